This design comes from an exercise in tuning for small area and few clock cycles on the open sky130 flow, not from production work.
RTL that was checked went through simulation tests only; none was proved equivalent to the original.
Order is by start time. A run may have started before the one above it ended, and the first run may already hold edits.
Some runs may be left out. An edit can pass the tests and still lose a function that they never use.
No functional check of the RTL was part of runs 1 and 2.
No activity file was given, so power comes from the tool's default toggle rates.

==> flow/design.v <==
package cdf_pkg;
  localparam int FRAME_W     = 16;
  localparam int COEF_W      = 5;
  localparam int CEP_W       = 16;
  localparam int DELTA_W     = 17;
  localparam int CFG_W       = 6;
  localparam int BACK_W      = 4;
  localparam int QUEUE_DEPTH = 4;
  localparam int LEVEL_W     = $clog2(QUEUE_DEPTH + 1);
  localparam logic [CFG_W-1:0] COEF_COUNT_RESET = 6'd13;
  localparam int CMD_W = FRAME_W + COEF_W + DELTA_W + 2 + 2 * BACK_W;
  typedef struct packed {
    logic [FRAME_W-1:0]        frame;
    logic [COEF_W-1:0]         coef;
    logic signed [DELTA_W-1:0] delta;
    logic                      short_err;
    logic                      end_flag;
    logic [BACK_W-1:0]         back_first;
    logic [BACK_W-1:0]         back_last;
  } cmd_t;
endpackage
module cdf_ram #(
  parameter int DATA_W = 16,
  parameter int DEPTH  = 32
) (
  input  logic                                    clk,
  input  logic                                    wr_en,
  input  logic [((DEPTH > 1) ? $clog2(DEPTH) : 1)-1:0] wr_addr,
  input  logic [DATA_W-1:0]                       wr_data,
  input  logic [((DEPTH > 1) ? $clog2(DEPTH) : 1)-1:0] rd_addr,
  output logic [DATA_W-1:0]                       rd_data
);
  logic [DATA_W-1:0] mem [DEPTH];
  logic [DATA_W-1:0] rd_data_r;
  always_ff @(posedge clk) begin
    if (wr_en) begin
      mem[wr_addr] <= wr_data;
    end
    rd_data_r <= mem[rd_addr];
  end
  assign rd_data = rd_data_r;
endmodule
module cdf_queue #(
  parameter int WIDTH = 64,
  parameter int DEPTH = 4
) (
  input  logic                             clk,
  input  logic                             rst_n,
  input  logic                             push,
  input  logic [WIDTH-1:0]                 push_data,
  input  logic                             pop,
  output logic [WIDTH-1:0]                 pop_data,
  output logic                             empty,
  output logic [$clog2(DEPTH + 1)-1:0]     level
);
  localparam int PW = (DEPTH > 1) ? $clog2(DEPTH) : 1;
  localparam int LW = $clog2(DEPTH + 1);
  logic [DEPTH-1:0][WIDTH-1:0] mem_r;
  logic [PW-1:0]               wr_ptr_r, wr_ptr_nxt;
  logic [PW-1:0]               rd_ptr_r, rd_ptr_nxt;
  logic [LW-1:0]               level_r, level_nxt;
  always_comb begin
    wr_ptr_nxt = wr_ptr_r;
    rd_ptr_nxt = rd_ptr_r;
    level_nxt  = level_r;
    if (push) begin
      wr_ptr_nxt = (wr_ptr_r == PW'(DEPTH - 1)) ? '0 : wr_ptr_r + PW'(1);
    end
    if (pop) begin
      rd_ptr_nxt = (rd_ptr_r == PW'(DEPTH - 1)) ? '0 : rd_ptr_r + PW'(1);
    end
    if (push && !pop) begin
      level_nxt = level_r + LW'(1);
    end else if (pop && !push) begin
      level_nxt = level_r - LW'(1);
    end
  end
  always_ff @(posedge clk) begin
    if (!rst_n) begin
      wr_ptr_r <= '0;
      rd_ptr_r <= '0;
      level_r  <= '0;
    end else begin
      wr_ptr_r <= wr_ptr_nxt;
      rd_ptr_r <= rd_ptr_nxt;
      level_r  <= level_nxt;
    end
  end
  always_ff @(posedge clk) begin
    if (push) begin
      mem_r[wr_ptr_r] <= push_data;
    end
  end
  assign pop_data = mem_r[rd_ptr_r];
  assign empty    = (level_r == '0);
  assign level    = level_r;
endmodule
module cdf_front #(
  parameter int MAX_COEFS   = 32,
  parameter int HALF_WINDOW = 2
) (
  input  logic                                          clk,
  input  logic                                          rst_n,
  input  logic                                          push,
  output logic                                          full,
  input  logic signed [cdf_pkg::CEP_W-1:0]              in_cep_value,
  input  logic                                          in_final_frame,
  input  logic                                          cfg_wr_en,
  input  logic [cdf_pkg::CFG_W-1:0]                     cfg_wr_data,
  input  logic [cdf_pkg::LEVEL_W-1:0]                   q_level,
  output logic                                          q_push,
  output cdf_pkg::cmd_t                                 q_cmd,
  output logic [2*HALF_WINDOW:0][cdf_pkg::CEP_W-1:0]    q_vals
);
  localparam int SLOTS = 2 * HALF_WINDOW;
  localparam int HPW   = $clog2(SLOTS);
  localparam int AW    = (MAX_COEFS > 1) ? $clog2(MAX_COEFS) : 1;
  localparam int NW    = ($clog2(MAX_COEFS + 1) > 6) ? $clog2(MAX_COEFS + 1) : 6;
  logic [cdf_pkg::CFG_W-1:0]   coef_count_r;
  logic [cdf_pkg::COEF_W-1:0]  coef_cnt_r, coef_cnt_nxt;
  logic [cdf_pkg::FRAME_W-1:0] frame_cnt_r, frame_cnt_nxt;
  logic [HPW-1:0]              hist_ptr_r, hist_ptr_nxt;
  logic                        enough_r, enough_nxt;
  logic                              s1_valid_r;
  logic [cdf_pkg::FRAME_W-1:0]       s1_frame_r;
  logic [cdf_pkg::COEF_W-1:0]        s1_coef_r;
  logic signed [cdf_pkg::CEP_W-1:0]  s1_cur_r;
  logic                              s1_short_r, s1_lead_r, s1_fin_r, s1_last_r;
  logic [HPW-1:0]                    s1_hp_r;
  logic                              accept;
  logic [NW-1:0]                     active_n;
  logic                              last;
  logic                              short_case;
  logic                              lead_case;
  logic [AW-1:0]                     addr;
  logic [SLOTS-1:0][cdf_pkg::CEP_W-1:0] rd_data;
  assign full   = ({1'b0, q_level} + (cdf_pkg::LEVEL_W + 1)'(s1_valid_r))
                  >= (cdf_pkg::LEVEL_W + 1)'(cdf_pkg::QUEUE_DEPTH);
  assign accept = push && !full;
  always_comb begin
    if (coef_count_r == '0) begin
      active_n = NW'(1);
    end else if (NW'(coef_count_r) > NW'(MAX_COEFS)) begin
      active_n = NW'(MAX_COEFS);
    end else begin
      active_n = NW'(coef_count_r);
    end
  end
  assign last       = (NW'(coef_cnt_r) + NW'(1)) >= active_n;
  assign short_case = !enough_r && (frame_cnt_r < cdf_pkg::FRAME_W'(SLOTS));
  assign lead_case  = !enough_r && (frame_cnt_r == cdf_pkg::FRAME_W'(SLOTS));
  assign addr       = AW'(coef_cnt_r);
  always_comb begin
    coef_cnt_nxt  = coef_cnt_r;
    frame_cnt_nxt = frame_cnt_r;
    hist_ptr_nxt  = hist_ptr_r;
    enough_nxt    = enough_r;
    if (accept) begin
      if (!last) begin
        coef_cnt_nxt = coef_cnt_r + cdf_pkg::COEF_W'(1);
      end else begin
        coef_cnt_nxt = '0;
        if (in_final_frame) begin
          frame_cnt_nxt = '0;
          hist_ptr_nxt  = '0;
          enough_nxt    = 1'b0;
        end else begin
          if (frame_cnt_r >= cdf_pkg::FRAME_W'(SLOTS)) begin
            enough_nxt = 1'b1;
          end
          frame_cnt_nxt = frame_cnt_r + cdf_pkg::FRAME_W'(1);
          hist_ptr_nxt  = (hist_ptr_r == HPW'(SLOTS - 1)) ? '0 : hist_ptr_r + HPW'(1);
        end
      end
    end
  end
  always_ff @(posedge clk) begin
    if (!rst_n) begin
      coef_count_r <= cdf_pkg::COEF_COUNT_RESET;
      coef_cnt_r   <= '0;
      frame_cnt_r  <= '0;
      hist_ptr_r   <= '0;
      enough_r     <= 1'b0;
      s1_valid_r   <= 1'b0;
    end else begin
      if (cfg_wr_en) begin
        coef_count_r <= cfg_wr_data;
      end
      coef_cnt_r  <= coef_cnt_nxt;
      frame_cnt_r <= frame_cnt_nxt;
      hist_ptr_r  <= hist_ptr_nxt;
      enough_r    <= enough_nxt;
      s1_valid_r  <= accept;
    end
  end
  always_ff @(posedge clk) begin
    if (accept) begin
      s1_frame_r <= frame_cnt_r;
      s1_coef_r  <= coef_cnt_r;
      s1_cur_r   <= in_cep_value;
      s1_short_r <= short_case;
      s1_lead_r  <= lead_case;
      s1_fin_r   <= in_final_frame;
      s1_last_r  <= last;
      s1_hp_r    <= hist_ptr_r;
    end
  end
  for (genvar s = 0; s < SLOTS; s++) begin : g_slot
    cdf_ram #(
      .DATA_W (cdf_pkg::CEP_W),
      .DEPTH  (MAX_COEFS)
    ) u_ram (
      .clk     (clk),
      .wr_en   (accept && (hist_ptr_r == HPW'(s))),
      .wr_addr (addr),
      .wr_data (in_cep_value),
      .rd_addr (addr),
      .rd_data (rd_data[s])
    );
  end
  always_comb begin
    logic [HPW:0] sl;
    sl        = '0;
    q_vals[0] = s1_cur_r;
    for (int b = 1; b <= SLOTS; b++) begin
      sl = (HPW + 1)'(s1_hp_r) + (HPW + 1)'(SLOTS - b);
      if (sl >= (HPW + 1)'(SLOTS)) begin
        sl = sl - (HPW + 1)'(SLOTS);
      end
      q_vals[b] = rd_data[sl[HPW-1:0]];
    end
  end
  always_comb begin
    q_cmd.frame     = s1_frame_r;
    q_cmd.coef      = s1_coef_r;
    q_cmd.delta     = s1_short_r ? '0 :
                      $signed({s1_cur_r[cdf_pkg::CEP_W-1], s1_cur_r})
                      - $signed({q_vals[SLOTS][cdf_pkg::CEP_W-1], q_vals[SLOTS]});
    q_cmd.short_err = s1_short_r;
    q_cmd.end_flag  = s1_fin_r && s1_last_r;
    q_cmd.back_first = (s1_short_r || s1_lead_r) ? cdf_pkg::BACK_W'(s1_frame_r)
                                                 : cdf_pkg::BACK_W'(HALF_WINDOW);
    q_cmd.back_last  = s1_fin_r ? '0 : cdf_pkg::BACK_W'(HALF_WINDOW);
  end
  assign q_push = s1_valid_r && !(s1_short_r && !s1_fin_r);
endmodule
module cdf_back #(
  parameter int HALF_WINDOW = 2
) (
  input  logic                                          clk,
  input  logic                                          rst_n,
  input  logic                                          q_empty,
  input  cdf_pkg::cmd_t                                 q_cmd,
  input  logic [2*HALF_WINDOW:0][cdf_pkg::CEP_W-1:0]    q_vals,
  output logic                                          q_pop,
  output logic                                          empty,
  input  logic                                          pop,
  output logic [cdf_pkg::FRAME_W-1:0]                   out_frame_index,
  output logic [cdf_pkg::COEF_W-1:0]                    out_coef_index,
  output logic signed [cdf_pkg::CEP_W-1:0]              out_cep_out,
  output logic signed [cdf_pkg::DELTA_W-1:0]            out_delta_out,
  output logic                                          out_utterance_end,
  output logic                                          out_short_error
);
  localparam int SLOTS = 2 * HALF_WINDOW;
  localparam int BW    = $clog2(SLOTS + 1);
  logic                              mid_r, mid_nxt;
  logic [BW-1:0]                     back_r, back_nxt;
  logic                              out_valid_r, out_valid_nxt;
  logic [cdf_pkg::FRAME_W-1:0]       frame_r;
  logic [cdf_pkg::COEF_W-1:0]        coef_r;
  logic [cdf_pkg::CEP_W-1:0]         cep_r;
  logic signed [cdf_pkg::DELTA_W-1:0] delta_r;
  logic                              end_r, short_r;
  logic          load;
  logic          done;
  logic [BW-1:0] cur_b;
  assign cur_b = mid_r ? back_r : q_cmd.back_first[BW-1:0];
  assign load  = !q_empty && (!out_valid_r || pop);
  assign done  = (cur_b == q_cmd.back_last[BW-1:0]);
  assign q_pop = load && done;
  always_comb begin
    mid_nxt  = mid_r;
    back_nxt = back_r;
    if (load) begin
      mid_nxt  = !done;
      back_nxt = cur_b - BW'(1);
    end
    if (load) begin
      out_valid_nxt = 1'b1;
    end else if (pop) begin
      out_valid_nxt = 1'b0;
    end else begin
      out_valid_nxt = out_valid_r;
    end
  end
  always_ff @(posedge clk) begin
    if (!rst_n) begin
      mid_r       <= 1'b0;
      back_r      <= '0;
      out_valid_r <= 1'b0;
    end else begin
      mid_r       <= mid_nxt;
      back_r      <= back_nxt;
      out_valid_r <= out_valid_nxt;
    end
  end
  always_ff @(posedge clk) begin
    if (load) begin
      frame_r <= q_cmd.frame - cdf_pkg::FRAME_W'(cur_b);
      coef_r  <= q_cmd.coef;
      cep_r   <= q_vals[cur_b];
      delta_r <= q_cmd.delta;
      end_r   <= q_cmd.end_flag && done;
      short_r <= q_cmd.short_err;
    end
  end
  assign empty             = !out_valid_r;
  assign out_frame_index   = frame_r;
  assign out_coef_index    = coef_r;
  assign out_cep_out       = cep_r;
  assign out_delta_out     = delta_r;
  assign out_utterance_end = end_r;
  assign out_short_error   = short_r;
endmodule
module cepstral_delta_features_unit #(
  parameter int MAX_COEFS   = 32,
  parameter int HALF_WINDOW = 2
) (
  input  logic                                clk,
  input  logic                                rst_n,
  input  logic                                push,
  output logic                                full,
  input  logic signed [cdf_pkg::CEP_W-1:0]    in_cep_value,
  input  logic                                in_final_frame,
  output logic                                empty,
  input  logic                                pop,
  output logic [cdf_pkg::FRAME_W-1:0]         out_frame_index,
  output logic [cdf_pkg::COEF_W-1:0]          out_coef_index,
  output logic signed [cdf_pkg::CEP_W-1:0]    out_cep_out,
  output logic signed [cdf_pkg::DELTA_W-1:0]  out_delta_out,
  output logic                                out_utterance_end,
  output logic                                out_short_error,
  input  logic                                cfg_wr_en,
  input  logic [cdf_pkg::CFG_W-1:0]           cfg_wr_data
);
  localparam int SLOTS = 2 * HALF_WINDOW;
  localparam int QW    = cdf_pkg::CMD_W + (SLOTS + 1) * cdf_pkg::CEP_W;
  logic                                 q_push;
  cdf_pkg::cmd_t                        push_cmd;
  logic [SLOTS:0][cdf_pkg::CEP_W-1:0]   push_vals;
  logic [QW-1:0]                        push_data;
  logic [QW-1:0]                        pop_data;
  cdf_pkg::cmd_t                        head_cmd;
  logic [SLOTS:0][cdf_pkg::CEP_W-1:0]   head_vals;
  logic                                 q_pop;
  logic                                 q_empty;
  logic [cdf_pkg::LEVEL_W-1:0]          q_level;
  cdf_front #(
    .MAX_COEFS   (MAX_COEFS),
    .HALF_WINDOW (HALF_WINDOW)
  ) u_front (
    .clk            (clk),
    .rst_n          (rst_n),
    .push           (push),
    .full           (full),
    .in_cep_value   (in_cep_value),
    .in_final_frame (in_final_frame),
    .cfg_wr_en      (cfg_wr_en),
    .cfg_wr_data    (cfg_wr_data),
    .q_level        (q_level),
    .q_push         (q_push),
    .q_cmd          (push_cmd),
    .q_vals         (push_vals)
  );
  assign push_data = {push_cmd, push_vals};
  cdf_queue #(
    .WIDTH (QW),
    .DEPTH (cdf_pkg::QUEUE_DEPTH)
  ) u_queue (
    .clk       (clk),
    .rst_n     (rst_n),
    .push      (q_push),
    .push_data (push_data),
    .pop       (q_pop),
    .pop_data  (pop_data),
    .empty     (q_empty),
    .level     (q_level)
  );
  assign {head_cmd, head_vals} = pop_data;
  cdf_back #(
    .HALF_WINDOW (HALF_WINDOW)
  ) u_back (
    .clk               (clk),
    .rst_n             (rst_n),
    .q_empty           (q_empty),
    .q_cmd             (head_cmd),
    .q_vals            (head_vals),
    .q_pop             (q_pop),
    .empty             (empty),
    .pop               (pop),
    .out_frame_index   (out_frame_index),
    .out_coef_index    (out_coef_index),
    .out_cep_out       (out_cep_out),
    .out_delta_out     (out_delta_out),
    .out_utterance_end (out_utterance_end),
    .out_short_error   (out_short_error)
  );
endmodule
==> flow/run.sh <==
#!/bin/bash
# synth_recipe.tcl (not shown) runs the flow's synth.tcl, then flattens the netlist and writes it again
# the make line also repeats each setting of config.mk as NAME=value (left out here)
make -C /OpenROAD-flow-scripts/flow DESIGN_CONFIG=/design/flow/config.mk WORK_HOME=/design/flow/orfs CLKGATE_MAP_FILE= SYNTH_SCRIPT=/design/flow/synth_recipe.tcl finish
==> flow/config.mk <==
export PLATFORM = sky130hd
export DESIGN_NAME = cepstral_delta_features_unit
export DESIGN_NICKNAME = cepstral_delta_features_unit
export VERILOG_FILES = /design/flow/design.v
export SDC_FILE = /design/flow/constraint.sdc
export NUM_CORES = 4
export LEC_CHECK = 0
export CAP_MARGIN = 20
export CORE_MARGIN = 2
export CORE_UTILIZATION = 40
export SLEW_MARGIN = 20
==> flow/constraint.sdc <==
create_clock -name core_clock -period 5.0 [get_ports {clk}]
set_input_delay 1.0000 -clock core_clock [delete_from_list [all_inputs] [get_ports {clk}]]
set_output_delay 1.0000 -clock core_clock [all_outputs]
set_load 0.01 [all_outputs]
==> results of run 1 <==
worst min-delay path, stage by stage, from the launching register on:
cell     delay, ns
dfxtp_1       0.34
mux2i_1       0.07
nand2_1       0.06
report_power, final:
group,internal (uW),switching [uW],leakage (uW)
registers,26300,577,0.0249
clock network,11800,8720,0.00431
logic,2790,4100,0.0114
total,40800,13400,0.0406
cell usage in the layout (no fill, tap or decap), drive strengths merged, types with 18 or more instances in the layout:
master and n:
clkbuf 381, edfxtp 2651, nor2 167, ha 43, clkdlybuf4s50 69, nor3 20, clkinv 84, buf 258
nand2 363, mux2i 93, o21ai 227, a21oi 44, nand3 39, inv 540, xnor2 18, mux4 638
nand4 74, dfxtp 107, o22ai 345, a22oi 256, o31ai 23
cell families (layout without fill, tap and decap cells):
| group | after synthesis | count (layout) | share of synthesized area, % |
|---|---|---|---|
| xor+xnor | 28 | 28 | 0.221 |
| other cells | 0 | 6 | 0 |
| flops | 2758 | 2758 | 73.7 |
| compound gates | 941 | 941 | 5.40 |
| buf+inv | 918 | 1358 | 3.17 |
| mux | 748 | 748 | 14.0 |
| simple gates | 745 | 745 | 2.98 |
| fa+ha+maj | 46 | 46 | 0.539 |
metal layers:
layer / track usage (%) / vias up
met3: 3.58 / 441
met4: 5.78 / 10
met5: 0 / -
met2: 32.9 / 2791
li1: - / 25115
met1: 30.2 / 31679
how the worst max path moves through the flow:
stage / endpoint / slack (ns) / startpoint
after floorplan: u_queue.level_r[2] / -4.58 / u_front.s1_fin_r
after detailed placement: u_queue.mem_r[228] / 0.84 / u_front.s1_hp_r[1]
final: u_queue.mem_r[228] / 0.80 / u_front.s1_hp_r[1]
after global placement: u_front.g_slot[1].u_ram.rd_data_r[6] / 0.85 / u_front.coef_cnt_r[0]
after global routing: u_queue.mem_r[228] / 0.59 / u_front.s1_hp_r[1]
after CTS: u_queue.mem_r[228] / 0.82 / u_front.s1_hp_r[1]
state kept, by name, summed over array words and instances, names as in the netlist, 5 cells and up:
name	flops
u_front.s1_cur_r	16
u_front.s1_coef_r	5
u_front.frame_cnt_r	16
u_front.coef_count_r	6
u_back.cep_r	16
u_front.g_slot.u_ram.mem	2048
u_back.delta_r	17
u_front.s1_frame_r	16
u_front.g_slot.u_ram.rd_data_r	64
u_queue.mem_r	504
u_back.coef_r	5
u_front.coef_cnt_r	5
u_back.frame_r	16
metrics by stage:
stage | utilization, % | setup WS, ns | cell area [um^2] | total power (uW) | hold slack (ns)
CTS | 45.6 | 0.823 | 126000 | 54600 | 0.501
global placement | 42.4 | 0.854 | 117000 | 34100 | 0.468
finish | 45.6 | 0.798 | 126000 | 54200 | 0.498
global route | 45.6 | 0.587 | 126000 | 56000 | 0.527
detailed placement | 42.4 | 0.843 | 117000 | 34300 | 0.483
floorplan | - | -4.58 | 111000 | 31500 | 0.406
layout make-up:
type                    count  area share (%)
flip-flops and latches   2758            64.9
multi-input cells        2508            20.5
clock buffers             381            6.19
well taps                3705            3.68
repair buffers            327            2.33
inverters                 534            1.59
clock inverters           116           0.816
diodes                      6          0.0119
synth_stat cells (3+ instances only):
library cell  count  area (um^2)
nand4_1          74          463
nand3_1          39          195
nor2_1          167          627
o31a_1            3         26.3
nor2b_1          17          106
o22ai_1         345         2160
or4_1             6         45.0
nand3b_1          4         30.0
buf_4             4         30.0
edfxtp_1       2651        79600
buf_2            37          185
nor4_1            9         56.3
a21oi_1          44          220
a31oi_1           5         31.3
and3_1            6         37.5
ha_1             43          538
clkbuf_1        268         1010
nand2b_1         10         62.6
o21a_1            3         22.5
dfxtp_1         107         2140
fa_1              3         60.1
mux2i_1          92          921
o21ai_0         212         1060
xor2_1           10         87.6
mux4_2          638        14400
nor3b_1           3         22.5
o221ai_1          4         35.0
o32ai_1           6         52.6
o21ba_2           3         30.0
and2_1            7         43.8
or3_1             7         43.8
mux2_2           17          191
o41ai_1           4         35.0
o21ai_1          15         75.1
buf_1            71          267
a211oi_1          5         37.5
inv_1           531         1990
nor3_1           20          100
nand2_1         363         1360
or2_2             4         25.0
o31ai_1          23          173
clkbuf_2          3         15.0
a22oi_1         256         1920
xnor2_1          18          158
==> run notes, run 1 <==
Leak=a little over 0.04 uW; CTS tree=done; # DRC=0; RR Endpoint=u_queue.mem_r[228]; Post-synth EDFFs=2651; FP Rows=~190; Via-to-Cell Ratio=between 5 and 6; Warnings, synthesis=4; Critical Path Stages=12; CP Cell Sequence=buf_12 > mux2i_1 > nand2_1 > o21ai_0 > inv_1 > ha_1 > fa_1 > nand3b_1 > a211oi_1 > nor2_1 > a311oi_1 > o22ai_1; Fin Setup TNS=0 ns; CP Class=register to register; CTS root buf=clkbuf_16; post-cts resize count=0; share of cells above drive strength 1=slightly above 20%; IO Count=between 80 and 90; die area=roughly 280000 um^2; worst slew pin tran=~1.2 ns; max layer used=met5; ys flop type=edfxtp_1; crit path time final=4.20 ns; synthesized cell area=111000 um^2; crit path DAT=~4.7 ns; Iteration-0 DRC Markers=7705; required time worst endpoint=~5.5 ns; GR Util All Layers=roughly a fifth; area occupied by multi-input gates=~26000 um^2; Post-Syn Instances=6184; Area Growth Syn to Fin=13.6%; Worst Path Max Fanout=63; H-Tree Level Count=5; fin crit share=between 80% and 90%; Rel. slew slack=21.3%; DR WL/cell=29.0 um; FF-to-FF Start=u_front.s1_hp_r[1]; final-stage net count=6488; final setup violation count=0; DIE WIDTH=between 500 and 600 um; final hold violations=0; worst reg2reg setup slack=roughly 0.8 ns; # Post-CTS Setup Buffers=0; synth unique cells=63; port bufs=85; PwrDens=between 400 and 500 nW/um^2; final wirelength=about 300000 um; Hold Crit Start=u_front.coef_count_r[0]; maximum VDD drop=0.308 mV; hold-fix buffers at CTS=0; first-pass GRT wire length=430000 um; CP Launch Type=register; max cap viols=0; syn_nets=between 6000 and 7000; 1st-pass router iterations=6; Clock Tree Buf Depth=4; Clock Skew=0.0636 ns; core area=276000 um^2; die height=approximately 530 um; CTS Buf Count=285; FMAX=approximately 240 MHz; Final ANT Viol Nets=0; CTS clk-pin slew, worst paths=approximately 0.06 ns; Max stage delay on crit path=between 0.7 and 0.8 ns; vias in the first global route=roughly 59000; CTS Sinks=2758; Initial Util=between 40 and 50%; post-synthesis sequential area ratio=around 74%; Met3 Wirelength=around 25000 um; WHS Path Cells=2; dpl cells=between 9000 and 10000; Pins Over Slew Limit=0; total grt overflow=0; Largest delay share family, worst path=compound AO/OA/AOI/OAI gates; CP Buf/Inv Count=2; Worst path slowest cell=a311oi_1; CP Capture Type=register; Avg Cell Area, Syn=17.9 um^2; Hold Path Sink=u_front.coef_count_r[0]; RSZ-0062 raised after global routing=false; asr flop ratio synth=0%; Fill cells=23489; FF/Latch Area=81800 um^2; vias=60036; DPL Wire Length=approximately 170000 um; Hold WC Path Type=register to register; synthesis-stage register bit count=between 2000 and 3000; met2 wire len=between 100000 and 150000 um; Met1 Routed Length=approximately 130000 um; initial antenna violation count=17; status=timing/DRC/antenna clean; pin count of the biggest net entering global routing=169; R2R depth=12; Placer Congestion=about 0.81; Clock Latency Late Sink=between 0.8 and 0.9 ns; non-filler cells, final=10335
==> inputs of run 2 (changes only) <==
==> flow/design.v (replaced) <==
package cdf_pkg;
  localparam int FRAME_W = 16;
  localparam int COEF_W  = 5;
  localparam int CEP_W   = 16;
  localparam int DELTA_W = 17;
  localparam int CFG_W   = 6;
  localparam logic [CFG_W-1:0] COEF_COUNT_RESET = 6'd13;
endpackage
module cepstral_delta_features_unit (
  input  logic                                clk,
  input  logic                                rst_n,
  input  logic                                push,
  output logic                                full,
  input  logic signed [cdf_pkg::CEP_W-1:0]    in_cep_value,
  input  logic                                in_final_frame,
  output logic                                empty,
  input  logic                                pop,
  output logic [cdf_pkg::FRAME_W-1:0]         out_frame_index,
  output logic [cdf_pkg::COEF_W-1:0]          out_coef_index,
  output logic signed [cdf_pkg::CEP_W-1:0]    out_cep_out,
  output logic signed [cdf_pkg::DELTA_W-1:0]  out_delta_out,
  output logic                                out_utterance_end,
  output logic                                out_short_error,
  input  logic                                cfg_wr_en,
  input  logic [cdf_pkg::CFG_W-1:0]           cfg_wr_data
);
  localparam int ROWS = 32;
  localparam int W    = cdf_pkg::CEP_W;
  logic [cdf_pkg::CFG_W-1:0]   ncfg_r;
  logic [cdf_pkg::COEF_W-1:0]  c_r;
  logic [cdf_pkg::FRAME_W-1:0] f_r;
  logic                        hh_r;      
  logic                        hv_r;      
  logic [2:0]                  b_r;       
  logic [W-1:0]                v_r;       
  logic [W-1:0]                y_r;       
  logic                        fin_r;
  logic                        last_r;
  logic                        o_valid;
  logic [cdf_pkg::FRAME_W-1:0] o_frame;
  logic [cdf_pkg::COEF_W-1:0]  o_coef;
  logic [W-1:0]                o_cep;
  logic [cdf_pkg::DELTA_W-1:0] o_delta;
  logic                        o_uend;
  logic                        o_serr;
  logic [ROWS-1:0][4*W-1:0]    hist_r;
  logic       out_ready, accept, load_next;
  logic       short_c, lead_c, last_c, has_res, odd_first, h_done;
  logic [2:0] first_b;
  logic [6:0] nact;
  logic [W-1:0] s2, s4;
  assign out_ready = !o_valid || pop;
  assign full      = hv_r || !out_ready;
  assign accept    = push && !full;
  assign load_next = hv_r && out_ready;
  assign empty     = !o_valid;
  always_comb begin
    if (ncfg_r == '0)            nact = 7'd1;
    else if (ncfg_r > 6'd32)     nact = 7'd32;
    else                         nact = {1'b0, ncfg_r};
  end
  assign last_c    = ({2'b0, c_r} + 7'd1) >= nact;
  assign short_c   = !hh_r && (f_r < 16'd4);
  assign lead_c    = !hh_r && (f_r == 16'd4);
  assign has_res   = !(short_c && !in_final_frame);
  assign first_b   = (short_c || lead_c) ? f_r[2:0] : 3'd2;
  assign odd_first = first_b[0];
  assign h_done    = (b_r == {1'b0, !fin_r, 1'b0});
  always_ff @(posedge clk) begin
    if (!rst_n) begin
      ncfg_r  <= cdf_pkg::COEF_COUNT_RESET;
      c_r     <= '0;
      f_r     <= '0;
      hh_r    <= 1'b0;
      hv_r    <= 1'b0;
      o_valid <= 1'b0;
    end else begin
      if (cfg_wr_en) ncfg_r <= cfg_wr_data;
      if (accept) begin
        if (!last_c) begin
          c_r <= c_r + 5'd1;
        end else begin
          c_r <= '0;
          if (in_final_frame) begin
            f_r  <= '0;
            hh_r <= 1'b0;
          end else begin
            if (f_r >= 16'd4) hh_r <= 1'b1;
            f_r <= f_r + 16'd1;
          end
        end
      end
      if (accept) hv_r <= has_res && (odd_first || first_b != {1'b0, !in_final_frame, 1'b0});
      else if (load_next) hv_r <= !h_done;
      if ((accept && has_res && !odd_first) || load_next) o_valid <= 1'b1;
      else if (pop) o_valid <= 1'b0;
    end
  end
  always_ff @(posedge clk) begin
    if (accept) begin
      v_r     <= in_cep_value;
      y_r     <= s2;
      fin_r   <= in_final_frame;
      last_r  <= last_c;
      b_r     <= odd_first ? first_b : first_b - 3'd1;
      o_frame <= f_r - {13'd0, first_b[2:1] + first_b[0], 1'b0};
      o_coef  <= c_r;
      o_cep   <= first_b[2] ? s4 : (first_b[1] ? s2 : in_cep_value);
      o_delta <= short_c ? '0 : ($signed({in_cep_value[W-1], in_cep_value}) - $signed({s4[W-1], s4}));
      o_uend  <= in_final_frame && last_c && (first_b == 3'd0 || (first_b == 3'd2 && !in_final_frame));
      o_serr  <= short_c;
    end else if (load_next) begin
      b_r     <= b_r - 3'd1;
      o_frame <= o_frame + 16'd1;
      o_cep   <= b_r[1] ? (b_r[0] ? s4 : y_r) : (b_r[0] ? s2 : v_r);
      o_uend  <= fin_r && last_r && h_done;
    end
  end
  logic [cdf_pkg::COEF_W-1:0] addr;
  logic [ROWS-1:0]            sel, wsel;
  assign addr = hv_r ? o_coef : c_r;
  always_comb begin
    sel  = '0;
    wsel = '0;
    sel[addr] = 1'b1;
    wsel[c_r] = 1'b1;
  end
  always_comb begin
    s2 = '0;
    s4 = '0;
    for (int i = 0; i < ROWS; i++) begin
      s2 = s2 | ({W{sel[i]}} & hist_r[i][2*W-1:W]);
      s4 = s4 | ({W{sel[i]}} & hist_r[i][4*W-1:3*W]);
    end
  end
  for (genvar i = 0; i < ROWS; i++) begin : g_row
    always_ff @(posedge clk) begin
      if (accept && wsel[i]) hist_r[i] <= {hist_r[i][3*W-1:0], in_cep_value};
    end
  end
  assign out_frame_index   = o_frame;
  assign out_coef_index    = o_coef;
  assign out_cep_out       = o_cep;
  assign out_delta_out     = o_delta;
  assign out_utterance_end = o_uend;
  assign out_short_error   = o_serr;
endmodule
==> run notes, run 2 <==
Warnings, synthesis=1 (-3); top cell type's share of synthesized area=84.2% (+12 points); most common cell after layout, fill and taps aside=edfxtp_1; Worst Path Max Fanout=6 (-90%); CP Capture Type=register; Commonest cells post-synth=edfxtp_1, a22oi_1, nor2_1; placed cell areas=84700 um^2 (-28%); die area=195000 um^2 (-31%); largest registers=hist_r (2048), o_delta (17); crit path time final=5.02 ns (+0.814 ns); fin area=92900 um^2 (-26%); share of cells above drive strength 1=22.4% (+1.9 points); synthesized cell area=76400 um^2 (-31%); Hold WC Path Type=register to register; Largest register FFs=2048 (unchanged); Fin Setup TNS=-0.0165 ns (-0.0165 ns); DIE WIDTH=441 um (-17%); 1st-pass router iterations=8 (+2); Sw Share=22.7% (-2.0 points); core area=190000 um^2 (-31%); fin crit share=100% (+16 points); FP Rows=160 (-17%); vias in the first global route=40226 (-32%); ys flop type=edfxtp_1; Power Total=39300 uW (-28%); final-stage net count=4622 (-29%); final setup violation count=1 (+1); RSZ-0062 raised after global routing=true; Area Growth Syn to Fin=21.6%; die height=441 um (-17%); clock share of power=40.5% (+2.7 points); synth unique cells=94 (+49%); port bufs=85 (unchanged); Placer Congestion=0.963 (+19%); Via-to-Cell Ratio=5.90 (+1.5%); Max stage delay on crit path=0.52 ns (-0.24 ns); crit path setup slack, layout=-0.0165 ns (-0.814 ns); asr flop ratio synth=0% (unchanged); dpl ws=-0.581 ns (-1.42 ns); Avg Cell Area, Syn=19.8 um^2 (+10%); crit path DAT=5.62 ns (+0.90 ns); Clock Tree Buf Depth=3 (-1); CTS root buf=clkbuf_16; DPL Wire Length=169000 um (-3.0%); required time worst endpoint=5.60 ns (+0.08 ns); Rel. slew slack=27.9% (+6.5 points); SO Viols=negative setup slack; Iteration-0 DRC Markers=7287 (-5.4%); CP Cell Sequence=nand2_1 > o21a_1 > ha_4 > or4b_4 > buf_6 > a21oi_4 > buf_12 > nor4_4 > a22oi_1 > buf_4 > nand4_1 > or3_4 > ha_4 > fa_2 > nor2b_4 > o21ai_2 > a21boi_4 > o21a_1 > o211ai_1 > a31oi_2 > a31oi_2 > o211ai_1 > a21oi_1; Post-Syn Instances=3866 (-37%); Pins Over Slew Limit=0 (unchanged); CTS Sinks=2171 (-21%); Leak=0.0299 uW (-26%); max cap viols=0 (unchanged); syn_nets=3934 (-37%); synthesis-stage register bit count=2171 (-21%); pin count of the biggest net entering global routing=65 (-62%); GR Util All Layers=25.7% (+4.8 points); CTS Buf Count=205 (-28%); hold-fix buffers at CTS=0 (unchanged); final hold violations=0 (unchanged); CP Class=register to register; initial antenna violation count=12 (-5); leading post-synthesis cells by cell area=edfxtp_1, a22oi_1, a22o_1; top-count cell post-synth=edfxtp_1; # DRC=0 (unchanged); Seq pwr share=51.1% (+1.6 points); combinational power share=8.4% (-4.3 points); CTS tree=done; IO Count=86 (unchanged); final wirelength=251000 um (-16%); CP Launch Type=register; total grt overflow=0 (unchanged); DR WL/cell=34.7 um (+20%); Yosys top cell by area=edfxtp_1; Internal Power=30400 uW (-26%); maximum VDD drop=0.399 mV (+30%); Final ANT Viol Nets=0 (unchanged); Worst path slowest cell=or4b_4; Largest Register=hist_r; CTS clk-pin slew, worst paths=0.07 ns (about the same); vias=42745 (-29%); Clock Latency Late Sink=0.86 ns (about the same); Initial Util=40.2% (+0.071 points); first-pass GRT wire length=341000 um (-21%); post-synthesis sequential area ratio=84.9% (+11 points); Clock Skew=0.0378 ns (-0.0259 ns); worst slew pin tran=1.08 ns (-0.101 ns); commonest non-fill, non-tap cells in the layout=edfxtp_1, buf_4, clkbuf_16, a22oi_1, nand2_1; H-Tree Level Count=4 (-1); Post-synth EDFFs=2141 (-19%); FMAX=199 MHz (-16%); PwrDens=423 nW/um^2 (-1.7%); status=finished with violations; sw power=8920 uW (-33%)
-- run 2: worst paths after layout --
path | startpoint | end | slack, ns | cells after the start
max | o_coef[1] | o_delta[16] | -0.02 | 23
min | hist_r[1485] | hist_r[1501] | 0.39 | 0
min reg2reg | hist_r[1485] | hist_r[1501] | 0.39 | 0
max reg2reg | o_coef[1] | o_delta[16] | -0.02 | 23
-- run 2: cell type report --
class                   instances  area [um^2]
fillers                     15482        97100
flip-flops and latches       2171        64900
multi-input cells            1498        11800
repair buffers                637         6010
clock buffers                 257         5450
well taps                    2511         3140
clock inverters               125         1410
inverters                      41          159
diodes                          7         17.5
-- run 2: power by group through the flow --
stage               Sequential, uW  Clock, uW  Combinational (uW)
CTS                          20100      16100                3080
detailed placement           20500          0                2920
floorplan                    20500          0                1150
finish                       20100      15900                3290
global placement             20500          0                2910
global route                 20100      16800                3400
-- run 2: cell families after synthesis --
kind of cell	synth area share, %
AO/OA/AOI/OAI	7.53
multiplexers	0.835
AND/OR/NAND/NOR	4.21
flip-flops	84.9
XOR/XNOR	0.678
buffers and inverters	1.13
adder cells (fa/ha/maj)	0.675
-- run 2: critical path, delay by kind of cell (launching register included) --
family,cells,cell delay (ns)
AND/OR/NAND/NOR,6,1.34
adder cells (fa/ha/maj),3,0.74
AO/OA/AOI/OAI,11,1.76
flip-flops,1,0.39
buffers and inverters,3,0.50
-- run 2: stage by stage --
stage	utilization, %	hold slack [ns]	instances
floorplan	-	0.400	3866
finish	48.9	0.391	7247
global route	48.9	0.392	7241
detailed placement	44.6	0.405	6793
CTS	48.6	0.390	7208
global placement	44.6	0.400	6793
-- run 2: what timing repair did --
item	4_1_cts	5_1_grt
gates resized for setup	77	68
setup endpoints to repair	13	11
pin swaps	40	44
setup buffers	34	32
-- run 2: metal layers --
layer / wire length (um) / GRT usage, % / share of wire, %
met1: 96500 / 35.7 / 38
met2: 115000 / 39.7 / 46
met3: 28700 / 5.31 / 11
met4: 11300 / 10.4 / 4.5
met5: 41 / 0 / 0.016
==> inputs of run 3 (changes only) <==
--- a/flow/design.v
+++ b/flow/design.v
@@ -51,5 +51,5 @@
   logic [W-1:0] s2, s4;
   assign out_ready = !o_valid || pop;
-  assign full      = hv_r || !out_ready;
+  assign full      = has_res ? (hv_r || !out_ready) : (hv_r && c_r == o_coef);
   assign accept    = push && !full;
   assign load_next = hv_r && out_ready;
@@ -91,5 +91,5 @@
         end
       end
-      if (accept) hv_r <= has_res && (odd_first || first_b != {1'b0, !in_final_frame, 1'b0});
+      if (accept && has_res) hv_r <= has_res && (odd_first || first_b != {1'b0, !in_final_frame, 1'b0});
       else if (load_next) hv_r <= !h_done;
       if ((accept && has_res && !odd_first) || load_next) o_valid <= 1'b1;
@@ -98,5 +98,5 @@
   end
   always_ff @(posedge clk) begin
-    if (accept) begin
+    if (accept && has_res) begin
       v_r     <= in_cep_value;
       y_r     <= s2;
@@ -117,11 +117,30 @@
     end
   end
-  logic [cdf_pkg::COEF_W-1:0] addr;
-  logic [ROWS-1:0]            sel, wsel;
-  assign addr = hv_r ? o_coef : c_r;
+  logic [cdf_pkg::COEF_W-1:0] c_n, oc_n, addr_n;
+  logic                       hv_n;
+  logic [ROWS-1:0]            sel_r, wsel;
   always_comb begin
-    sel  = '0;
+    c_n  = c_r;
+    oc_n = o_coef;
+    hv_n = hv_r;
+    if (accept) c_n = last_c ? '0 : c_r + 5'd1;
+    if (accept && has_res) begin
+      oc_n = c_r;
+      hv_n = odd_first || first_b != {1'b0, !in_final_frame, 1'b0};
+    end else if (load_next) begin
+      hv_n = !h_done;
+    end
+    if (!rst_n) begin
+      c_n  = '0;
+      hv_n = 1'b0;
+    end
+    addr_n = hv_n ? oc_n : c_n;
+  end
+  always_ff @(posedge clk) begin
+    sel_r         <= '0;
+    sel_r[addr_n] <= 1'b1;
+  end
+  always_comb begin
     wsel = '0;
-    sel[addr] = 1'b1;
     wsel[c_r] = 1'b1;
   end
@@ -130,6 +149,6 @@
     s4 = '0;
     for (int i = 0; i < ROWS; i++) begin
-      s2 = s2 | ({W{sel[i]}} & hist_r[i][2*W-1:W]);
-      s4 = s4 | ({W{sel[i]}} & hist_r[i][4*W-1:3*W]);
+      s2 = s2 | ({W{sel_r[i]}} & hist_r[i][2*W-1:W]);
+      s4 = s4 | ({W{sel_r[i]}} & hist_r[i][4*W-1:3*W]);
     end
   end
--- a/flow/config.mk
+++ b/flow/config.mk
@@ -8,4 +8,6 @@
 export CAP_MARGIN = 20
 export CORE_MARGIN = 2
-export CORE_UTILIZATION = 40
+export CORE_UTILIZATION = 65
+export CTS_CLUSTER_DIAMETER = 100
+export CTS_CLUSTER_SIZE = 25
 export SLEW_MARGIN = 20
==> run notes, run 3 <==
CTS Buf Count=98 (-52%); fin crit share=90.3% (-10 points); top cell type's share of synthesized area=84.9% (+0.70 points); FP Rows=125 (-22%); pin count of the biggest net entering global routing=66 (+1.5%); die height=345 um (-22%); Worst Path Max Fanout=19 (+13); most common cell after layout, fill and taps aside=edfxtp_1; die area=119000 um^2 (-39%); port bufs=85 (unchanged); Iteration-0 DRC Markers=6255 (-14%); post-cts resize count=0 (-100%); IO Count=86 (unchanged); final wirelength=206000 um (-18%); asr flop ratio synth=0% (unchanged); RR Endpoint=sel_r[3]; WHS=0.402 ns (+0.0113 ns); final setup violation count=0 (-1); WHS Path Cells=0 (unchanged); Hold Crit Start=hist_r[1895]; CP Class=register to primary output; total grt overflow=0 (unchanged); antenna cells=0 (-7); Max stage delay on crit path=0.59 ns (+0.07 ns); R2R depth=13 (-43%); Largest register FFs=2048 (unchanged); status=timing/DRC/antenna clean; Rel. slew slack=25.3% (-2.6 points); # DRC=0 (unchanged); commonest non-fill, non-tap cells in the layout=edfxtp_1, a22oi_1, buf_4, nor2_1, clkbuf_16; Warnings, synthesis=1 (unchanged); hold-fix buffers at CTS=0 (unchanged); non-filler cells, final=5508 (-24%); Yosys top cell by area=edfxtp_1; syn_nets=3776 (-4.0%); CTS Sinks=2203 (+1.5%); fin util=71.6% (+23 points); synth unique cells=79 (-16%); CP Cell Sequence=or4_1 > nor2_1 > and2_4 > nand2b_4 > clkinv_1 > a21oi_1 > clkdlybuf4s50_1; DIE WIDTH=345 um (-22%); Avg Cell Area, Syn=20.4 um^2 (+3.1%); synthesis-stage register bit count=2203 (+1.5%); synthesized cell area=75600 um^2 (-1.1%); Largest Register=hist_r; Commonest cells post-synth=edfxtp_1, a22oi_1, nor2_1; Worst path slowest cell=or4_1; FMAX=221 MHz (+11%); share of cells above drive strength 1=10.9% (-11 points); crit path DAT=3.52 ns (-2.10 ns); DR WL/cell=37.4 um (+7.7%); Fin Setup TNS=0 ns (+0.0165 ns); first-pass GRT wire length=286000 um (-16%); PwrDens=379 nW/um^2 (-10%); worst reg2reg setup slack=0.55 ns (+0.57 ns); Placer Congestion=0.951 (-1.3%); Initial Util=65.3% (+25 points); # Post-CTS Setup Buffers=0 (-100%); ys flop type=edfxtp_1; leading post-synthesis cells by cell area=edfxtp_1, a22oi_1, dfxtp_1; crit path time final=4.52 ns (-0.501 ns); CTS clk-pin slew, worst paths=0.10 ns (+0.03 ns); CP Capture Type=primary output; Via-to-Cell Ratio=7.05 (+19%); 1st-pass router iterations=6 (-2); CTS root buf=clkbuf_16; DPL Wire Length=128000 um (-24%); Hold Path Sink=hist_r[1911]; maximum VDD drop=0.394 mV (-1.4%); CTS tree=done; initial antenna violation count=7 (-5); CP Launch Type=register; final hold violations=0 (unchanged); Area Growth Syn to Fin=9.60%; Leak=0.0260 uW (-13%); H-Tree Level Count=3 (-1); top-count cell post-synth=edfxtp_1; Hold WC Path Type=register to register; required time worst endpoint=4.00 ns (-1.60 ns); Fill cells=6864 (-56%); vias in the first global route=36451 (-9.4%); Pins Over Slew Limit=0 (unchanged); Clock Skew=0.0386 ns (+0.000834 ns); max cap viols=0 (unchanged); GR Util All Layers=34.8% (+9.1 points); post-synthesis sequential area ratio=86.6% (+1.7 points); largest registers=hist_r (2048), sel_r (32), o_delta (17); Final ANT Viol Nets=0 (unchanged); Post-Syn Instances=3711 (-4.0%); worst slew pin tran=1.12 ns (+0.0375 ns); core area=116000 um^2 (-39%); final-stage net count=4017 (-13%); RSZ-0062 raised after global routing=false; vias=38808 (-9.2%); FF-to-FF Start=f_r[10]; dpl cells=5376 (-21%); Clock Tree Buf Depth=3 (unchanged); Post-synth EDFFs=2136 (-0.23%); Clock Latency Late Sink=0.75 ns (-0.11 ns)
## run 3: cell count changes in the layout (fill, tap and decap cells not counted), sizes merged, moves of 26 or more
| cell | delta |
|---|---|
| a222oi | -36 |
| a22o | -33 |
| a22oi | +229 |
| buf | -357 |
| bufinv | -26 |
| clkbuf | -134 |
| clkinv | -76 |
| dfxtp | +37 |
| nand2 | -45 |
| nand4 | +34 |
| nor3 | -26 |
| o21ai | -39 |
## run 3: per-stage QoR
stage          power [uW]  worst slack, ns  cell area, um^2
6_report            31400            0.484            82800
5_1_grt             32200            0.207            82800
4_1_cts             31400            0.456            82800
3_5_place_dp        22800            0.485            80100
3_3_place_gp        22700            0.521            80100
2_1_floorplan       21800           -0.563            75600
## run 3: critical path, delay by kind of cell (launching register included)
family / cells / cell delay (ns)
simple gates: 4 / 1.37
buf+inv: 2 / 0.87
flops: 1 / 0.40
compound gates: 1 / 0.15
## run 3: cells by family (layout without fill, tap and decap cells)
family / Yosys count / in the layout / synth area share [%]
mux: 45 / 45 / 0.851
flops: 2203 / 2203 / 86.6
fa+ha+maj: 39 / 39 / 0.659
compound gates: 667 / 667 / 6.71
buf+inv: 180 / 453 / 0.940
simple gates: 513 / 513 / 3.47
xor+xnor: 64 / 64 / 0.742
## run 3: power by group
part	total [uW]	internal (uW)	switching [uW]
clock network	9010	3710	5300
logic	1990	643	1340
registers	20400	20300	123
total	31400	24600	6770
## run 3: final cells by class
| cell class | instances | area (um^2) | share of cell area (%) |
|---|---|---|---|
| sequential | 2203 | 65500 | 79.1 |
| multi-input combinational | 1328 | 9680 | 11.7 |
| tap | 1524 | 1910 | 2.30 |
| inverter | 41 | 156 | 0.189 |
| clock inverter | 8 | 121 | 0.146 |
| timing repair buffer | 280 | 2890 | 3.49 |
| clock buffer | 124 | 2570 | 3.10 |
## run 3: how the worst max path moves through the flow
stage              start           end  depth (start not counted)
5_1_grt        sel_r[17]   o_delta[13]                         16
6_report         f_r[10]          full                          7
3_5_place_dp         pop  hist_r[1195]                         10
2_1_floorplan     f_r[4]   hist_r[192]                          9
4_1_cts          f_r[10]          full                          7
3_3_place_gp         pop  hist_r[1195]                         10
## run 3: routing by layer
layer	part of all wire, %	up-vias	track usage [%]	routed length [um]
li1	-	15478	-	-
met1	39	19863	53.5	79600
met2	44	3042	51.0	91200
met3	13	423	7.01	26800
met4	4.0	2	12.0	8280
met5	0.0063	-	0	13
Testbench counts for the RTL of run 3, summed over its fixed seeds: cycles 29,380.
==> inputs of run 4 (changes only) <==
--- a/flow/design.v
+++ b/flow/design.v
@@ -27,5 +27,5 @@
   localparam int ROWS = 32;
   localparam int W    = cdf_pkg::CEP_W;
-  logic [cdf_pkg::CFG_W-1:0]   ncfg_r;
+  logic [cdf_pkg::COEF_W-1:0]  nm1_r;     
   logic [cdf_pkg::COEF_W-1:0]  c_r;
   logic [cdf_pkg::FRAME_W-1:0] f_r;
@@ -38,5 +38,6 @@
   logic                        last_r;
   logic                        o_valid;
-  logic [cdf_pkg::FRAME_W-1:0] o_frame;
+  logic [cdf_pkg::FRAME_W-1:0] o_frame;   
+  logic [2:0]                  o_b;       
   logic [cdf_pkg::COEF_W-1:0]  o_coef;
   logic [W-1:0]                o_cep;
@@ -48,5 +49,4 @@
   logic       short_c, lead_c, last_c, has_res, odd_first, h_done;
   logic [2:0] first_b;
-  logic [6:0] nact;
   logic [W-1:0] s2, s4;
   assign out_ready = !o_valid || pop;
@@ -55,19 +55,14 @@
   assign load_next = hv_r && out_ready;
   assign empty     = !o_valid;
-  always_comb begin
-    if (ncfg_r == '0)            nact = 7'd1;
-    else if (ncfg_r > 6'd32)     nact = 7'd32;
-    else                         nact = {1'b0, ncfg_r};
-  end
-  assign last_c    = ({2'b0, c_r} + 7'd1) >= nact;
-  assign short_c   = !hh_r && (f_r < 16'd4);
-  assign lead_c    = !hh_r && (f_r == 16'd4);
+  assign last_c    = c_r >= nm1_r;
+  assign short_c   = !hh_r && !f_r[2];
+  assign lead_c    = !hh_r && f_r[2];
   assign has_res   = !(short_c && !in_final_frame);
-  assign first_b   = (short_c || lead_c) ? f_r[2:0] : 3'd2;
+  assign first_b   = hh_r ? 3'd2 : f_r[2:0];
   assign odd_first = first_b[0];
   assign h_done    = (b_r == {1'b0, !fin_r, 1'b0});
   always_ff @(posedge clk) begin
     if (!rst_n) begin
-      ncfg_r  <= cdf_pkg::COEF_COUNT_RESET;
+      nm1_r   <= 5'(cdf_pkg::COEF_COUNT_RESET - 1);
       c_r     <= '0;
       f_r     <= '0;
@@ -76,5 +71,9 @@
       o_valid <= 1'b0;
     end else begin
-      if (cfg_wr_en) ncfg_r <= cfg_wr_data;
+      if (cfg_wr_en) begin
+        if (cfg_wr_data == '0)        nm1_r <= '0;
+        else if (cfg_wr_data > 6'd32) nm1_r <= 5'd31;
+        else                          nm1_r <= 5'(cfg_wr_data - 6'd1);
+      end
       if (accept) begin
         if (!last_c) begin
@@ -86,5 +85,5 @@
             hh_r <= 1'b0;
           end else begin
-            if (f_r >= 16'd4) hh_r <= 1'b1;
+            if (f_r[2]) hh_r <= 1'b1;
             f_r <= f_r + 16'd1;
           end
@@ -104,5 +103,6 @@
       last_r  <= last_c;
       b_r     <= odd_first ? first_b : first_b - 3'd1;
-      o_frame <= f_r - {13'd0, first_b[2:1] + first_b[0], 1'b0};
+      o_frame <= f_r;
+      o_b     <= first_b;
       o_coef  <= c_r;
       o_cep   <= first_b[2] ? s4 : (first_b[1] ? s2 : in_cep_value);
@@ -112,5 +112,5 @@
     end else if (load_next) begin
       b_r     <= b_r - 3'd1;
-      o_frame <= o_frame + 16'd1;
+      o_b     <= b_r;
       o_cep   <= b_r[1] ? (b_r[0] ? s4 : y_r) : (b_r[0] ? s2 : v_r);
       o_uend  <= fin_r && last_r && h_done;
@@ -158,5 +158,5 @@
     end
   end
-  assign out_frame_index   = o_frame;
+  assign out_frame_index   = o_frame - {13'd0, o_b};
   assign out_coef_index    = o_coef;
   assign out_cep_out       = o_cep;
--- a/flow/config.mk
+++ b/flow/config.mk
@@ -10,4 +10,4 @@
 export CORE_UTILIZATION = 65
 export CTS_CLUSTER_DIAMETER = 100
-export CTS_CLUSTER_SIZE = 25
+export CTS_CLUSTER_SIZE = 30
 export SLEW_MARGIN = 20
==> run notes, run 4 <==
crit path time final=4.60 ns (+0.0881 ns); synthesized cell area=75200 um^2 (-0.55%); post-synthesis sequential area ratio=87.2% (+0.58 points); Post-Syn Instances=3613 (-2.6%); most common cell after layout, fill and taps aside=edfxtp_1; DIE WIDTH=344 um (-0.27%); Leak=0.0254 uW (-2.2%); # DRC=0 (unchanged); DR WL/cell=37.4 um (about the same); Pins Over Slew Limit=0 (unchanged); asr flop ratio synth=0% (unchanged); top cell type's share of synthesized area=85.4% (+0.59 points); post-cts resize count=0 (unchanged); Fill cells=6760 (-1.5%); Worst Path Max Fanout=3 (-16); max cap viols=0 (unchanged); Post-synth EDFFs=2139 (+0.14%); total grt overflow=0 (unchanged); Largest Register=hist_r; Warnings, synthesis=1 (unchanged); Clock Latency Late Sink=0.73 ns (-0.02 ns); required time worst endpoint=4.00 ns (about the same); Rel. slew slack=22.2% (-3.1 points); fin crit share=92.1% (+1.8 points); Clock Tree Buf Depth=3 (unchanged); initial antenna violation count=6 (-1); CTS Buf Count=83 (-15%); H-Tree Level Count=3 (unchanged); fin util=71.6% (about the same); first-pass GRT wire length=279000 um (-2.6%); CTS root buf=clkbuf_16; CTS tree=done; pin count of the biggest net entering global routing=73 (+11%); Iteration-0 DRC Markers=6059 (-3.1%); Clock Skew=0.0371 ns (-0.00147 ns); leading post-synthesis cells by cell area=edfxtp_1, a22oi_1, dfxtp_1; commonest non-fill, non-tap cells in the layout=edfxtp_1, a22oi_1, buf_4, nand4_1, a22o_1; Largest register FFs=2048 (unchanged); Area Growth Syn to Fin=9.01%; die area=118000 um^2 (-0.55%); # Post-CTS Setup Buffers=0 (unchanged); GR Util All Layers=34.3% (-0.51 points); crit path DAT=3.60 ns (+0.08 ns); hold-fix buffers at CTS=0 (unchanged); Avg Cell Area, Syn=20.8 um^2 (+2.1%); final wirelength=201000 um (-2.4%); Via-to-Cell Ratio=7.09 (+0.62%); synthesis-stage register bit count=2205 (+0.091%); vias in the first global route=35856 (-1.6%); Yosys top cell by area=edfxtp_1; CTS Sinks=2205 (+0.091%); worst slew pin tran=1.16 ns (+0.0399 ns); DPL Wire Length=125000 um (-2.1%); RSZ-0062 raised after global routing=false; Fin Setup TNS=0 ns (unchanged); die height=344 um (-0.27%); WHS=0.403 ns (+0.000866 ns); share of cells above drive strength 1=10.2% (-0.74 points); PwrDens=382 nW/um^2 (+0.71%); top-count cell post-synth=edfxtp_1; port bufs=85 (unchanged); largest registers=hist_r (2048), sel_r (32), o_delta (17); IO Count=86 (unchanged); ys flop type=edfxtp_1; CP Class=register to primary output; synth unique cells=79 (unchanged); final-stage net count=3910 (-2.7%); final hold violations=0 (unchanged); status=timing/DRC/antenna clean; CTS clk-pin slew, worst paths=0.11 ns (about the same); FP Rows=124 (-0.80%); 1st-pass router iterations=8 (+2); CP Launch Type=register; CP Capture Type=primary output; vias=38098 (-1.8%); core area=115000 um^2 (-1.1%); FMAX=217 MHz (-1.9%); worst reg2reg setup slack=0.51 ns (-0.04 ns); Hold WC Path Type=register to register; Initial Util=65.7% (+0.34 points); Placer Congestion=0.908 (-4.5%); final setup violation count=0 (unchanged); Commonest cells post-synth=edfxtp_1, a22oi_1, nand4_1; maximum VDD drop=0.336 mV (-15%); Final ANT Viol Nets=0 (unchanged); syn_nets=3679 (-2.6%)
[run 4: cell types whose count changed after synthesis, moves of 13 or more]
| cell | before | now |
|---|---|---|
| a221oi_1 | 60 | 84 |
| clkbuf_1 | 101 | 84 |
| o221ai_1 | 0 | 16 |
| nor3_1 | 23 | 44 |
| nand3_1 | 80 | 47 |
| nand2_1 | 91 | 78 |
| nor2_1 | 134 | 84 |
| nand4_1 | 73 | 88 |
| a22o_1 | 60 | 87 |
| a22oi_1 | 392 | 345 |
| a21oi_1 | 39 | 21 |
[run 4: per-stage QoR]
| stage | worst slack, ns | total power, uW | cells | instance area [um^2] |
|---|---|---|---|---|
| finish | 0.396 | 31300 | 5374 | 81900 |
| global route | 0.101 | 32000 | 5373 | 81900 |
| CTS | 0.327 | 31300 | 5373 | 81900 |
| detailed placement | 0.331 | 23300 | 5271 | 79700 |
| global placement | 0.417 | 23300 | 5271 | 79700 |
| floorplan | -0.503 | 22000 | 3613 | 75200 |
[run 4: area by class of cell]
type	count	area, um^2	area share, %
well taps	1512	1890	2.31
inverters	38	145	0.177
diodes	1	2.50	0.00305
flip-flops and latches	2205	65600	80.0
clock inverters	7	103	0.125
repair buffers	280	2870	3.50
clock buffers	95	2160	2.64
multi-input cells	1236	9180	11.2
[run 4: worst max-delay path, cell delays in order (launching register included)]
cell,delay (ns)
edfxtp_1,0.37
inv_1,0.06
ha_1,0.17
fa_1,0.22
inv_1,0.05
a21o_1,0.16
nor4_1,0.33
nand2b_1,0.13
nor4_1,0.51
nand2b_1,0.16
xnor2_1,0.17
clkdlybuf4s50_1,0.55
[run 4: logic make-up after synthesis]
family                   synth area share [%]
buffers and inverters                   0.927
AO/OA/AOI/OAI                            6.74
XOR/XNOR                                0.639
adder cells (fa/ha/maj)                 0.719
AND/OR/NAND/NOR                          3.21
multiplexers                            0.563
flip-flops                               87.2
[run 4: path summary, 6_finish.rpt]
kind	from	end	cells after the start
setup / recovery	o_frame[0]	out_frame_index[14]	11
hold reg to reg	hist_r[514]	hist_r[530]	0
hold / removal	hist_r[514]	hist_r[530]	0
setup reg to reg	c_r[0]	sel_r[26]	13
[run 4: routing by layer]
layer / GRT usage (%) / vias to the layer above / share of wire, %
li1: - / 15169 / -
met1: 52.8 / 19799 / 39
met2: 51.3 / 2775 / 45
met3: 6.17 / 353 / 13
met4: 10.6 / 2 / 3.6
met5: 0 / - / 0.0065
[run 4: report_power, final]
part	leakage, uW	internal, uW	total, uW	switching [uW]
logic	0.00447	790	2470	1680
registers	0.0198	20300	20500	152
clock network	0.00111	3190	8320	5130
Testbench counts for the RTL of run 4, summed over its fixed seeds: cycles 29,380.
==> inputs of run 5 (changes only) <==
--- a/flow/config.mk
+++ b/flow/config.mk
@@ -10,4 +10,4 @@
 export CORE_UTILIZATION = 65
 export CTS_CLUSTER_DIAMETER = 100
-export CTS_CLUSTER_SIZE = 30
+export CTS_CLUSTER_SIZE = 28
 export SLEW_MARGIN = 20
==> run notes, run 5 <==
FP Rows=124 (unchanged); non-filler cells, final=5382 (+0.15%); CTS Buf Count=88 (+6.0%); top cell type's share of synthesized area=85.4% (unchanged); hold-fix buffers at CTS=0 (unchanged); largest registers=hist_r (2048), sel_r (32), o_delta (17); DPL Wire Length=125000 um (unchanged); # Post-CTS Setup Buffers=0 (unchanged); most common cell after layout, fill and taps aside=edfxtp_1; port bufs=85 (unchanged); PwrDens=383 nW/um^2 (+0.29%); commonest non-fill, non-tap cells in the layout=edfxtp_1, a22oi_1, buf_4, clkbuf_16, nand4_1; Hold Path Sink=hist_r[1842]; asr flop ratio synth=0% (unchanged); leading post-synthesis cells by cell area=edfxtp_1, a22oi_1, dfxtp_1; Leak=0.0255 uW (+0.22%); Placer Congestion=0.908 (unchanged); synthesis-stage register bit count=2205 (unchanged); Clock Skew=0.0265 ns (-0.0106 ns); post-synthesis sequential area ratio=87.2% (unchanged); CP Launch Type=register; maximum VDD drop=0.380 mV (+13%); Met3 Wirelength=24800 um (-2.8%); DIE WIDTH=344 um (unchanged); Yosys top cell by area=edfxtp_1; 1st-pass router iterations=7 (-1); Internal Power=24400 uW (+0.50%); Sw Share=22.2% (-0.051 points); WHS=0.403 ns (+0.0000580 ns); Initial Util=65.7% (unchanged); first-pass GRT wire length=279000 um (about the same); CP Class=register to primary output; Largest Register=hist_r; Warnings, synthesis=1 (unchanged); CP Capture Type=primary output; worst slew pin tran=1.12 ns (-0.0354 ns); H-Tree Level Count=3 (unchanged); pin count of the biggest net entering global routing=73 (unchanged); Clock Tree Buf Depth=3 (unchanged); die area=118000 um^2 (unchanged); DR WL/cell=37.4 um (+0.12%); CP Buf/Inv Count=3 (unchanged); syn_nets=3679 (unchanged); CP Cell Sequence=inv_1 > ha_1 > fa_1 > inv_1 > a21o_1 > nor4_1 > nand2b_1 > nor4_1 > nand2b_1 > xnor2_1 > clkdlybuf4s50_1; CTS Sinks=2205 (unchanged); CTS root buf=clkbuf_16; Rel. slew slack=24.6% (+2.4 points); Worst path slowest cell=clkdlybuf4s50_1; synth unique cells=79 (unchanged); status=timing/DRC/antenna clean; Post-synth EDFFs=2139 (unchanged); ys flop type=edfxtp_1; Avg Cell Area, Syn=20.8 um^2 (unchanged); Met1 Routed Length=78400 um (+0.79%); Max stage delay on crit path=0.55 ns (about the same); dpl ws=0.331 ns (unchanged); Via-to-Cell Ratio=7.09 (about the same); R2R depth=13 (unchanged); sw power=6980 uW (+0.21%); synthesized cell area=75200 um^2 (unchanged); Largest delay share family, worst path=simple AND/OR/NAND/NOR gates; WHS Path Cells=0 (unchanged); Post-Syn Instances=3613 (unchanged); max layer used=met5; clock share of power=26.9% (+0.3 points); FF-to-FF Start=c_r[0]; Power Total=31400 uW (+0.44%); IO Count=86 (unchanged); Seq pwr share=65.2% (-0.3 points); vias=38150 (+0.14%); final setup violation count=0 (unchanged); Pins Over Slew Limit=0 (unchanged); GR Util All Layers=34.3% (about the same); fin util=71.7% (+0.11 points); total grt overflow=0 (unchanged); Hold WC Path Type=register to register; top-count cell post-synth=edfxtp_1; final-stage net count=3915 (+0.13%); worst reg2reg setup slack=0.42 ns (-0.09 ns); max cap viols=0 (unchanged); Worst Path Max Fanout=3 (unchanged); Critical Path Stages=11 (unchanged); FMAX=217 MHz (about the same); Area Growth Syn to Fin=9.18%; Final ANT Viol Nets=0 (unchanged); final wirelength=202000 um (+0.27%); final hold violations=0 (unchanged); RR Endpoint=sel_r[26]; # DRC=0 (unchanged); Clock Latency Late Sink=0.73 ns (about the same); die height=344 um (unchanged); combinational power share=7.9% (about the same); crit path setup slack, layout=0.397 ns (+0.00101 ns); share of cells above drive strength 1=10.3% (+0.11 points); CTS clk-pin slew, worst paths=0.10 ns (about the same); crit path DAT=3.60 ns (about the same); Hold Crit Start=hist_r[1826]; Commonest cells post-synth=edfxtp_1, a22oi_1, nand4_1; fin crit share=92.1% (about the same); required time worst endpoint=4.00 ns (about the same); dpl cells=5271 (unchanged); core area=115000 um^2 (unchanged); Iteration-0 DRC Markers=6097 (+0.63%); initial antenna violation count=6 (unchanged); met2 wire len=91100 um (+0.55%); crit path time final=4.60 ns (-0.00101 ns); post-cts resize count=0 (unchanged); vias in the first global route=35969 (+0.32%); RSZ-0062 raised after global routing=false; Largest register FFs=2048 (unchanged); CTS tree=done
-- run 5: cell counts after synthesis --
No cell type changed its count.
-- run 5: routing by layer --
layer | track usage [%] | vias up
met5 | 0 | -
met4 | 11.0 | 2
met3 | 6.53 | 367
met2 | 51.2 | 2781
met1 | 52.5 | 19804
li1 | - | 15196
-- run 5: per-stage QoR --
step                      TNS [ns]  area [um^2]
final                            0        82100
after global routing             0        82100
after CTS                        0        82100
after detailed placement         0        79700
after global placement           0        79700
after floorplan            -148.52        75200
-- run 5: power groups by stage --
stage | combinational, uW | sequential [uW] | clock, uW
global placement | 2360 | 20900 | 0
global route | 2570 | 20500 | 9070
detailed placement | 2400 | 20900 | 0
CTS | 2410 | 20500 | 8550
finish | 2470 | 20500 | 8450
floorplan | 1190 | 20800 | 0
-- run 5: cell families after synthesis --
logic type               after synthesis  share of synthesized area (%)
AND/OR/NAND/NOR                      450                           3.21
AO/OA/AOI/OAI                        651                           6.74
flip-flops                          2205                           87.2
buffers and inverters                172                          0.927
adder cells (fa/ha/maj)               43                          0.719
XOR/XNOR                              54                          0.639
multiplexers                          38                          0.563
-- run 5: cell type report --
cell class / count / area [um^2]
clock inverters: 7 / 90.1
fillers: 6738 / 32400
clock buffers: 103 / 2300
inverters: 38 / 145
multi-input cells: 1236 / 9180
diodes: 1 / 2.50
flip-flops and latches: 2205 / 65600
well taps: 1512 / 1890
repair buffers: 280 / 2870
-- run 5: worst max path at each step --
stage              startpoint                   to  slack, ns
6_report           o_frame[0]  out_frame_index[14]       0.40
3_3_place_gp   in_final_frame            sel_r[10]       0.42
2_1_floorplan  in_final_frame         hist_r[1280]      -0.50
3_5_place_dp   in_final_frame            sel_r[10]       0.33
5_1_grt                c_r[0]            sel_r[10]       0.07
4_1_cts            o_frame[0]  out_frame_index[14]       0.32
==> inputs of run 6 (changes only) <==
--- a/flow/design.v
+++ b/flow/design.v
@@ -28,7 +28,4 @@
   localparam int W    = cdf_pkg::CEP_W;
   logic [cdf_pkg::COEF_W-1:0]  nm1_r;     
-  logic [cdf_pkg::COEF_W-1:0]  c_r;
-  logic [cdf_pkg::FRAME_W-1:0] f_r;
-  logic                        hh_r;      
   logic                        hv_r;      
   logic [2:0]                  b_r;       
@@ -37,8 +34,9 @@
   logic                        fin_r;
   logic                        last_r;
+  logic                        hh_r;      
+  logic [cdf_pkg::FRAME_W-1:0] o_frame;   
+  logic [cdf_pkg::COEF_W-1:0]  o_coef;    
   logic                        o_valid;
-  logic [cdf_pkg::FRAME_W-1:0] o_frame;   
   logic [2:0]                  o_b;       
-  logic [cdf_pkg::COEF_W-1:0]  o_coef;
   logic [W-1:0]                o_cep;
   logic [cdf_pkg::DELTA_W-1:0] o_delta;
@@ -47,17 +45,35 @@
   logic [ROWS-1:0][4*W-1:0]    hist_r;
   logic       out_ready, accept, load_next;
-  logic       short_c, lead_c, last_c, has_res, odd_first, h_done;
+  logic       short_c, last_c, has_res, odd_first, h_done, hh_c;
   logic [2:0] first_b;
+  logic [cdf_pkg::COEF_W-1:0]  c_c;
+  logic [cdf_pkg::FRAME_W-1:0] f_c;
   logic [W-1:0] s2, s4;
   assign out_ready = !o_valid || pop;
-  assign full      = has_res ? (hv_r || !out_ready) : (hv_r && c_r == o_coef);
+  assign full      = hv_r || !out_ready;
   assign accept    = push && !full;
   assign load_next = hv_r && out_ready;
   assign empty     = !o_valid;
-  assign last_c    = c_r >= nm1_r;
-  assign short_c   = !hh_r && !f_r[2];
-  assign lead_c    = !hh_r && f_r[2];
+  always_comb begin
+    c_c  = o_coef;
+    f_c  = o_frame;
+    hh_c = hh_r;
+    if (last_r) begin
+      c_c = '0;
+      if (fin_r) begin
+        f_c  = '0;
+        hh_c = 1'b0;
+      end else begin
+        f_c  = o_frame + 16'd1;
+        hh_c = hh_r || o_frame[2];
+      end
+    end else begin
+      c_c = o_coef + 5'd1;
+    end
+  end
+  assign last_c    = c_c >= nm1_r;
+  assign short_c   = !hh_c && !f_c[2];
   assign has_res   = !(short_c && !in_final_frame);
-  assign first_b   = hh_r ? 3'd2 : f_r[2:0];
+  assign first_b   = hh_c ? 3'd2 : f_c[2:0];
   assign odd_first = first_b[0];
   assign h_done    = (b_r == {1'b0, !fin_r, 1'b0});
@@ -65,9 +81,8 @@
     if (!rst_n) begin
       nm1_r   <= 5'(cdf_pkg::COEF_COUNT_RESET - 1);
-      c_r     <= '0;
-      f_r     <= '0;
-      hh_r    <= 1'b0;
       hv_r    <= 1'b0;
       o_valid <= 1'b0;
+      fin_r   <= 1'b1;
+      last_r  <= 1'b1;
     end else begin
       if (cfg_wr_en) begin
@@ -77,19 +92,10 @@
       end
       if (accept) begin
-        if (!last_c) begin
-          c_r <= c_r + 5'd1;
-        end else begin
-          c_r <= '0;
-          if (in_final_frame) begin
-            f_r  <= '0;
-            hh_r <= 1'b0;
-          end else begin
-            if (f_r[2]) hh_r <= 1'b1;
-            f_r <= f_r + 16'd1;
-          end
-        end
+        hv_r   <= has_res && (odd_first || first_b != {1'b0, !in_final_frame, 1'b0});
+        fin_r  <= in_final_frame;
+        last_r <= last_c;
+      end else if (load_next) begin
+        hv_r   <= !h_done;
       end
-      if (accept && has_res) hv_r <= has_res && (odd_first || first_b != {1'b0, !in_final_frame, 1'b0});
-      else if (load_next) hv_r <= !h_done;
       if ((accept && has_res && !odd_first) || load_next) o_valid <= 1'b1;
       else if (pop) o_valid <= 1'b0;
@@ -97,16 +103,17 @@
   end
   always_ff @(posedge clk) begin
+    if (accept) begin
+      hh_r    <= hh_c;
+      o_frame <= f_c;
+      o_coef  <= c_c;
+    end
     if (accept && has_res) begin
       v_r     <= in_cep_value;
       y_r     <= s2;
-      fin_r   <= in_final_frame;
-      last_r  <= last_c;
       b_r     <= odd_first ? first_b : first_b - 3'd1;
-      o_frame <= f_r;
       o_b     <= first_b;
-      o_coef  <= c_r;
       o_cep   <= first_b[2] ? s4 : (first_b[1] ? s2 : in_cep_value);
       o_delta <= short_c ? '0 : ($signed({in_cep_value[W-1], in_cep_value}) - $signed({s4[W-1], s4}));
-      o_uend  <= in_final_frame && last_c && (first_b == 3'd0 || (first_b == 3'd2 && !in_final_frame));
+      o_uend  <= in_final_frame && last_c && first_b == 3'd0;
       o_serr  <= short_c;
     end else if (load_next) begin
@@ -117,23 +124,24 @@
     end
   end
-  logic [cdf_pkg::COEF_W-1:0] c_n, oc_n, addr_n;
-  logic                       hv_n;
+  logic [cdf_pkg::COEF_W-1:0] oc_n, nc_n, addr_n;
+  logic                       hv_n, last_n;
   logic [ROWS-1:0]            sel_r, wsel;
   always_comb begin
-    c_n  = c_r;
-    oc_n = o_coef;
-    hv_n = hv_r;
-    if (accept) c_n = last_c ? '0 : c_r + 5'd1;
-    if (accept && has_res) begin
-      oc_n = c_r;
-      hv_n = odd_first || first_b != {1'b0, !in_final_frame, 1'b0};
+    oc_n   = o_coef;
+    last_n = last_r;
+    hv_n   = hv_r;
+    if (accept) begin
+      oc_n   = c_c;
+      last_n = last_c;
+      hv_n   = has_res && (odd_first || first_b != {1'b0, !in_final_frame, 1'b0});
     end else if (load_next) begin
-      hv_n = !h_done;
+      hv_n   = !h_done;
     end
     if (!rst_n) begin
-      c_n  = '0;
-      hv_n = 1'b0;
+      last_n = 1'b1;
+      hv_n   = 1'b0;
     end
-    addr_n = hv_n ? oc_n : c_n;
+    nc_n   = last_n ? '0 : oc_n + 5'd1;
+    addr_n = hv_n ? oc_n : nc_n;
   end
   always_ff @(posedge clk) begin
@@ -143,5 +151,5 @@
   always_comb begin
     wsel = '0;
-    wsel[c_r] = 1'b1;
+    wsel[c_c] = 1'b1;
   end
   always_comb begin
==> run notes, run 6 <==
status=timing/DRC/antenna clean; top-count cell post-synth=edfxtp_1; syn_nets=3742 (+1.7%); Area Growth Syn to Fin=9.56%; Avg Cell Area, Syn=20.3 um^2 (-2.3%); largest family of logic cells by synthesized area=compound AO/OA/AOI/OAI gates; # DRC=0 (unchanged); Clock Skew=0.0350 ns (+0.00855 ns); Largest register FFs=2048 (unchanged); max cap viols=0 (unchanged); most common cell after layout, fill and taps aside=edfxtp_1; first-pass GRT wire length=285000 um (+2.3%); synthesized cell area=74700 um^2 (-0.57%); fin crit share=91.7% (-0.40 points); CTS root buf=clkbuf_16; maximum VDD drop=0.388 mV (+2.1%); required time worst endpoint=5.47 ns (+1.47 ns); vias in the first global route=37026 (+2.9%); initial antenna violation count=9 (+3); FMAX=218 MHz (+0.44%); post-synthesis sequential area ratio=87.1% (about the same); commonest non-fill, non-tap cells in the layout=edfxtp_1, a22oi_1, buf_4, nor2_1, clkbuf_16; vias=38861 (+1.9%); asr flop ratio synth=0% (unchanged); ys flop type=edfxtp_1; post-synthesis adder-cell area fraction=0.680% (-0.039 points); multiplexer share of the synthesized area=0.231% (-0.33 points); CP Capture Type=register; port bufs=85 (unchanged); Initial Util=65.5% (-0.19 points); top cell type's share of synthesized area=85.9% (+0.45 points); FP Rows=124 (unchanged); Clock Tree Buf Depth=3 (unchanged); leading post-synthesis cells by cell area=edfxtp_1, a22oi_1, dfxtp_1; RSZ-0062 raised after global routing=false; post-synthesis compound-gate area fraction=6.80% (+0.062 points); core area=114000 um^2 (-0.27%); Pins Over Slew Limit=0 (unchanged); Final ANT Viol Nets=0 (unchanged); non-filler cells, final=5468 (+1.6%); CTS Buf Count=88 (unchanged); synthesis-stage register bit count=2184 (-0.95%); Placer Congestion=0.936 (+3.1%); pin count of the biggest net entering global routing=65 (-11%); # Post-CTS Setup Buffers=0 (unchanged); Fin Setup TNS=0 ns (unchanged); post-cts resize count=0 (unchanged); final-stage net count=3999 (+2.1%); Rel. slew slack=22.6% (-2.1 points); xor and xnor area share after synthesis=0.596% (-0.043 points); Worst Path Max Fanout=12 (+9); DPL Wire Length=129000 um (+3.0%); DR WL/cell=37.7 um (+0.78%); Leak=0.0255 uW (+0.18%); final setup violation count=0 (unchanged); WHS=0.409 ns (+0.00534 ns); IO Count=86 (unchanged); GR Util All Layers=35.5% (+1.2 points); Via-to-Cell Ratio=7.11 (+0.26%); total grt overflow=0 (unchanged); dpl cells=5356 (+1.6%); hold-fix buffers at CTS=0 (unchanged); share of cells above drive strength 1=10.5% (+0.19 points); CTS clk-pin slew, worst paths=0.10 ns (about the same); synth unique cells=77 (-2.5%); fin area=81900 um^2 (-0.22%); simple-gate share of the synthesized area=3.64% (+0.43 points); Post-synth EDFFs=2138 (-0.047%); Largest Register=hist_r; placed cell areas=79500 um^2 (-0.20%); Hold WC Path Type=register to register; crit path DAT=5.05 ns (+1.45 ns); Commonest cells post-synth=edfxtp_1, a22oi_1, nor2_1; final wirelength=206000 um (+2.4%); worst slew pin tran=1.16 ns (+0.0377 ns); die area=118000 um^2 (-0.56%); 1st-pass router iterations=6 (-1); DIE WIDTH=343 um (-0.28%); Yosys top cell by area=edfxtp_1; H-Tree Level Count=3 (unchanged); final hold violations=0 (unchanged); die height=343 um (-0.28%); Iteration-0 DRC Markers=6576 (+7.9%); CP Launch Type=register; Clock Latency Late Sink=0.72 ns (about the same); crit path time final=4.58 ns (-0.0201 ns); CP Class=register to register; CTS tree=done; PwrDens=403 nW/um^2 (+5.3%); Power Total=33000 uW (+5.1%); Post-Syn Instances=3677 (+1.8%); largest registers=hist_r (2048), sel_r (32), o_delta (17); CTS Sinks=2184 (-0.95%); Warnings, synthesis=1 (unchanged)
## run 6: cell count changes in the layout (fill, tap and decap cells not counted), moves of 14 or more
cell	before	now
nand4_1	88	74
nand3_1	47	76
or3_1	4	19
a22o_1	87	65
a22oi_1	345	386
a221oi_1	84	65
a21oi_1	21	55
dfxtp_1	34	14
nor2_1	53	123
inv_1	35	50
mux2i_1	31	6
## run 6: logic make-up (layout without fill, tap and decap cells)
logic type               Yosys count  count (layout)
AO/OA/AOI/OAI                    679             679
AND/OR/NAND/NOR                  533             533
flip-flops                      2184            2184
other                              0               3
adder cells (fa/ha/maj)           40              40
buffers and inverters            179             455
multiplexers                      12              12
XOR/XNOR                          50              50
## run 6: critical path: stages (launching register included)
cell	delay, ns
dfxtp_2	0.57
a22o_1	0.31
a221oi_1	0.23
nand3_1	0.11
or4_1	0.65
ha_1	0.35
fa_1	0.45
nor2b_1	0.21
o21ai_0	0.11
nand2b_1	0.13
a31o_2	0.28
maj3_1	0.23
o211ai_1	0.10
nand2_1	0.12
a31o_2	0.18
a21oi_1	0.07
a31o_2	0.21
## run 6: where the power goes
part           switching [uW]  internal (uW)
Sequential                276          20400
Clock                    5120           3300
Combinational            2600           1290
## run 6: through the flow
step / util [%] / setup WS (ns)
detailed placement: 69.6 / 0.261
finish: 71.7 / 0.417
global route: 71.7 / 0.212
global placement: 69.6 / 0.206
CTS: 71.7 / 0.464
floorplan: - / -0.170
## run 6: final cells by class
type / count / area (um^2)
clock buffer: 102 / 2300
clock inverter: 7 / 67.6
inverter: 52 / 198
multi-input combinational: 1314 / 9190
antenna: 3 / 7.51
sequential: 2184 / 65200
fill: 6877 / 32300
tap: 1512 / 1890
timing repair buffer: 294 / 3080
## run 6: routing by layer
metal  track usage (%)  vias up  part of all wire [%]  wire length [um]
met3              7.95      452                    13             27200
met2              52.1     3028                    44             91700
met4              14.3        4                   4.8              9800
met1              53.0    20013                    38             77700
met5                 0        -                 0.013                27
li1                  -    15364                     -                 -
## run 6: worst paths after layout
check                from            to  slack, ns  cells past startpoint
max             sel_r[30]   o_delta[16]       0.42                     16
min          hist_r[1162]  hist_r[1178]       0.41                      0
min reg2reg  hist_r[1162]  hist_r[1178]       0.41                      0
max reg2reg     sel_r[30]   o_delta[16]       0.42                     16
Testbench counts for the RTL of run 6, summed over its fixed seeds: cycles 29,435.
==> inputs of run 7 (changes only) <==
--- a/flow/design.v
+++ b/flow/design.v
@@ -126,5 +126,5 @@
   logic [cdf_pkg::COEF_W-1:0] oc_n, nc_n, addr_n;
   logic                       hv_n, last_n;
-  logic [ROWS-1:0]            sel_r, wsel;
+  logic [ROWS-1:0]            sel_r;
   always_comb begin
     oc_n   = o_coef;
@@ -150,8 +150,4 @@
   end
   always_comb begin
-    wsel = '0;
-    wsel[c_c] = 1'b1;
-  end
-  always_comb begin
     s2 = '0;
     s4 = '0;
@@ -163,5 +159,5 @@
   for (genvar i = 0; i < ROWS; i++) begin : g_row
     always_ff @(posedge clk) begin
-      if (accept && wsel[i]) hist_r[i] <= {hist_r[i][3*W-1:0], in_cep_value};
+      if (accept && sel_r[i]) hist_r[i] <= {hist_r[i][3*W-1:0], in_cep_value};
     end
   end
==> run notes, run 7 <==
fin crit share=94.0% (+2.3 points); Avg Cell Area, Syn=20.7 um^2 (+2.0%); IO Count=86 (unchanged); ys flop type=edfxtp_1; Iteration-0 DRC Markers=6391 (-2.8%); synthesis-stage register bit count=2184 (unchanged); WHS=0.407 ns (-0.00157 ns); Rel. slew slack=25.8% (+3.2 points); Hold WC Path Type=register to register; Clock Latency Late Sink=0.73 ns (about the same); PwrDens=409 nW/um^2 (+1.4%); top-count cell post-synth=edfxtp_1; core area=114000 um^2 (-0.14%); hold-fix buffers at CTS=0 (unchanged); final setup violation count=0 (unchanged); final-stage net count=3907 (-2.3%); final hold violations=0 (unchanged); Placer Congestion=0.909 (-2.9%); most common cell after layout, fill and taps aside=edfxtp_1; crit path time final=4.70 ns (+0.115 ns); Post-Syn Instances=3594 (-2.3%); syn_nets=3656 (-2.3%); Largest register FFs=2048 (unchanged); final wirelength=202000 um (-2.0%); required time worst endpoint=4.00 ns (-1.47 ns); Commonest cells post-synth=edfxtp_1, a22oi_1, nor2_1; max cap viols=0 (unchanged); die area=117000 um^2 (-0.34%); vias in the first global route=35426 (-4.3%); CP Launch Type=register; worst slew pin tran=1.11 ns (-0.0513 ns); CP Class=register to primary output; post-synthesis sequential area ratio=87.4% (+0.30 points); share of cells above drive strength 1=10.5% (+0.018 points); 1st-pass router iterations=6 (unchanged); largest registers=hist_r (2048), sel_r (32), o_delta (17); Post-synth EDFFs=2138 (unchanged); status=timing/DRC/antenna clean; Final ANT Viol Nets=0 (unchanged); Worst Path Max Fanout=11 (-1); # Post-CTS Setup Buffers=0 (unchanged); fin area=81400 um^2 (-0.64%); initial antenna violation count=5 (-4); first-pass GRT wire length=279000 um (-2.2%); CTS root buf=clkbuf_16; H-Tree Level Count=3 (unchanged); synthesized cell area=74500 um^2 (-0.35%); CTS Buf Count=88 (unchanged); port bufs=85 (unchanged); synth unique cells=78 (+1.3%); post-cts resize count=0 (unchanged); FP Rows=124 (unchanged); DPL Wire Length=129000 um (+0.23%); Largest Register=hist_r; crit path DAT=3.70 ns (-1.35 ns); Yosys top cell by area=edfxtp_1; top cell type's share of synthesized area=86.2% (+0.30 points); maximum VDD drop=0.400 mV (+3.0%); die height=343 um (-0.17%); Fin Setup TNS=0 ns (unchanged); CP Capture Type=primary output; DIE WIDTH=343 um (-0.17%); vias=38133 (-1.9%); leading post-synthesis cells by cell area=edfxtp_1, a22oi_1, dfxtp_1; CTS Sinks=2184 (unchanged); CTS tree=done; Power Total=33300 uW (+0.79%); asr flop ratio synth=0% (unchanged); # DRC=0 (unchanged); RSZ-0062 raised after global routing=false; total grt overflow=0 (unchanged); FMAX=213 MHz (-2.5%); Via-to-Cell Ratio=7.06 (-0.67%); commonest non-fill, non-tap cells in the layout=edfxtp_1, a22oi_1, buf_4, nor2_1; Initial Util=65.3% (-0.14 points); CTS clk-pin slew, worst paths=0.10 ns (about the same); DR WL/cell=37.4 um (-0.77%); GR Util All Layers=34.7% (-0.76 points); pin count of the biggest net entering global routing=65 (unchanged); Clock Skew=0.0394 ns (+0.00432 ns); placed cell areas=78900 um^2 (-0.82%); Warnings, synthesis=1 (unchanged); Area Growth Syn to Fin=9.23%; Clock Tree Buf Depth=3 (unchanged); Leak=0.0254 uW (-0.35%); Pins Over Slew Limit=0 (unchanged)
-- run 7: worst max-delay path, stage by stage (launching register included) --
cell	delay [ns]
edfxtp_1	0.57
ha_1	0.40
nor2b_1	0.16
nor3_1	0.61
nand2_1	0.19
or3_1	0.36
xnor2_1	0.14
clkdlybuf4s50_1	0.55
-- run 7: final cells by class --
cell class	count	area (um^2)
Sequential cell	2184	65200
Fill cell	6833	32700
Multi-Input combinational cell	1229	8780
Timing Repair Buffer	292	2850
Clock buffer	125	2360
Tap cell	1512	1890
Inverter	50	188
Clock inverter	9	126
Antenna cell	1	2.50
-- run 7: through the flow --
step           utilization [%]  cells  worst slack [ns]
2_1_floorplan                -   3594             0.951
3_3_place_gp              69.2   5266             0.235
3_5_place_dp              69.2   5267             0.128
4_1_cts                   71.3   5401             0.225
5_1_grt                   71.3   5401            0.0590
6_report                  71.3   5402             0.302
-- run 7: logic make-up after synthesis --
family | after synthesis | synth area share, %
multiplexers | 16 | 0.240
adder cells (fa/ha/maj) | 38 | 0.645
buffers and inverters | 181 | 0.949
flip-flops | 2184 | 87.4
AND/OR/NAND/NOR | 459 | 3.30
AO/OA/AOI/OAI | 668 | 6.87
XOR/XNOR | 48 | 0.564
-- run 7: power by group --
group | internal, uW | switching, uW | total, uW
Combinational | 1360 | 2610 | 3970
Clock | 3360 | 5210 | 8580
Sequential | 20500 | 240 | 20700
-- run 7: worst paths after layout --
kind	start	end	slack [ns]	cells after the start
min	hist_r[1856]	hist_r[1872]	0.41	0
max	o_frame[2]	out_frame_index[10]	0.30	7
max reg2reg	o_coef[0]	sel_r[14]	0.52	16
min reg2reg	hist_r[1856]	hist_r[1872]	0.41	0
-- run 7: metal layers --
| layer | up-vias | share of wire [%] | track usage (%) |
|---|---|---|---|
| met5 | - | 0.0099 | 0 |
| met4 | 2 | 4.0 | 11.2 |
| met3 | 400 | 13 | 7.02 |
| met2 | 2826 | 45 | 51.5 |
| met1 | 19808 | 39 | 53.1 |
| li1 | 15097 | - | - |
Testbench counts for the RTL of run 7, summed over its fixed seeds: cycles 29,435.
==> inputs of run 8 (changes only) <==
--- a/flow/design.v
+++ b/flow/design.v
@@ -39,5 +39,4 @@
   logic                        o_valid;
   logic [2:0]                  o_b;       
-  logic [W-1:0]                o_cep;
   logic [cdf_pkg::DELTA_W-1:0] o_delta;
   logic                        o_uend;
@@ -113,5 +112,4 @@
       b_r     <= odd_first ? first_b : first_b - 3'd1;
       o_b     <= first_b;
-      o_cep   <= first_b[2] ? s4 : (first_b[1] ? s2 : in_cep_value);
       o_delta <= short_c ? '0 : ($signed({in_cep_value[W-1], in_cep_value}) - $signed({s4[W-1], s4}));
       o_uend  <= in_final_frame && last_c && first_b == 3'd0;
@@ -120,5 +118,4 @@
       b_r     <= b_r - 3'd1;
       o_b     <= b_r;
-      o_cep   <= b_r[1] ? (b_r[0] ? s4 : y_r) : (b_r[0] ? s2 : v_r);
       o_uend  <= fin_r && last_r && h_done;
     end
@@ -126,5 +123,5 @@
   logic [cdf_pkg::COEF_W-1:0] oc_n, nc_n, addr_n;
   logic                       hv_n, last_n;
-  logic [ROWS-1:0]            sel_r;
+  logic [ROWS-1:0]            sel_r, wsel;
   always_comb begin
     oc_n   = o_coef;
@@ -150,4 +147,13 @@
   end
   always_comb begin
+    wsel = '0;
+    wsel[hv_r ? o_coef : c_c] = 1'b1;
+  end
+  logic          late, shift;
+  logic [W-1:0]  s1_in;
+  assign late  = load_next && o_b[2];
+  assign shift = (accept && !(has_res && first_b[2])) || late;
+  assign s1_in = late ? v_r : in_cep_value;
+  always_comb begin
     s2 = '0;
     s4 = '0;
@@ -159,10 +165,17 @@
   for (genvar i = 0; i < ROWS; i++) begin : g_row
     always_ff @(posedge clk) begin
-      if (accept && sel_r[i]) hist_r[i] <= {hist_r[i][3*W-1:0], in_cep_value};
+      if (shift && wsel[i]) hist_r[i] <= {hist_r[i][3*W-1:0], s1_in};
     end
   end
   assign out_frame_index   = o_frame - {13'd0, o_b};
   assign out_coef_index    = o_coef;
-  assign out_cep_out       = o_cep;
+  always_comb begin
+    case (o_b)
+      3'd0:    out_cep_out = v_r;
+      3'd1:    out_cep_out = s2;
+      3'd2:    out_cep_out = y_r;
+      default: out_cep_out = s4;
+    endcase
+  end
   assign out_delta_out     = o_delta;
   assign out_utterance_end = o_uend;
--- a/flow/config.mk
+++ b/flow/config.mk
@@ -11,3 +11,4 @@
 export CTS_CLUSTER_DIAMETER = 100
 export CTS_CLUSTER_SIZE = 28
+export SETUP_SLACK_MARGIN = 0.2
 export SLEW_MARGIN = 20
==> run notes, run 8 <==
vias in the first global route=36031 (+1.7%); Via-to-Cell Ratio=7.10 (+0.51%); CTS clk-pin slew, worst paths=0.10 ns (about the same); DR WL/cell=37.8 um (+0.92%); crit path DAT=3.80 ns (+0.10 ns); asr flop ratio synth=0% (unchanged); ys flop type=edfxtp_1; largest family of logic cells by synthesized area=compound AO/OA/AOI/OAI gates; Iteration-0 DRC Markers=6494 (+1.6%); IO Count=86 (unchanged); FMAX=208 MHz (-2.1%); core area=113000 um^2 (-1.1%); CTS Sinks=2168 (-0.73%); Initial Util=65.7% (+0.37 points); Warnings, synthesis=1 (unchanged); CP Class=register to primary output; Worst Path Max Fanout=14 (+3); Fill cells=6664 (-2.5%); initial antenna violation count=4 (-1); 1st-pass router iterations=6 (unchanged); Fin Setup TNS=0 ns (unchanged); crit path time final=4.80 ns (+0.100 ns); Clock Latency Late Sink=0.73 ns (about the same); fin crit share=96.0% (+2.0 points); Largest Register=hist_r; Leak=0.0251 uW (-1.2%); post-synthesis compound-gate area fraction=6.78% (-0.094 points); dpl cells=5228 (-0.74%); total grt overflow=0 (unchanged); xor and xnor area share after synthesis=0.577% (+0.013 points); Clock Skew=0.0295 ns (-0.00984 ns); CTS Buf Count=87 (-1.1%); first-pass GRT wire length=281000 um (+0.52%); PwrDens=406 nW/um^2 (-0.63%); Hold Crit Start=hist_r[877]; status=timing/DRC/antenna clean; final hold violations=0 (unchanged); die height=342 um (-0.26%); synth unique cells=78 (unchanged); largest registers=hist_r (2048), sel_r (32), o_delta (17); non-filler cells, final=5334 (-1.3%); share of cells above drive strength 1=10.1% (-0.37 points); post-synthesis sequential area ratio=87.2% (-0.19 points); required time worst endpoint=4.00 ns (about the same); leading post-synthesis cells by cell area=edfxtp_1, a22oi_1, dfxtp_1; most common cell after layout, fill and taps aside=edfxtp_1; Post-synth EDFFs=2122 (-0.75%); Area Growth Syn to Fin=8.90%; commonest non-fill, non-tap cells in the layout=edfxtp_1, a22oi_1, buf_4, nand2_1, clkbuf_16; Clock Tree Buf Depth=3 (unchanged); vias=37845 (-0.76%); Rel. slew slack=33.2% (+7.5 points); GR Util All Layers=34.9% (+0.20 points); Final ANT Viol Nets=0 (unchanged); pin count of the biggest net entering global routing=65 (unchanged); port bufs=85 (unchanged); Commonest cells post-synth=edfxtp_1, a22oi_1, nand2_1; Hold WC Path Type=register to register; maximum VDD drop=0.366 mV (-8.4%); top cell type's share of synthesized area=86.0% (-0.20 points); worst slew pin tran=0.991 ns (-0.117 ns); FF-to-FF Start=sel_r[20]; FP Rows=123 (-0.81%); synthesis-stage register bit count=2168 (-0.73%); CTS tree=done; synthesized cell area=74100 um^2 (-0.52%); # DRC=0 (unchanged); CP Capture Type=primary output; final setup violation count=0 (unchanged); max cap viols=0 (unchanged); die area=117000 um^2 (-0.52%); WHS Path Cells=0 (unchanged); Largest register FFs=2048 (unchanged); RR Endpoint=o_delta[14]; hold-fix buffers at CTS=0 (unchanged); H-Tree Level Count=3 (unchanged); multiplexer share of the synthesized area=0.385% (+0.14 points); Pins Over Slew Limit=0 (unchanged); Avg Cell Area, Syn=20.5 um^2 (-0.96%); post-synthesis adder-cell area fraction=0.713% (+0.068 points); DIE WIDTH=342 um (-0.26%); syn_nets=3675 (+0.52%); Yosys top cell by area=edfxtp_1; final-stage net count=3887 (-0.51%); CP Launch Type=register; Placer Congestion=0.959 (+5.5%); DPL Wire Length=125000 um (-3.7%); final wirelength=202000 um (-0.35%); top-count cell post-synth=edfxtp_1; worst reg2reg setup slack=0.41 ns (-0.11 ns); simple-gate share of the synthesized area=3.40% (+0.098 points); Post-Syn Instances=3610 (+0.45%); R2R depth=16 (unchanged); Hold Path Sink=hist_r[893]; CTS root buf=clkbuf_16; RSZ-0062 raised after global routing=false
[run 8: cell types whose count changed in the layout (fill, tap and decap cells not counted), sizes merged, moves of 20 or more]
cell / before / now
and2: 49 / 3
nand2: 62 / 103
a21oi: 53 / 30
clkbuf: 125 / 93
buf: 209 / 163
a22oi: 341 / 477
a22o: 87 / 30
a221oi: 87 / 29
and3: 4 / 24
[run 8: worst max path at each step]
| stage | startpoint | end | slack, ns | cells past startpoint |
|---|---|---|---|---|
| after floorplan | o_coef[0] | hist_r[1088] | -0.27 | 11 |
| after global placement | in_cep_value[0] | o_delta[10] | 0.40 | 14 |
| after detailed placement | pop | sel_r[22] | 0.34 | 13 |
| after CTS | sel_r[2] | out_cep_out[15] | 0.12 | 8 |
| after global routing | o_frame[2] | out_frame_index[13] | 0.17 | 9 |
| final | sel_r[10] | out_cep_out[1] | 0.20 | 8 |
[run 8: final cells by class]
type,instances,area [um^2],share of cell area [%]
clock inverter,7,118,0.146
timing repair buffer,248,2430,3.01
tap,1500,1880,2.33
antenna,1,2.50,0.00310
clock buffer,93,2250,2.79
multi-input combinational,1267,9130,11.3
inverter,50,191,0.237
sequential,2168,64700,80.2
[run 8: power breakdown]
part           switching [uW]  internal (uW)
clock                    5100           3300
combinational            2560           1240
sequential                275          20300
[run 8: metal layers]
layer	wire length, um	global-route usage (%)	vias to the layer above	share of wire, %
li1	-	-	15042	-
met1	78700	54.0	19555	39
met2	88000	50.1	2874	44
met3	28300	9.07	372	14
met4	6560	10.2	2	3.3
met5	13	0	-	0.0064
[run 8: logic make-up (layout without fill, tap and decap cells)]
group | Yosys count | count (layout)
other | 0 | 1
XOR/XNOR | 48 | 48
AO/OA/AOI/OAI | 665 | 665
buffers and inverters | 175 | 398
multiplexers | 26 | 26
AND/OR/NAND/NOR | 486 | 486
flip-flops | 2168 | 2168
adder cells (fa/ha/maj) | 42 | 42
[run 8: critical path: stages, from the launching register on]
cell and delay, ns:
dfxtp_2 0.44, buf_4 0.31, a22oi_1 0.53, nand4_1 0.29, nor2_1 0.32, nand3_1 0.14
o211ai_1 0.14, o221ai_1 0.32, clkdlybuf4s50_1 0.59
[run 8: metrics by stage]
stage / utilization, % / hold slack (ns) / worst slack (ns) / instance area [um^2] / power, uW
2_1_floorplan: - / 0.400 / -0.270 / 74100 / 22700
3_3_place_gp: 69.3 / 0.400 / 0.403 / 78100 / 24600
3_5_place_dp: 69.3 / 0.405 / 0.338 / 78100 / 24600
4_1_cts: 71.4 / 0.408 / 0.119 / 80600 / 32700
5_1_grt: 71.5 / 0.417 / 0.171 / 80700 / 33700
6_report: 71.5 / 0.411 / 0.202 / 80700 / 32800
[run 8: timing repair]
action / CTS / global route
setup buffers: 0 / 5
endpoints found under the setup margin: 11 / 14
gates resized for setup: 18 / 20
Testbench counts for the RTL of run 8, summed over its fixed seeds: cycles 29,435.
==> inputs of run 9 (changes only) <==
--- a/flow/design.v
+++ b/flow/design.v
@@ -123,5 +123,5 @@
   logic [cdf_pkg::COEF_W-1:0] oc_n, nc_n, addr_n;
   logic                       hv_n, last_n;
-  logic [ROWS-1:0]            sel_r, wsel;
+  logic [ROWS-1:0]            sel_r;
   always_comb begin
     oc_n   = o_coef;
@@ -146,8 +146,4 @@
     sel_r[addr_n] <= 1'b1;
   end
-  always_comb begin
-    wsel = '0;
-    wsel[hv_r ? o_coef : c_c] = 1'b1;
-  end
   logic          late, shift;
   logic [W-1:0]  s1_in;
@@ -165,5 +161,5 @@
   for (genvar i = 0; i < ROWS; i++) begin : g_row
     always_ff @(posedge clk) begin
-      if (shift && wsel[i]) hist_r[i] <= {hist_r[i][3*W-1:0], s1_in};
+      if (shift && sel_r[i]) hist_r[i] <= {hist_r[i][3*W-1:0], s1_in};
     end
   end
==> run notes, run 9 <==
# DRC=0 (unchanged); dpl ws=0.0679 ns (-0.270 ns); largest registers=hist_r (2048), sel_r (32), o_delta (17); pin count of the biggest net entering global routing=45 (-31%); Pins Over Slew Limit=0 (unchanged); final-stage net count=3847 (-1.0%); Largest register FFs=2048 (unchanged); most common cell after layout, fill and taps aside=edfxtp_1; initial antenna violation count=3 (-1); Warnings, synthesis=1 (unchanged); CP Launch Type=register; dpl cells=5196 (-0.61%); IO Count=86 (unchanged); Via-to-Cell Ratio=7.04 (-0.74%); worst slew pin tran=1.24 ns (+0.250 ns); Yosys top cell by area=edfxtp_1; Worst path slowest cell=or4_1; GR Util All Layers=34.8% (-0.17 points); CP Capture Type=primary output; Rel. slew slack=17.3% (-16 points); DIE WIDTH=341 um (-0.14%); Clock Tree Buf Depth=3 (unchanged); Worst Path Max Fanout=13 (-1); CP Cell Sequence=buf_4 > buf_4 > a22oi_1 > nand3_1 > or4_1 > a21oi_1 > o22ai_1 > clkdlybuf4s50_1; syn_nets=3596 (-2.1%); hold-fix buffers at CTS=0 (unchanged); final wirelength=200000 um (-0.62%); fin util=71.7% (+0.21 points); vias in the first global route=35713 (-0.88%); leading post-synthesis cells by cell area=edfxtp_1, a22oi_1, dfxtp_1; FP Rows=123 (unchanged); crit path DAT=3.77 ns (-0.03 ns); CTS tree=done; Clock Skew=0.0288 ns (-0.000753 ns); CTS Buf Count=87 (unchanged); ys flop type=edfxtp_1; crit path setup slack, layout=0.233 ns (+0.0312 ns); final hold violations=0 (unchanged); commonest non-fill, non-tap cells in the layout=edfxtp_1, a22oi_1, buf_4, clkbuf_16, nand4_1; top cell type's share of synthesized area=86.2% (+0.25 points); Clock Latency Late Sink=0.72 ns (about the same); CTS root buf=clkbuf_16; Placer Congestion=0.890 (-7.2%); DR WL/cell=37.7 um (-0.19%); max cap viols=0 (unchanged); CTS Sinks=2168 (unchanged); final setup violation count=0 (unchanged); Fin Setup TNS=0 ns (unchanged); maximum VDD drop=0.421 mV (+15%); share of cells above drive strength 1=11.1% (+0.91 points); FMAX=210 MHz (+0.65%); synthesized cell area=73900 um^2 (-0.29%); crit-path most repeated cell=buf_4; required time worst endpoint=4.00 ns (about the same); Largest Register=hist_r; 1st-pass router iterations=6 (unchanged); Avg Cell Area, Syn=20.9 um^2 (+1.9%); Post-Syn Instances=3534 (-2.1%); Post-synth EDFFs=2122 (unchanged); Final ANT Viol Nets=0 (unchanged); port bufs=85 (unchanged); CP Class=register to primary output; CTS clk-pin slew, worst paths=0.10 ns (about the same); Initial Util=65.6% (-0.099 points); # Post-CTS Setup Buffers=0 (unchanged); Commonest cells post-synth=edfxtp_1, a22oi_1, clkbuf_1; RSZ-0062 raised after global routing=false; Hold WC Path Type=register to register; PwrDens=408 nW/um^2 (+0.30%); non-filler cells, final=5311 (-0.43%); vias=37402 (-1.2%); synth unique cells=78 (unchanged); DPL Wire Length=128000 um (+2.9%); asr flop ratio synth=0% (unchanged); Leak=0.0253 uW (+0.53%); H-Tree Level Count=3 (unchanged); fin crit share=95.3% (-0.62 points); crit path time final=4.77 ns (-0.0312 ns); top-count cell post-synth=edfxtp_1; core area=113000 um^2 (-0.14%); die height=341 um (-0.14%); Iteration-0 DRC Markers=5761 (-11%); die area=116000 um^2 (-0.28%); post-synthesis sequential area ratio=87.5% (+0.25 points); Max stage delay on crit path=0.72 ns (+0.13 ns); status=timing/DRC/antenna clean; Area Growth Syn to Fin=9.39%; post-cts resize count=8 (-10); synthesis-stage register bit count=2168 (unchanged); total grt overflow=0 (unchanged); first-pass GRT wire length=278000 um (-1.0%)
[run 9: cell count changes after synthesis, moves of 13 or more]
cell      delta
a22oi_1    -108
nand2_1     -48
a221oi_1    +44
a22o_1      +42
and2_1      +34
and3_1      -19
nor2_1      -16
o22ai_1     +15
nand3_1     -14
mux2i_1     +13
nor4_1      +13
[run 9: critical path, delay by kind of cell (launching register included)]
family / cells / cell delay [ns]
buffers and inverters: 3 / 1.02
AO/OA/AOI/OAI: 3 / 0.61
flip-flops: 1 / 0.52
AND/OR/NAND/NOR: 2 / 0.88
[run 9: cells by family after synthesis]
logic type,count (synthesis),synth area share [%]
flops,2168,87.5
compound gates,650,6.81
simple gates,431,3.13
buf+inv,166,0.865
xor+xnor,45,0.544
fa+ha+maj,38,0.650
mux,36,0.516
[run 9: report_power, final]
group / internal, uW / leakage [uW] / switching [uW] / total [uW]
Combinational: 1340 / 0.00457 / 2520 / 3860
Sequential: 20300 / 0.0195 / 298 / 20600
Clock: 3340 / 0.00116 / 5100 / 8440
Total: 25000 / 0.0253 / 7920 / 32900
[run 9: layout make-up]
| class | count | area, um^2 |
|---|---|---|
| sequential | 2168 | 64700 |
| clock inverter | 5 | 46.3 |
| antenna | 3 | 7.51 |
| fill | 6758 | 31800 |
| multi-input combinational | 1200 | 8780 |
| inverter | 40 | 150 |
| timing repair buffer | 288 | 2930 |
| tap | 1500 | 1880 |
| clock buffer | 107 | 2340 |
[run 9: path summary, 6_finish.rpt]
kind	to	from	cells after the start	slack [ns]
worst max register to register	o_delta[16]	sel_r[18]	13	0.38
worst max-delay path	out_cep_out[8]	sel_r[11]	8	0.23
worst min-delay path	hist_r[1780]	hist_r[1764]	0	0.42
worst min register to register	hist_r[1780]	hist_r[1764]	0	0.42
[run 9: stage by stage]
stage | hold slack [ns] | instance area (um^2) | power [uW]
finish | 0.415 | 80800 | 32900
global route | 0.421 | 80800 | 33800
CTS | 0.421 | 80800 | 32900
detailed placement | 0.405 | 78300 | 24800
global placement | 0.400 | 78300 | 24700
floorplan | 0.400 | 73900 | 22800
[run 9: routing by layer]
layer / vias to the layer above / global-route usage (%) / share of wire, %
met5: - / 0 / 0
met4: 0 / 9.79 / 3.4
met3: 339 / 6.49 / 12
met2: 2698 / 52.5 / 45
met1: 19444 / 53.3 / 39
li1: 14921 / - / -
Testbench counts for the RTL of run 9, summed over its fixed seeds: cycles 29,435.
==> inputs of run 10 (changes only) <==
--- a/flow/design.v
+++ b/flow/design.v
@@ -29,5 +29,4 @@
   logic [cdf_pkg::COEF_W-1:0]  nm1_r;     
   logic                        hv_r;      
-  logic [2:0]                  b_r;       
   logic [W-1:0]                v_r;       
   logic [W-1:0]                y_r;       
@@ -76,5 +75,7 @@
   assign first_b   = hh_c ? 3'd2 : f_c[2:0];
   assign odd_first = first_b[0];
-  assign h_done    = (b_r == {1'b0, !fin_r, 1'b0});
+  logic [2:0] b_nx;
+  assign b_nx      = o_valid ? o_b - 3'd1 : o_b;
+  assign h_done    = (b_nx == {1'b0, !fin_r, 1'b0});
   always_ff @(posedge clk) begin
     if (!rst_n) begin
@@ -110,5 +111,4 @@
       v_r     <= in_cep_value;
       y_r     <= s2;
-      b_r     <= odd_first ? first_b : first_b - 3'd1;
       o_b     <= first_b;
       o_delta <= short_c ? '0 : ($signed({in_cep_value[W-1], in_cep_value}) - $signed({s4[W-1], s4}));
@@ -116,6 +116,5 @@
       o_serr  <= short_c;
     end else if (load_next) begin
-      b_r     <= b_r - 3'd1;
-      o_b     <= b_r;
+      o_b     <= b_nx;
       o_uend  <= fin_r && last_r && h_done;
     end
@@ -123,5 +122,5 @@
   logic [cdf_pkg::COEF_W-1:0] oc_n, nc_n, addr_n;
   logic                       hv_n, last_n;
-  logic [ROWS-1:0]            sel_r;
+  logic [ROWS-1:0]            sel_r, wsel;
   always_comb begin
     oc_n   = o_coef;
@@ -146,4 +145,8 @@
     sel_r[addr_n] <= 1'b1;
   end
+  always_comb begin
+    wsel = '0;
+    wsel[hv_r ? o_coef : c_c] = 1'b1;
+  end
   logic          late, shift;
   logic [W-1:0]  s1_in;
@@ -161,5 +164,5 @@
   for (genvar i = 0; i < ROWS; i++) begin : g_row
     always_ff @(posedge clk) begin
-      if (shift && sel_r[i]) hist_r[i] <= {hist_r[i][3*W-1:0], s1_in};
+      if (shift && wsel[i]) hist_r[i] <= {hist_r[i][3*W-1:0], s1_in};
     end
   end
==> run notes, run 10 <==
Clock Skew=0.0398 ns (+0.0110 ns); DPL Wire Length=119000 um (-7.2%); first-pass GRT wire length=274000 um (-1.2%); Commonest cells post-synth=edfxtp_1, a22oi_1, clkbuf_1; CP Launch Type=register; WHS Path Cells=0 (unchanged); vias=37233 (-0.45%); Avg Cell Area, Syn=20.8 um^2 (-0.29%); Fin Setup TNS=0 ns (unchanged); die area=116000 um^2 (-0.14%); asr flop ratio synth=0% (unchanged); hold-fix buffers at CTS=0 (unchanged); fin crit share=95.1% (-0.23 points); share of cells above drive strength 1=10.4% (-0.66 points); Worst Path Max Fanout=17 (+4); CTS Buf Count=87 (unchanged); worst slew pin tran=0.943 ns (-0.297 ns); Iteration-0 DRC Markers=6008 (+4.3%); CP Capture Type=primary output; # DRC=0 (unchanged); vias in the first global route=35936 (+0.62%); placed cell areas=78200 um^2 (-0.17%); 1st-pass router iterations=9 (+3); Yosys top cell by area=edfxtp_1; FMAX=210 MHz (+0.24%); Initial Util=65.6% (about the same); Largest Register=hist_r; Via-to-Cell Ratio=7.09 (+0.63%); final-stage net count=3803 (-1.1%); ys flop type=edfxtp_1; H-Tree Level Count=3 (unchanged); fin area=80700 um^2 (-0.13%); Area Growth Syn to Fin=9.41% (about the same); total grt overflow=0 (unchanged); Largest register FFs=2048 (unchanged); post-synthesis sequential area ratio=87.5% (about the same); leading post-synthesis cells by cell area=edfxtp_1, a22oi_1, dfxtp_1; Fill cells=6592 (-2.5%); commonest non-fill, non-tap cells in the layout=edfxtp_1, a22oi_1, buf_4, clkbuf_16, clkdlybuf4s50_1; most common cell after layout, fill and taps aside=edfxtp_1; Pins Over Slew Limit=0 (unchanged); Final ANT Viol Nets=0 (unchanged); synth unique cells=71 (-9.0%); area occupied by multi-input gates=8960 um^2 (+2.1%); top-count cell post-synth=edfxtp_1; DIE WIDTH=341 um (about the same); FP Rows=123 (unchanged); required time worst endpoint=4.00 ns (about the same); syn_nets=3605 (+0.25%); Clock Tree Buf Depth=3 (unchanged); DR WL/cell=37.4 um (-0.73%); Post-synth EDFFs=2119 (-0.14%); CTS tree=done; Post-Syn Instances=3539 (+0.14%); FF/Latch Area=64600 um^2 (-0.14%); largest registers=hist_r (2048), sel_r (32), o_delta (17); die height=341 um (about the same); CTS clk-pin slew, worst paths=0.11 ns (about the same); Power Total=32800 uW (-0.40%); port bufs=85 (unchanged); core area=112000 um^2 (-0.14%); maximum VDD drop=0.364 mV (-14%); CTS root buf=clkbuf_16; WHS=0.408 ns (-0.00722 ns); crit path setup slack, layout=0.244 ns (+0.0114 ns); synthesized cell area=73800 um^2 (-0.15%); synthesis-stage register bit count=2165 (-0.14%); GR Util All Layers=34.2% (-0.60 points); crit path DAT=3.76 ns (about the same); initial antenna violation count=6 (+3); crit path time final=4.76 ns (-0.0114 ns); CP Class=register to primary output; pin count of the biggest net entering global routing=65 (+44%); max cap viols=0 (unchanged); Placer Congestion=0.892 (+0.13%); PwrDens=407 nW/um^2 (-0.27%); top cell type's share of synthesized area=86.2% (about the same); final wirelength=197000 um (-1.8%); Hold WC Path Type=register to register; dpl ws=0.356 ns (+0.288 ns); R2R depth=16 (+3); RSZ-0062 raised after global routing=false; CTS Sinks=2165 (-0.14%); IO Count=86 (unchanged); final hold violations=0 (unchanged); Leak=0.0249 uW (-1.3%); Warnings, synthesis=1 (unchanged); status=timing/DRC/antenna clean; Clock Latency Late Sink=0.74 ns (+0.02 ns); final setup violation count=0 (unchanged); Rel. slew slack=36.7% (+19 points)
==> run 10: cell types whose count changed after synthesis, sizes merged, moves of 9 or more <==
cell,delta
a21oi,-15
a221oi,-14
a222oi,+16
a22o,-14
a22oi,+29
and2,-34
nand3,+30
nand4,-12
nor4,+9
o22ai,-10
xor2,+12
==> run 10: area by class of cell <==
type	count	area share [%]
flip-flops and latches	2165	80.0
well taps	1500	2.33
repair buffers	244	3.49
clock inverters	7	0.0837
clock buffers	97	2.77
inverters	39	0.181
multi-input cells	1200	11.1
diodes	2	0.00620
==> run 10: report_power, final <==
part | internal, uW | leakage [uW] | switching [uW] | total, uW
Sequential | 20200 | 0.0195 | 233 | 20500
Clock | 3230 | 0.00113 | 5070 | 8300
Combinational | 1390 | 0.00432 | 2650 | 4050
==> run 10: worst paths after layout <==
| kind | end | slack, ns | from |
|---|---|---|---|
| worst min-delay path | hist_r[2000] | 0.41 | hist_r[1984] |
| worst max register to register | o_delta[16] | 0.46 | hist_r[1392] |
| worst min register to register | hist_r[2000] | 0.41 | hist_r[1984] |
| worst max-delay path | out_cep_out[3] | 0.24 | sel_r[10] |
==> run 10: cells by family (layout without fill, tap and decap cells) <==
kind of cell               Yosys count  count (layout)  synth area share (%)
other                                0               2                     0
xor gates and xnor gates            52              52                 0.627
AOI/OAI and AO/OA                  642             642                  6.67
muxes                               34              34                 0.492
and+or+nand+nor                    431             431                  3.10
adders and majority gates           41              41                 0.705
buffers and inverters              174             387                 0.907
DFF                               2165            2165                  87.5
==> run 10: timing repair <==
item | in CTS | in global routing
setup buffers | 0 | 1
resized for setup | 37 | 18
setup endpoints to repair | 16 | 12
pin swaps | 3 | 7
==> run 10: stage by stage <==
| step | util [%] | instances |
|---|---|---|
| after detailed placement | 69.5 | 5147 |
| final | 71.8 | 5254 |
| after CTS | 71.7 | 5251 |
| after floorplan | - | 3539 |
| after global placement | 69.5 | 5146 |
| after global routing | 71.7 | 5253 |
==> run 10: routing by layer <==
layer  vias to the layer above  track usage [%]  part of all wire [%]
met3                       376             5.12                    11
met1                     19315             51.7                    39
li1                      14843                -                     -
met5                         -                0                0.0066
met2                      2697             52.1                    46
met4                         2             12.2                   4.0
==> run 10: worst max-delay path, cell delays in order, from the launching register on <==
cell             delay, ns
dfxtp_2               0.45
buf_6                 0.26
buf_4                 0.26
a22oi_1               0.20
nand4_1               0.18
or4_1                 0.60
a222oi_1              0.35
mux2i_1               0.18
clkdlybuf4s50_1       0.51
Testbench counts for the RTL of run 10, summed over its fixed seeds: cycles 29,435.
==> inputs of run 11 (changes only) <==
--- a/flow/design.v
+++ b/flow/design.v
@@ -122,5 +122,5 @@
   logic [cdf_pkg::COEF_W-1:0] oc_n, nc_n, addr_n;
   logic                       hv_n, last_n;
-  logic [ROWS-1:0]            sel_r, wsel;
+  logic [ROWS-1:0]            sel_r;
   always_comb begin
     oc_n   = o_coef;
@@ -145,8 +145,4 @@
     sel_r[addr_n] <= 1'b1;
   end
-  always_comb begin
-    wsel = '0;
-    wsel[hv_r ? o_coef : c_c] = 1'b1;
-  end
   logic          late, shift;
   logic [W-1:0]  s1_in;
@@ -164,5 +160,5 @@
   for (genvar i = 0; i < ROWS; i++) begin : g_row
     always_ff @(posedge clk) begin
-      if (shift && wsel[i]) hist_r[i] <= {hist_r[i][3*W-1:0], s1_in};
+      if (shift && sel_r[i]) hist_r[i] <= {hist_r[i][3*W-1:0], s1_in};
     end
   end
==> run notes, run 11 <==
status=timing/DRC/antenna clean; Seq pwr share=62.4% (about the same); total grt overflow=0 (unchanged); Worst Path Max Fanout=12 (-5); Largest register FFs=2048 (unchanged); leading post-synthesis cells by cell area=edfxtp_1, a22oi_1, dfxtp_1; final setup violation count=0 (unchanged); vias=37583 (+0.94%); CTS clk-pin slew, worst paths=0.11 ns (about the same); Post-synth EDFFs=2119 (unchanged); share of cells above drive strength 1=11.2% (+0.81 points); hold-fix buffers at CTS=0 (unchanged); combinational power share=11.9% (-0.4 points); final wirelength=201000 um (+2.2%); Clock Tree Buf Depth=3 (unchanged); CP Class=register to primary output; GR Util All Layers=35.0% (+0.81 points); crit path DAT=3.76 ns (about the same); commonest non-fill, non-tap cells in the layout=edfxtp_1, a22oi_1, buf_4, clkbuf_16; sw power=7950 uW (about the same); GRT Max-Usage Layer=met2; # DRC=0 (unchanged); Post-Syn Instances=3519 (-0.57%); Worst path slowest cell=or4_4; DR WL/cell=38.1 um (+1.8%); synthesis-stage register bit count=2165 (unchanged); core area=112000 um^2 (unchanged); top cell type's share of synthesized area=86.3% (+0.092 points); final hold violations=0 (unchanged); FF/Latch Area=64600 um^2 (about the same); asr flop ratio synth=0% (unchanged); Area Growth Syn to Fin=9.80%; final-stage net count=3819 (+0.42%); Internal Power=24900 uW (+0.13%); FP Rows=123 (unchanged); Avg Cell Area, Syn=20.9 um^2 (+0.46%); CP Cell Sequence=buf_4 > buf_4 > a22oi_1 > nand3_1 > or4_4 > a222oi_1 > o21ai_1 > clkdlybuf4s50_1; PwrDens=406 nW/um^2 (-0.17%); Warnings, synthesis=1 (unchanged); RSZ-0062 raised after global routing=false; CP Launch Type=register; Hold WC Path Type=register to register; crit-path most repeated cell=buf_4; die height=341 um (about the same); synth unique cells=70 (-1.4%); most common cell after layout, fill and taps aside=edfxtp_1; DIE WIDTH=341 um (about the same); Max stage delay on crit path=0.54 ns (-0.06 ns); CTS root buf=clkbuf_16; Sw Share=24.2% (-0.033 points); clock share of power=25.7% (+0.4 points); Clock Skew=0.0241 ns (-0.0157 ns); Fill cells=6617 (+0.38%); Fin Setup TNS=0 ns (unchanged); fin crit share=95.1% (about the same); worst slew pin tran=1.06 ns (+0.117 ns); Largest Register=hist_r; Pins Over Slew Limit=0 (unchanged); 1st-pass router iterations=8 (-1); required time worst endpoint=4.00 ns (about the same); CTS Buf Count=87 (unchanged); vias in the first global route=35708 (-0.63%); Leak=0.0252 uW (+1.1%); maximum VDD drop=0.351 mV (-3.5%); CTS Sinks=2165 (unchanged); ys flop type=edfxtp_1; IO Count=86 (unchanged); syn_nets=3582 (-0.64%); CP Capture Type=primary output; Initial Util=65.5% (-0.070 points); max cap viols=0 (unchanged); Commonest cells post-synth=edfxtp_1, a22oi_1, clkbuf_1; area occupied by multi-input gates=8740 um^2 (-2.4%); largest registers=hist_r (2048), sel_r (32), o_delta (17); met2 Usage GRT=53.1% (+1.0 points); Yosys top cell by area=edfxtp_1; Placer Congestion=0.920 (+3.2%); CP Buf/Inv Count=3 (unchanged); met3 Use GR=7.38% (+2.3 points); H-Tree Level Count=3 (unchanged); post-synthesis sequential area ratio=87.6% (+0.094 points); fin util=71.9% (+0.18 points); GRT met1 Usage=52.6% (+0.90 points); DPL Wire Length=126000 um (+5.7%); Clock Latency Late Sink=0.73 ns (about the same); Final ANT Viol Nets=0 (unchanged); first-pass GRT wire length=279000 um (+1.8%); top-count cell post-synth=edfxtp_1; crit path time final=4.76 ns (-0.000434 ns); synthesized cell area=73700 um^2 (-0.11%); pin count of the biggest net entering global routing=65 (unchanged); port bufs=85 (unchanged); Rel. slew slack=28.8% (-7.9 points); CTS tree=done; Iteration-0 DRC Markers=6582 (+9.6%); FMAX=210 MHz (about the same); Largest delay share family, worst path=buffers and inverters; Via-to-Cell Ratio=7.12 (+0.50%); die area=116000 um^2 (-0.10%); initial antenna violation count=6 (unchanged)
-- run 11: changes by cell type after synthesis, moves of 6 or more --
cell / change
nor2_1: -9
a31oi_1: +6
nor3_1: -7
nor4_1: -12
a22oi_1: -10
and2_1: +32
nor2_2: +8
o22ai_1: -6
xor2_1: -9
o21ai_0: -9
buf_1: -7
-- run 11: cell families after synthesis --
kind of cell,after synthesis,share of synthesized area [%]
DFF,2165,87.6
AOI/OAI and AO/OA,631,6.58
buffers and inverters,161,0.864
muxes,41,0.594
adders and majority gates,39,0.669
xor gates and xnor gates,43,0.511
and+or+nand+nor,439,3.19
-- run 11: path summary, 6_finish.rpt --
kind,cells past startpoint,slack [ns],startpoint,endpoint
worst max-delay path,8,0.24,sel_r[7],out_cep_out[1]
worst min-delay path,0,0.42,hist_r[102],hist_r[118]
worst max register to register,14,0.42,sel_r[6],o_delta[15]
worst min register to register,0,0.42,hist_r[102],hist_r[118]
-- run 11: cell type report --
class,count,area share [%]
flip-flops and latches,2165,79.8
multi-input cells,1193,10.8
repair buffers,276,3.96
clock buffers,101,2.79
well taps,1500,2.32
inverters,33,0.155
clock inverters,8,0.135
diodes,1,0.00309
-- run 11: power groups by stage --
stage	logic, uW	clock network, uW	registers, uW
floorplan	1770	0	20800
global placement	3640	0	20900
detailed placement	3720	0	20900
CTS	3760	8480	20500
global route	4050	9070	20500
finish	3900	8430	20500
-- run 11: timing repair --
item	CTS	global route
setup buffers	2	2
pin swaps	1	6
gates resized for setup	19	20
endpoints found under the setup margin	11	19
-- run 11: metal layers --
metal,vias up,routed length (um)
li1,14854,-
met5,-,29
met2,2900,91600
met4,4,7270
met1,19418,76300
met3,407,26000
-- run 11: per-stage QoR --
step,setup WS [ns],area [um^2],std cells,power [uW],hold slack [ns]
2_1_floorplan,0.946,73700,3519,22600,0.400
3_3_place_gp,0.139,78400,5163,24500,0.400
3_5_place_dp,0.0694,78400,5163,24600,0.405
4_1_cts,0.0461,80800,5274,32700,0.414
5_1_grt,0.201,80900,5276,33700,0.417
6_report,0.245,80900,5277,32800,0.417
-- run 11: worst reg2reg max path, delay by kind of cell (launching register included) --
family	cells	cell delay [ns]
AOI/OAI and AO/OA	6	1.79
and+or+nand+nor	5	1.29
buffers and inverters	2	0.46
DFF	1	0.43
adders and majority gates	1	0.39
Testbench counts for the RTL of run 11, summed over its fixed seeds: cycles 29,435.

-- static timing again, ports no longer ideal --
Ports are ideal in the flow. The routed layouts listed here were re-timed in OpenROAD.
Step 1 (the two cells are an assumption about what drives the block):
set clk [get_ports {clk}]
set_driving_cell -lib_cell sky130_fd_sc_hd__clkbuf_16 $clk
set_driving_cell -lib_cell sky130_fd_sc_hd__buf_2 [delete_from_list [all_inputs] $clk]
Step 2 adds t to the input delays and takes it off the output delays; t is the mean of the earliest and latest rising clock arrival at the registers after step 1. Input paths then give back, and output paths get back, about the clock's delay inside the block.
Slacks: ideal ports / drivers / drivers and shift; pairs: ideal ports / drivers.
| run | t (ns) | setup slack, ns | worst setup path at the end | pins driven straight from the clock port |
|---|---|---|---|---|
| run 1 | 0.927 | 0.798 / 0.798 / 0.798 | register to register | 1 |
| run 2 | 0.926 | -0.016 / -0.016 / -0.016 | register to register | 1 |
| run 3 | 0.808 | 0.484 / 0.405 / 0.418 | input to register | 1 |
| run 4 | 0.780 | 0.396 / 0.327 / 0.258 | input to register | 1 |
| run 5 | 0.792 | 0.397 / 0.317 / 0.193 | input to register | 1 |
| run 6 | 0.782 | 0.417 / 0.417 / 0.106 | input to register | 1 |
| run 7 | 0.782 | 0.302 / 0.231 / 0.025 | input to register | 1 |
| run 8 | 0.791 | 0.202 / 0.120 / 0.206 | input to register | 1 |
| run 9 | 0.779 | 0.233 / 0.164 / -0.057 | input to register | 1 |
| run 10 | 0.800 | 0.244 / 0.162 / 0.306 | input to register | 1 |
| run 11 | 0.800 | 0.245 / 0.161 / -0.129 | input to register | 1 |
With both steps, setup timing fails in run 9 and run 11, where it was met with ideal ports. The setup slack of run 11, which loses most, moves by -0.084 ns with the drivers and by -0.374 ns with both steps.
